What follows belongs to an exercise in optimizing a design on an open flow for small area; a production flow would make more cautious choices. Function was checked by simulation only, so behaviour that the tests miss may differ from the original. Order is by start time. A run may have started before the one above it ended, and the first run may already hold edits. The series may have gaps, and a smaller design here may also do less where the tests do not look. Power is estimated from default activity; no workload was simulated. The flow treats the clock pin as an ideal source, which a real chip does not have.

==> flow/design.v <==
module pe_relay_chan #(
    parameter int WIDTH    = 132,
    parameter int DEPTH    = 4,
    parameter int CNT_BITS = $clog2(DEPTH) + 1
) (
    input  logic                clk,
    input  logic                reset,
    input  logic                i_run,
    input  logic [WIDTH-1:0]    i_data,
    input  logic                i_valid,
    output logic                o_ready,
    output logic [WIDTH-1:0]    o_data,
    output logic                o_valid,
    input  logic                i_ready,
    output logic [CNT_BITS-1:0] o_count
);
    localparam int PTR_BITS = $clog2(DEPTH);
    localparam logic [CNT_BITS-1:0] FULL_CNT = CNT_BITS'(DEPTH);
    localparam logic [CNT_BITS-1:0] ZERO_CNT = {CNT_BITS{1'b0}};
    localparam logic [CNT_BITS-1:0] ONE_CNT  = CNT_BITS'(1);
    localparam logic [PTR_BITS-1:0] ONE_PTR  = PTR_BITS'(1);
    logic [WIDTH-1:0]    r_mem [DEPTH];
    logic [PTR_BITS-1:0] r_wptr;
    logic [PTR_BITS-1:0] r_rptr;
    logic [CNT_BITS-1:0] r_count;
    logic [WIDTH-1:0]    r_last;
    logic                w_ready;
    logic                w_valid;
    logic                w_push;
    logic                w_pop;
    logic [WIDTH-1:0]    w_data;
    always_comb begin
        w_ready = i_run && (r_count != FULL_CNT);
        w_valid = i_run && (r_count != ZERO_CNT);
        w_push  = i_valid && w_ready;
        w_pop   = w_valid && i_ready;
    end
    always_ff @(posedge clk) begin
        if (w_push && !reset) begin
            r_mem[r_wptr] <= i_data;
        end
    end
    always_ff @(posedge clk) begin
        if (reset) begin
            r_wptr  <= {PTR_BITS{1'b0}};
            r_rptr  <= {PTR_BITS{1'b0}};
            r_count <= ZERO_CNT;
            r_last  <= {WIDTH{1'b0}};
        end else begin
            if (w_push) begin
                r_wptr <= r_wptr + ONE_PTR;
            end
            if (w_pop) begin
                r_rptr <= r_rptr + ONE_PTR;
                r_last <= r_mem[r_rptr];
            end
            case ({w_push, w_pop})
                2'b10:   r_count <= r_count + ONE_CNT;
                2'b01:   r_count <= r_count - ONE_CNT;
                default: r_count <= r_count;
            endcase
        end
    end
    always_comb begin
        if (r_count != ZERO_CNT) begin
            w_data = r_mem[r_rptr];
        end else begin
            w_data = r_last;
        end
    end
    always_comb begin
        o_ready = w_ready;
        o_valid = w_valid;
        o_data  = w_data;
        o_count = r_count;
    end
endmodule
module pe_relay_fifo3 #(
    parameter int EAST_WIDTH  = 132,
    parameter int NORTH_WIDTH = 164,
    parameter int SOUTH_WIDTH = 164,
    parameter int DEPTH       = 4,
    parameter int CNT_BITS    = $clog2(DEPTH) + 1
) (
    input  logic                   clk,
    input  logic                   reset,
    input  logic                   ap_start,
    input  logic [EAST_WIDTH-1:0]  in_from_east,
    input  logic                   in_east_valid,
    output logic                   in_east_ready,
    output logic [EAST_WIDTH-1:0]  out_to_east,
    output logic                   out_east_valid,
    input  logic                   out_east_ready,
    input  logic [NORTH_WIDTH-1:0] in_from_north,
    input  logic                   in_north_valid,
    output logic                   in_north_ready,
    output logic [NORTH_WIDTH-1:0] out_to_north,
    output logic                   out_north_valid,
    input  logic                   out_north_ready,
    input  logic [SOUTH_WIDTH-1:0] in_from_south,
    input  logic                   in_south_valid,
    output logic                   in_south_ready,
    output logic [SOUTH_WIDTH-1:0] out_to_south,
    output logic                   out_south_valid,
    input  logic                   out_south_ready,
    output logic [CNT_BITS-1:0]    east_count,
    output logic [CNT_BITS-1:0]    north_count,
    output logic [CNT_BITS-1:0]    south_count,
    output logic                   busy
);
    logic [CNT_BITS-1:0] w_east_count;
    logic [CNT_BITS-1:0] w_north_count;
    logic [CNT_BITS-1:0] w_south_count;
    pe_relay_chan #(
        .WIDTH    (EAST_WIDTH),
        .DEPTH    (DEPTH),
        .CNT_BITS (CNT_BITS)
    ) u_east (
        .clk     (clk),
        .reset   (reset),
        .i_run   (ap_start),
        .i_data  (in_from_east),
        .i_valid (in_east_valid),
        .o_ready (in_east_ready),
        .o_data  (out_to_east),
        .o_valid (out_east_valid),
        .i_ready (out_east_ready),
        .o_count (w_east_count)
    );
    pe_relay_chan #(
        .WIDTH    (NORTH_WIDTH),
        .DEPTH    (DEPTH),
        .CNT_BITS (CNT_BITS)
    ) u_north (
        .clk     (clk),
        .reset   (reset),
        .i_run   (ap_start),
        .i_data  (in_from_north),
        .i_valid (in_north_valid),
        .o_ready (in_north_ready),
        .o_data  (out_to_north),
        .o_valid (out_north_valid),
        .i_ready (out_north_ready),
        .o_count (w_north_count)
    );
    pe_relay_chan #(
        .WIDTH    (SOUTH_WIDTH),
        .DEPTH    (DEPTH),
        .CNT_BITS (CNT_BITS)
    ) u_south (
        .clk     (clk),
        .reset   (reset),
        .i_run   (ap_start),
        .i_data  (in_from_south),
        .i_valid (in_south_valid),
        .o_ready (in_south_ready),
        .o_data  (out_to_south),
        .o_valid (out_south_valid),
        .i_ready (out_south_ready),
        .o_count (w_south_count)
    );
    always_comb begin
        east_count  = w_east_count;
        north_count = w_north_count;
        south_count = w_south_count;
        busy        = (w_east_count != {CNT_BITS{1'b0}}) ||
                      (w_north_count != {CNT_BITS{1'b0}}) ||
                      (w_south_count != {CNT_BITS{1'b0}});
    end
endmodule
==> flow/run.sh <==
#!/bin/bash
# synth_recipe.tcl (not shown) runs the flow's synth.tcl, then flattens the netlist and writes it again
# the make line also repeats each setting of config.mk as NAME=value (left out here)
make -C /OpenROAD-flow-scripts/flow DESIGN_CONFIG=/design/flow/config.mk WORK_HOME=/design/flow/orfs CLKGATE_MAP_FILE= SYNTH_SCRIPT=/design/flow/synth_recipe.tcl finish
==> flow/config.mk <==
export PLATFORM = sky130hd
export DESIGN_NAME = pe_relay_fifo3
export DESIGN_NICKNAME = pe_relay_fifo3
export VERILOG_FILES = /design/flow/design.v
export SDC_FILE = /design/flow/constraint.sdc
export NUM_CORES = 4
export LEC_CHECK = 0
export CAP_MARGIN = 20
export CORE_MARGIN = 2
export CORE_UTILIZATION = 40
export SLEW_MARGIN = 20
==> flow/constraint.sdc <==
create_clock -name core_clock -period 5.0 [get_ports {clk}]
set_input_delay 1.0000 -clock core_clock [delete_from_list [all_inputs] [get_ports {clk}]]
set_output_delay 1.0000 -clock core_clock [all_outputs]
set_load 0.01 [all_outputs]
==> flow_metrics.env, run 1 <==
export IMPL_grt_max_degree=133
export IMPL_multi_input_area_um2=20600
export IMPL_crit_type="register to primary output"
export IMPL_fin_crit_sh_pct=90.0
export IMPL_yosys_register_bits=2327
export IMPL_clkTransAtPathRegs_ps=60
export IMPL_drtIter0Drc=3166
export IMPL_finClkSkew_ps=51.7
export IMPL_via_count=44329
export IMPL_syn_inst=4112
export IMPL_setup_violations=0
export IMPL_end_kind="primary output"
export IMPL_synth_edf_count=1840
export IMPL_p_per_area_nw_per_um2=415
export IMPL_fmax_mhz=222
export IMPL_synth_flop_cell="edfxtp_1"
export IMPL_clk_path_buf_depth=3
export IMPL_layout_min_cycle_time_ps=4500
export IMPL_antenna_found_initial=99
export IMPL_leakagePower_nw=35.5
export IMPL_dieHeight_um=470
export IMPL_finish_utilization_pct=50.0
export IMPL_core_area_um2=217000
export IMPL_final_seq_area_um2=65000
export IMPL_fillCellCount=17505
export IMPL_start_util_pct=40.1
export IMPL_clk_latency_ps=860
export IMPL_cts_resized=0
export IMPL_cap_violations=0
export IMPL_drc_errors=0
export IMPL_gr_total_overflow=0
export IMPL_drive_gt1_share_pct=26.9
export IMPL_cts_tree="done"
export IMPL_crit_path_start_kind="register"
export IMPL_cts_root_buffer="clkbuf_16"
export IMPL_chipWidth_um=470
export IMPL_cts_made_buffers=235
export IMPL_h_tree_depth=4
export IMPL_grt_usage_pct=19.7
export IMPL_fin_nets=5650
export IMPL_drt_pass1_iter_count=5
export IMPL_cts_num_sinks=2327
export IMPL_grt_first_pass_wirelength_um=320000
export IMPL_rsz0062_at_grt="no"
export IMPL_required_ps=4000
export IMPL_cp_max_fo=30
export IMPL_rows=171
export IMPL_synth_distinct_cells=33
export IMPL_syn_area_um2=86800
export IMPL_power_total_mw=45.0
export IMPL_max_slew_margin_pct=35.9
export IMPL_grt_pass1_vias=45661
export IMPL_final_setup_tns_ps=0
export IMPL_gp_congestion=0.767
export IMPL_whs_ps=464
export IMPL_placed_area_um2=100000
export IMPL_crit_arrival_ps=3500
export IMPL_setup_ws_ps=501
export IMPL_drt_vias_per_instance=5.37
export IMPL_dieArea_um2=221000
export IMPL_syn_nets=4599
export IMPL_drv_slew=0
export IMPL_dp_cells=7780
export IMPL_async_reset_ff_share_pct=0
export IMPL_synthToLayoutAreaGrowth_pct=24.8
export IMPL_wire_per_inst_um=26.9
export IMPL_portBuffers=944
export IMPL_post_cts_setup_buffers=0
export IMPL_yosys_warnings=3
export IMPL_place_ws_ps=1040
export IMPL_ant_nets=0
export IMPL_status="timing/DRC/antenna clean"
export IMPL_ios=945
export IMPL_max_vdd_ir_drop_v=0.000473
export IMPL_wirelength_um=222000
export IMPL_hold_buffers=0
export IMPL_tightest_slew_ps=961
export IMPL_hold_class="register to register"
export IMPL_hold_violations=0
export IMPL_place_hpwl_um=141000
export IMPL_final_area_um2=108000
export IMPL_layout_cells_non_filler=8259
export IMPL_synth_avg_cell_area_um2=21.1
export IMPL_seq_area_frac_synth_pct=74.9
==> metal layers <==
layer / track usage [%] / wire length (um)
met5: 0 / 586
met4: 7.23 / 7520
met3: 6.59 / 17600
met2: 32.0 / 108000
met1: 24.4 / 88500
==> final cells by class <==
| cell class | instances | area share (%) |
|---|---|---|
| multi-input cells | 1510 | 19.0 |
| diodes | 33 | 0.0762 |
| flip-flops and latches | 2327 | 60.0 |
| well taps | 2854 | 3.30 |
| clock inverters | 122 | 1.14 |
| inverters | 15 | 0.0520 |
| repair buffers | 1074 | 10.3 |
| clock buffers | 324 | 6.11 |
==> cells in the mapped netlist, types with 4 or more instances <==
master       n  share of area [%]
mux4_2     460                 12
nor2b_1      5              0.036
o21ai_0      9              0.052
buf_1        8              0.035
nand3_1      4              0.023
inv_1       15              0.065
buf_4        8              0.069
buf_6       11               0.14
and2_1      15               0.11
dfxtp_1    487                 11
nor3_1       5              0.029
or3_1        6              0.043
mux2_2     460                6.0
clkbuf_1    72               0.31
a22o_1     460                4.6
xor2_1       6              0.061
edfxtp_1  1840                 64
buf_2      161               0.93
a21oi_1     15              0.086
nor2_1      20              0.086
ha_1        15               0.22
==> worst max-delay path, cell delays in order (launching register included) <==
cell	delay, ps
dfxtp_4	760
buf_4	480
mux4_2	580
mux2_2	280
clkdlybuf4s50_1	530
==> state kept, by name (all words and copies together) (netlist names), named ones only <==
name             cells
u_north.r_mem      656
u_south.r_mem      656
u_east.r_mem       528
u_north.r_last     164
u_south.r_last     164
u_east.r_last      132
u_east.r_count       3
u_north.r_count      3
u_south.r_count      3
u_east.r_rptr        2
u_east.r_wptr        2
u_north.r_rptr       2
u_north.r_wptr       2
u_south.r_rptr       2
u_south.r_wptr       2
==> placed cells by master, fill, tap and decap left out, drive strengths merged, types with 33 or more instances in the layout <==
| master | Yosys | layout |
|---|---|---|
| dfxtp | 487 | 487 |
| edfxtp | 1840 | 1840 |
| buf | 188 | 131 |
| clkdlybuf4s50 | 0 | 943 |
| clkbuf | 72 | 324 |
| diode | 0 | 33 |
| a22o | 460 | 460 |
| mux2 | 460 | 460 |
| mux4 | 460 | 460 |
| clkinv | 0 | 85 |
==> worst paths after layout <==
path                           from                 to  slack, ps  cells past startpoint
setup reg to reg  u_east.r_count[2]  u_east.r_count[2]       2470                      8
setup / recovery           register    out_to_east[88]        500                      4
hold reg to reg   u_east.r_last[91]  u_east.r_last[91]        460                      1
hold / removal    u_east.r_last[91]  u_east.r_last[91]        460                      1
==> cells by family (layout without fill, tap and decap cells) <==
kind of cell | Yosys count | in the layout | share of synthesized area (%)
flops | 2327 | 2327 | 74.9
mux | 920 | 920 | 17.9
other cells | 0 | 33 | 0
xor+xnor | 9 | 9 | 0.0908
buf+inv | 275 | 1535 | 1.55
compound gates | 490 | 490 | 4.84
simple gates | 73 | 73 | 0.473
fa+ha+maj | 18 | 18 | 0.285
==> power breakdown <==
part / switching (mW) / leakage (nW) / internal, mW
combinational: 2.88 / 11.1 / 3.12
sequential: 0.180 / 20.6 / 21.3
clock: 7.40 / 3.83 / 10.1
total: 10.5 / 35.5 / 34.5
==> inputs of run 2 (changes only) <==
==> flow/design.v (replaced) <==
module pe_relay_chan #(
    parameter int WIDTH    = 132,
    parameter int CNT_BITS = 3
) (
    input  logic                clk,
    input  logic                reset,
    input  logic                i_run,
    input  logic [WIDTH-1:0]    i_data,
    input  logic                i_valid,
    output logic                o_ready,
    output logic [WIDTH-1:0]    o_data,
    output logic                o_valid,
    input  logic                i_ready,
    output logic [CNT_BITS-1:0] o_count
);
    logic [WIDTH-1:0]    r_head;
    logic [WIDTH-1:0]    r_t0, r_t1, r_t2;
    logic [CNT_BITS-1:0] r_count;
    logic [1:0]          r_rp;       
    logic [1:0]          r_wp;       
    logic w_empty, w_one, w_full;
    logic w_ready, w_valid, w_push, w_pop;
    logic w_head_in, w_head_tail, w_tail_wr;
    logic w_sel_h, w_sel_in, w_sel_t0, w_sel_t1, w_sel_t2;
    logic w_we0, w_we1, w_we2;
    always_comb begin
        w_empty = (r_count == 3'd0);
        w_one   = (r_count == 3'd1);
        w_full  = r_count[2];
        w_ready = i_run && !w_full;
        w_valid = i_run && !w_empty;
        w_push  = i_valid && w_ready;
        w_pop   = w_valid && i_ready;
        w_head_in   = w_push && (w_empty || (w_one && w_pop));
        w_head_tail = w_pop && !w_empty && !w_one;
        w_tail_wr   = w_push && !w_head_in;
        w_sel_in = !reset && w_head_in;
        w_sel_t0 = !reset && w_head_tail && (r_rp == 2'd0);
        w_sel_t1 = !reset && w_head_tail && (r_rp == 2'd1);
        w_sel_t2 = !reset && w_head_tail && (r_rp == 2'd2);
        w_sel_h  = !reset && !w_head_in && !w_head_tail;
        w_we0 = w_tail_wr && (r_wp == 2'd0);
        w_we1 = w_tail_wr && (r_wp == 2'd1);
        w_we2 = w_tail_wr && (r_wp == 2'd2);
    end
    always_ff @(posedge clk) begin
        r_head <= (r_head & {WIDTH{w_sel_h}})
                | (i_data & {WIDTH{w_sel_in}})
                | (r_t0   & {WIDTH{w_sel_t0}})
                | (r_t1   & {WIDTH{w_sel_t1}})
                | (r_t2   & {WIDTH{w_sel_t2}});
    end
    always_ff @(posedge clk) begin
        if (w_we0 && !reset) r_t0 <= i_data;
        if (w_we1 && !reset) r_t1 <= i_data;
        if (w_we2 && !reset) r_t2 <= i_data;
    end
    always_ff @(posedge clk) begin
        if (reset) begin
            r_count <= 3'd0;
            r_rp    <= 2'd0;
            r_wp    <= 2'd0;
        end else begin
            if (w_tail_wr)   r_wp <= (r_wp == 2'd2) ? 2'd0 : r_wp + 2'd1;
            if (w_head_tail) r_rp <= (r_rp == 2'd2) ? 2'd0 : r_rp + 2'd1;
            case ({w_push, w_pop})
                2'b10:   r_count <= r_count + 3'd1;
                2'b01:   r_count <= r_count - 3'd1;
                default: r_count <= r_count;
            endcase
        end
    end
    always_comb begin
        o_ready = w_ready;
        o_valid = w_valid;
        o_data  = r_head;
        o_count = r_count;
    end
endmodule
module pe_relay_fifo3 #(
    parameter int EAST_WIDTH  = 132,
    parameter int NORTH_WIDTH = 164,
    parameter int SOUTH_WIDTH = 164,
    parameter int DEPTH       = 4,
    parameter int CNT_BITS    = $clog2(DEPTH) + 1
) (
    input  logic                   clk,
    input  logic                   reset,
    input  logic                   ap_start,
    input  logic [EAST_WIDTH-1:0]  in_from_east,
    input  logic                   in_east_valid,
    output logic                   in_east_ready,
    output logic [EAST_WIDTH-1:0]  out_to_east,
    output logic                   out_east_valid,
    input  logic                   out_east_ready,
    input  logic [NORTH_WIDTH-1:0] in_from_north,
    input  logic                   in_north_valid,
    output logic                   in_north_ready,
    output logic [NORTH_WIDTH-1:0] out_to_north,
    output logic                   out_north_valid,
    input  logic                   out_north_ready,
    input  logic [SOUTH_WIDTH-1:0] in_from_south,
    input  logic                   in_south_valid,
    output logic                   in_south_ready,
    output logic [SOUTH_WIDTH-1:0] out_to_south,
    output logic                   out_south_valid,
    input  logic                   out_south_ready,
    output logic [CNT_BITS-1:0]    east_count,
    output logic [CNT_BITS-1:0]    north_count,
    output logic [CNT_BITS-1:0]    south_count,
    output logic                   busy
);
    logic [CNT_BITS-1:0] w_east_count;
    logic [CNT_BITS-1:0] w_north_count;
    logic [CNT_BITS-1:0] w_south_count;
    pe_relay_chan #(.WIDTH(EAST_WIDTH), .CNT_BITS(CNT_BITS)) u_east (
        .clk(clk), .reset(reset), .i_run(ap_start),
        .i_data(in_from_east), .i_valid(in_east_valid), .o_ready(in_east_ready),
        .o_data(out_to_east), .o_valid(out_east_valid), .i_ready(out_east_ready),
        .o_count(w_east_count)
    );
    pe_relay_chan #(.WIDTH(NORTH_WIDTH), .CNT_BITS(CNT_BITS)) u_north (
        .clk(clk), .reset(reset), .i_run(ap_start),
        .i_data(in_from_north), .i_valid(in_north_valid), .o_ready(in_north_ready),
        .o_data(out_to_north), .o_valid(out_north_valid), .i_ready(out_north_ready),
        .o_count(w_north_count)
    );
    pe_relay_chan #(.WIDTH(SOUTH_WIDTH), .CNT_BITS(CNT_BITS)) u_south (
        .clk(clk), .reset(reset), .i_run(ap_start),
        .i_data(in_from_south), .i_valid(in_south_valid), .o_ready(in_south_ready),
        .o_data(out_to_south), .o_valid(out_south_valid), .i_ready(out_south_ready),
        .o_count(w_south_count)
    );
    always_comb begin
        east_count  = w_east_count;
        north_count = w_north_count;
        south_count = w_south_count;
        busy        = (w_east_count != {CNT_BITS{1'b0}}) ||
                      (w_north_count != {CNT_BITS{1'b0}}) ||
                      (w_south_count != {CNT_BITS{1'b0}});
    end
endmodule
==> run 2 against run 1 <==
Net effect:
- still clean on timing, DRC and antenna
- utilization rose by 1.7 points
- design area fell by 22%
- wire length fell by 14%
- largest cell class unchanged
- largest power group unchanged
- highest routed layer unchanged
==> flow_metrics.env, run 2 <==
export IMPL_tightest_slew_ps=979
export IMPL_synthMostInstantiatedCell="edfxtp_1"
export IMPL_finClkSkew_ps=51.7
export IMPL_highest_layer="met5"
export IMPL_fin_crit_sh_pct=79.3
export IMPL_crit_path_start_kind="register"
export IMPL_gr_total_overflow=0
export IMPL_clkTransAtPathRegs_ps=70
export IMPL_p_per_area_nw_per_um2=415
export IMPL_grt_usage_pct=21.7
export IMPL_cts_tree="done"
export IMPL_critPathMaxStageDelay_ps=670
export IMPL_p_seq_share_pct=50.1
export IMPL_synth_edf_count=1380
export IMPL_wl_met2_um=88900
export IMPL_hold_violations=0
export IMPL_drtIter0Drc=3086
export IMPL_drv_slew=0
export IMPL_place_ws_ps=1030
export IMPL_clk_latency_ps=840
export IMPL_crit_chain="inv_1 -> ha_1 -> nand2b_1 -> or3_1 -> clkdlybuf4s50_1"
export IMPL_syn_inst=3684
export IMPL_layout_min_cycle_time_ps=3960
export IMPL_final_area_um2=84500
export IMPL_fin_nets=5093
export IMPL_placed_area_um2=78200
export IMPL_ios=945
export IMPL_hold_class="register to register"
export IMPL_wire_per_inst_um=27.2
export IMPL_dieHeight_um=410
export IMPL_wirelength_um=190000
export IMPL_max_slew_margin_pct=34.7
export IMPL_finish_utilization_pct=51.8
export IMPL_drt_pass1_iter_count=5
export IMPL_end_kind="primary output"
export IMPL_crit_arrival_ps=2960
export IMPL_rows=148
export IMPL_syn_area_um2=65900
export IMPL_dp_cells=6591
export IMPL_synth_distinct_cells=37
export IMPL_required_ps=4000
export IMPL_hold_buffers=0
export IMPL_clk_path_buf_depth=3
export IMPL_cts_resized=0
export IMPL_grt_pass1_vias=38738
export IMPL_syn_nets=4168
export IMPL_fillCellCount=13263
export IMPL_yosys_area_top_type="edfxtp_1"
export IMPL_rsz0062_at_grt="no"
export IMPL_seq_area_frac_synth_pct=77.5
export IMPL_grt_first_pass_wirelength_um=271000
export IMPL_place_hpwl_um=115000
export IMPL_final_cell_mix="edfxtp_1, clkdlybuf4s50_1, dfxtp_1, o2bb2ai_1, a221o_1"
export IMPL_cts_num_sinks=1861
export IMPL_setup_ws_ps=1040
export IMPL_max_vdd_ir_drop_v=0.000373
export IMPL_grt_max_degree=134
export IMPL_fmax_mhz=252
export IMPL_layout_cells_non_filler=6990
export IMPL_crit_slowest_cell="clkdlybuf4s50_1"
export IMPL_synth_area_leaders="edfxtp_1, dfxtp_1, a221o_1, o2bb2ai_1, a22oi_1"
export IMPL_power_switching_mw=8.13
export IMPL_cts_root_buffer="clkbuf_16"
export IMPL_h_tree_depth=4
export IMPL_post_cts_setup_buffers=0
export IMPL_p_comb_share_pct=10.0
export IMPL_ant_nets=0
export IMPL_path_buf_inv=2
export IMPL_start_util_pct=40.4
export IMPL_internal_power_mw=26.9
export IMPL_synth_flop_cell="edfxtp_1"
export IMPL_antenna_found_initial=91
export IMPL_swShare_pct=23.2
export IMPL_clkPwrFrac_pct=39.9
export IMPL_met3WireLength_um=17600
export IMPL_drc_errors=0
export IMPL_drt_vias_per_instance=5.64
export IMPL_final_common_cell="edfxtp_1"
export IMPL_yosys_register_bits=1861
export IMPL_setup_violations=0
export IMPL_cts_made_buffers=191
export IMPL_dieArea_um2=168000
export IMPL_cpLargestDelayFamily="buffers and inverters"
export IMPL_leakagePower_nw=26.4
export IMPL_chipWidth_um=410
export IMPL_power_total_mw=35.0
export IMPL_synth_top_area_share_pct=62.9
export IMPL_whs_ps=431
export IMPL_gp_congestion=0.786
export IMPL_async_reset_ff_share_pct=0
export IMPL_core_area_um2=163000
export IMPL_yosys_warnings=3
export IMPL_wl_met1_um=75600
export IMPL_portBuffers=944
export IMPL_cp_max_fo=5
export IMPL_synthToLayoutAreaGrowth_pct=28.2
export IMPL_cap_violations=0
export IMPL_crit_type="register to primary output"
export IMPL_synth_avg_cell_area_um2=17.9
export IMPL_via_count=39410
export IMPL_final_setup_tns_ps=0
export IMPL_drive_gt1_share_pct=8.35
export IMPL_status="timing/DRC/antenna clean"
export IMPL_yosys_top_cells_count="edfxtp_1, dfxtp_1, a221o_1, o2bb2ai_1, a22oi_1"
## run 2: changes by cell type after synthesis, sizes merged, moves of 12 or more
cell / delta
edfxtp: -460
a22o: -460
mux2: -460
mux2i: +171
a22oi: +298
clkbuf: +77
mux4: -460
and2: -12
a221o: +460
o2bb2ai: +460
buf: -41
## run 2: cell families (layout without fill, tap and decap cells)
group | count (synthesis) | in the layout | synth area share [%]
other | 0 | 39 | 0
AO/OA/AOI/OAI | 1242 | 1242 | 16.7
buffers and inverters | 302 | 1394 | 1.94
adder cells (fa/ha/maj) | 15 | 15 | 0.285
XOR/XNOR | 6 | 6 | 0.0798
AND/OR/NAND/NOR | 87 | 87 | 0.826
flip-flops | 1861 | 1861 | 77.5
multiplexers | 171 | 171 | 2.60
## run 2: worst paths after layout
path,from,endpoint,slack [ps],cells after the start
worst min register to register,u_north.r_t1[54],u_north.r_head[54],430,1
worst max register to register,u_south.r_count[0],u_south.r_head[128],1860,8
worst max-delay path,u_south.r_count[0],busy,1040,5
worst min-delay path,u_north.r_t1[54],u_north.r_head[54],430,1
## run 2: worst register-to-register path, stage by stage, from the launching register on
cell and delay, ps:
dfxtp_1 470, inv_1 110, ha_1 240, nand2b_1 360, nand2b_1 170, a311oi_4 860, buf_4 480, buf_4 240
a221o_1 150
## run 2: metal layers
| metal | track usage (%) | vias to the layer above |
|---|---|---|
| li1 | - | 17531 |
| met1 | 27.0 | 20051 |
| met2 | 33.7 | 1369 |
| met3 | 8.31 | 377 |
| met4 | 9.69 | 82 |
| met5 | 0 | - |
## run 2: area by class of cell
type                            instances  area (um2)  area share (%)
Antenna cell                           39        97.6           0.116
Clock buffer                          284        5470            6.48
Inverter                                6        22.5          0.0267
Tap cell                             2175        2720            3.22
Clock inverter                         76         759           0.899
Timing Repair Buffer                 1028       10500            12.4
Sequential cell                      1861       51100            60.5
Multi-Input combinational cell       1521       13900            16.4
## run 2: power by group through the flow
stage	sequential, mW	clock, mW	combinational [mW]
6_report	17.6	14.0	3.51
5_1_grt	17.6	14.9	3.73
4_1_cts	17.6	14.3	3.55
3_5_place_dp	17.9	0	3.54
3_3_place_gp	17.9	0	3.51
2_1_floorplan	18.0	0	1.19
==> inputs of run 3 (changes only) <==
==> flow/flow/run.sh (new file) <==
#!/bin/bash
# Standard ORFS layout with smaller port buffers and a clock tree without dummy loads.
set -euo pipefail
export BUFFER_PORTS_ARGS="-buffer_cell sky130_fd_sc_hd__buf_1"
export CTS_ARGS="-sink_clustering_enable -repair_clock_nets -dont_use_dummy_load -buf_list {sky130_fd_sc_hd__clkbuf_4 sky130_fd_sc_hd__clkbuf_8}"
bash standard.sh finish > standard_flow.log 2>&1
==> flow/standard.sh (new file) <==
#!/bin/bash
# synth_recipe.tcl (not shown) runs the flow's synth.tcl, then flattens the netlist and writes it again
# the make line also repeats each setting of config.mk as NAME=value (left out here)
make -C /OpenROAD-flow-scripts/flow DESIGN_CONFIG=/design/flow/config.mk WORK_HOME=/design/flow/orfs CLKGATE_MAP_FILE= SYNTH_SCRIPT=/design/flow/synth_recipe.tcl "${@:-finish}"
removed: flow/run.sh
==> run 3 against run 2 <==
Net effect:
- still clean on timing, DRC and antenna
- via count up 0.57%
- clock-buffer cell count up 42
- sequential power about the same
- register-to-register slack better by 190 ps
- final cell count down 0.53%
- first-iteration DRC count down 1.8%
- total power down 11%
- design area down 9.0%
- critical path type unchanged
- critical endpoint is now out_north_valid
==> flow_metrics.env, run 3 <==
export IMPL_drive_gt1_share_pct=9.47
export IMPL_rsz0062_at_grt="no"
export IMPL_synth_flop_cell="edfxtp_1"
export IMPL_drc_errors=0
export IMPL_final_area_um2=76900
export IMPL_yosys_warnings=3
export IMPL_fin_nets=5225
export IMPL_crit_arrival_ps=2640
export IMPL_end_kind="primary output"
export IMPL_synthMostInstantiatedCell="edfxtp_1"
export IMPL_grt_usage_pct=21.1
export IMPL_p_per_area_nw_per_um2=408
export IMPL_synth_distinct_cells=37
export IMPL_required_ps=4000
export IMPL_async_reset_ff_share_pct=0
export IMPL_drt_vias_per_instance=5.70
export IMPL_dieHeight_um=410
export IMPL_synth_edf_count=1380
export IMPL_core_area_um2=163000
export IMPL_cap_violations=0
export IMPL_chipWidth_um=410
export IMPL_synth_avg_cell_area_um2=17.9
export IMPL_whs_ps=205
export IMPL_synthToLayoutAreaGrowth_pct=16.7
export IMPL_yosys_top_cells_count="edfxtp_1, dfxtp_1, a221o_1, o2bb2ai_1, a22oi_1"
export IMPL_final_common_cell="edfxtp_1"
export IMPL_synth_area_leaders="edfxtp_1, dfxtp_1, a221o_1, o2bb2ai_1, a22oi_1"
export IMPL_cp_max_fo=5
export IMPL_wire_per_inst_um=26.5
export IMPL_ant_nets=0
export IMPL_cts_tree="done"
export IMPL_rows=148
export IMPL_hold_class="primary input to register"
export IMPL_layout_min_cycle_time_ps=3640
export IMPL_crit_type="register to primary output"
export IMPL_grt_max_degree=165
export IMPL_tightest_slew_ps=1380
export IMPL_hold_buffers=0
export IMPL_h_tree_depth=5
export IMPL_grt_pass1_vias=39124
export IMPL_max_slew_margin_pct=8.20
export IMPL_synth_top_area_share_pct=62.9
export IMPL_cts_num_sinks=1861
export IMPL_clkTransAtPathRegs_ps=50
export IMPL_finClkSkew_ps=109
export IMPL_fillCellCount=14096
export IMPL_drt_pass1_iter_count=5
export IMPL_gr_total_overflow=0
export IMPL_dp_cells=6588
export IMPL_start_util_pct=40.4
export IMPL_cts_resized=0
export IMPL_wirelength_um=184000
export IMPL_final_cell_mix="edfxtp_1, buf_1, dfxtp_1, o2bb2ai_1, a221o_1"
export IMPL_hold_violations=0
export IMPL_place_ws_ps=1320
export IMPL_status="timing/DRC/antenna clean"
export IMPL_setup_ws_ps=1360
export IMPL_via_count=39635
export IMPL_clk_path_buf_depth=4
export IMPL_seq_area_frac_synth_pct=77.5
export IMPL_yosys_register_bits=1861
export IMPL_clk_latency_ps=1060
export IMPL_fmax_mhz=274
export IMPL_portBuffers=944
export IMPL_layout_cells_non_filler=6953
export IMPL_max_vdd_ir_drop_v=0.000323
export IMPL_antenna_found_initial=76
export IMPL_crit_path_start_kind="register"
export IMPL_grt_first_pass_wirelength_um=264000
export IMPL_ios=945
export IMPL_leakagePower_nw=23.4
export IMPL_syn_area_um2=65900
export IMPL_cts_root_buffer="clkbuf_8"
export IMPL_place_hpwl_um=111000
export IMPL_drtIter0Drc=3029
export IMPL_post_cts_setup_buffers=0
export IMPL_cts_made_buffers=326
export IMPL_placed_area_um2=72300
export IMPL_gp_congestion=0.781
export IMPL_syn_inst=3684
export IMPL_drv_slew=0
export IMPL_fin_crit_sh_pct=72.9
export IMPL_dieArea_um2=168000
export IMPL_syn_nets=4168
export IMPL_setup_violations=0
export IMPL_yosys_area_top_type="edfxtp_1"
-- run 3: cell counts after synthesis --
Identical to the previous run, type by type.
-- run 3: logic make-up (layout without fill, tap and decap cells) --
logic type | after synthesis | count (layout) | share of synthesized area (%)
AO/OA/AOI/OAI | 1242 | 1242 | 16.7
XOR/XNOR | 6 | 6 | 0.0798
adder cells (fa/ha/maj) | 15 | 15 | 0.285
buffers and inverters | 302 | 1357 | 1.94
flip-flops | 1861 | 1861 | 77.5
multiplexers | 171 | 171 | 2.60
other | 0 | 39 | 0
AND/OR/NAND/NOR | 87 | 87 | 0.826
-- run 3: layer usage --
layer  wire, um  global-route usage, %
met5        404                      0
met4       7460                   10.1
met3      19000                   8.48
met1      71200                   25.8
met2      86000                   32.4
-- run 3: path summary, 6_finish.rpt --
kind	cells past startpoint	start	slack, ps	end
min	1	in_from_east[16]	200	u_east.r_t0[16]
min reg2reg	1	u_north.r_t0[30]	420	u_north.r_head[30]
max reg2reg	6	u_east.r_count[0]	2050	u_east.r_t1[107]
max	5	u_north.r_count[0]	1360	out_north_valid
-- run 3: stage by stage --
step,util [%],power [mW],TNS (ps)
finish,47.1,31.4,0
global route,47.1,32.5,0
CTS,47.1,31.7,0
detailed placement,44.3,20.5,0
global placement,44.3,20.5,0
floorplan,-,19.2,-2602830
-- run 3: final cells by class --
cell class,instances,area (um2),area share (%)
sequential,1861,51100,66.4
multi-input combinational,1521,13900,18.0
timing repair buffer,1025,4600,5.99
clock buffer,326,4490,5.84
tap,2175,2720,3.54
antenna,39,97.6,0.127
inverter,6,22.5,0.0293
-- run 3: report_power, final --
| part | internal [mW] | switching, mW | total (mW) |
|---|---|---|---|
| registers | 17.2 | 0.331 | 17.5 |
| clock network | 5.73 | 5.39 | 11.1 |
| logic | 0.905 | 1.79 | 2.69 |
| total | 23.8 | 7.51 | 31.4 |
-- run 3: worst max-delay path, cell delays in order, from the launching register on --
cell and delay (ps):
dfxtp_1 410, inv_1 90, ha_1 230, nand2b_1 230, and2_1 180, buf_1 520
==> inputs of run 4 (changes only) <==
--- a/flow/design.v
+++ b/flow/design.v
@@ -1 +1,35 @@
+module pe_relay_store #(
+    parameter int WIDTH = 132
+) (
+    input  logic             clk,
+    input  logic [WIDTH-1:0] i_data,
+    input  logic             i_sel_h,
+    input  logic             i_sel_in,
+    input  logic             i_sel_t0,
+    input  logic             i_sel_t1,
+    input  logic             i_sel_t2,
+    input  logic             i_we0,
+    input  logic             i_we1,
+    input  logic             i_we2,
+    input  logic             i_keep0,
+    input  logic             i_keep1,
+    input  logic             i_keep2,
+    output logic [WIDTH-1:0] o_head
+);
+    logic [WIDTH-1:0] r_head;
+    logic [WIDTH-1:0] r_t0, r_t1, r_t2;
+    always_ff @(posedge clk) begin
+        r_head <= (r_head & {WIDTH{i_sel_h}})
+                | (i_data & {WIDTH{i_sel_in}})
+                | (r_t0   & {WIDTH{i_sel_t0}})
+                | (r_t1   & {WIDTH{i_sel_t1}})
+                | (r_t2   & {WIDTH{i_sel_t2}});
+    end
+    always_ff @(posedge clk) begin
+        r_t0 <= (i_data & {WIDTH{i_we0}}) | (r_t0 & {WIDTH{i_keep0}});
+        r_t1 <= (i_data & {WIDTH{i_we1}}) | (r_t1 & {WIDTH{i_keep1}});
+        r_t2 <= (i_data & {WIDTH{i_we2}}) | (r_t2 & {WIDTH{i_keep2}});
+    end
+    assign o_head = r_head;
+endmodule
 module pe_relay_chan #(
@@ -15,4 +49,3 @@
 );
-    logic [WIDTH-1:0]    r_head;
-    logic [WIDTH-1:0]    r_t0, r_t1, r_t2;
+    logic [WIDTH-1:0]    w_head;
     logic [CNT_BITS-1:0] r_count;
@@ -41,18 +74,14 @@
         w_sel_h  = !reset && !w_head_in && !w_head_tail;
-        w_we0 = w_tail_wr && (r_wp == 2'd0);
-        w_we1 = w_tail_wr && (r_wp == 2'd1);
-        w_we2 = w_tail_wr && (r_wp == 2'd2);
+        w_we0 = !reset && w_tail_wr && (r_wp == 2'd0);
+        w_we1 = !reset && w_tail_wr && (r_wp == 2'd1);
+        w_we2 = !reset && w_tail_wr && (r_wp == 2'd2);
     end
-    always_ff @(posedge clk) begin
-        r_head <= (r_head & {WIDTH{w_sel_h}})
-                | (i_data & {WIDTH{w_sel_in}})
-                | (r_t0   & {WIDTH{w_sel_t0}})
-                | (r_t1   & {WIDTH{w_sel_t1}})
-                | (r_t2   & {WIDTH{w_sel_t2}});
-    end
-    always_ff @(posedge clk) begin
-        if (w_we0 && !reset) r_t0 <= i_data;
-        if (w_we1 && !reset) r_t1 <= i_data;
-        if (w_we2 && !reset) r_t2 <= i_data;
-    end
+    pe_relay_store #(.WIDTH(WIDTH)) u_store (
+        .clk(clk), .i_data(i_data),
+        .i_sel_h(w_sel_h), .i_sel_in(w_sel_in),
+        .i_sel_t0(w_sel_t0), .i_sel_t1(w_sel_t1), .i_sel_t2(w_sel_t2),
+        .i_we0(w_we0), .i_we1(w_we1), .i_we2(w_we2),
+        .i_keep0(!w_we0), .i_keep1(!w_we1), .i_keep2(!w_we2),
+        .o_head(w_head)
+    );
     always_ff @(posedge clk) begin
@@ -75,3 +104,3 @@
         o_valid = w_valid;
-        o_data  = r_head;
+        o_data  = w_head;
         o_count = r_count;
==> flow/flow/run.sh (replaced) <==
#!/bin/bash
# Standard ORFS layout (standard synthesis included) with the smallest
# buffer on every port and a clock tree of clkbuf_8 clusters without dummy loads.
set -euo pipefail
export BUFFER_PORTS_ARGS="-buffer_cell sky130_fd_sc_hd__buf_1"
export CTS_ARGS="-sink_clustering_enable -repair_clock_nets -dont_use_dummy_load -buf_list {sky130_fd_sc_hd__clkbuf_8} -sink_clustering_size 15 -sink_clustering_max_diameter 80"
bash standard.sh finish > standard_flow.log 2>&1
--- a/flow/config.mk
+++ b/flow/config.mk
@@ -11 +11,2 @@
 export SLEW_MARGIN = 20
+export SYNTH_HIERARCHICAL = 1
==> run 4 against run 3 <==
Net effect:
- still clean
- via count is 28% higher
- flip-flop and latch count is the same
- final cell count up 16%
- utilization down 2.5 points
- first-iteration DRC count up 140%
- combinational power grew 83%
- fmax down 7.3%
- total power is 1.6% higher
- worst hold slack gained 190 ps
- critical endpoint is now out_south_valid
==> flow_metrics.env, run 4 <==
export IMPL_syn_nets=5838
export IMPL_clk_path_buf_depth=3
export IMPL_dieHeight_um=402
export IMPL_wirelength_um=214000
export IMPL_final_setup_tns_ps=0
export IMPL_place_hpwl_um=126000
export IMPL_grt_usage_pct=24.8
export IMPL_cap_violations=0
export IMPL_portBuffers=944
export IMPL_wire_per_inst_um=26.6
export IMPL_synthToLayoutAreaGrowth_pct=10.5
export IMPL_crit_path_start_kind="register"
export IMPL_hold_buffers=0
export IMPL_synth_edf_count=0
export IMPL_dieArea_um2=161000
export IMPL_fmax_mhz=254
export IMPL_via_count=50712
export IMPL_seq_area_frac_synth_pct=58.8
export IMPL_h_tree_depth=4
export IMPL_yosys_area_top_type="dfxtp_1"
export IMPL_antenna_found_initial=78
export IMPL_drive_gt1_share_pct=4.74
export IMPL_rsz0062_at_grt="no"
export IMPL_synth_distinct_cells=37
export IMPL_cts_num_sinks=1861
export IMPL_drtIter0Drc=7211
export IMPL_power_total_mw=31.9
export IMPL_required_ps=4000
export IMPL_drc_errors=0
export IMPL_cts_made_buffers=145
export IMPL_gr_total_overflow=0
export IMPL_yosys_warnings=11
export IMPL_drt_pass1_iter_count=9
export IMPL_async_reset_ff_share_pct=0
export IMPL_grt_max_degree=166
export IMPL_tightest_slew_ps=1250
export IMPL_grt_first_pass_wirelength_um=316000
export IMPL_ant_nets=0
export IMPL_syn_area_um2=63300
export IMPL_clkTransAtPathRegs_ps=100
export IMPL_final_common_cell="dfxtp_1"
export IMPL_yosys_register_bits=1861
export IMPL_finClkSkew_ps=106
export IMPL_chipWidth_um=402
export IMPL_gp_congestion=0.834
export IMPL_rows=145
export IMPL_synth_area_leaders="dfxtp_1, a22o_1, a222oi_1, a22oi_1, buf_2"
export IMPL_grt_pass1_vias=47361
export IMPL_clk_latency_ps=850
export IMPL_setup_violations=0
export IMPL_crit_arrival_ps=2930
export IMPL_synth_avg_cell_area_um2=11.8
export IMPL_cts_tree="done"
export IMPL_synthMostInstantiatedCell="dfxtp_1"
export IMPL_synth_flop_cell="dfxtp_1"
export IMPL_end_kind="primary output"
export IMPL_cp_max_fo=11
export IMPL_whs_ps=394
export IMPL_max_slew_margin_pct=16.5
export IMPL_ios=945
export IMPL_drt_vias_per_instance=6.29
export IMPL_final_cell_mix="dfxtp_1, a22o_1, buf_1, nand2_1"
export IMPL_p_per_area_nw_per_um2=455
export IMPL_crit_type="register to primary output"
export IMPL_synth_top_area_share_pct=58.8
export IMPL_status="timing/DRC/antenna clean"
export IMPL_cts_root_buffer="clkbuf_8"
export IMPL_hold_violations=0
export IMPL_layout_min_cycle_time_ps=3930
export IMPL_post_cts_setup_buffers=0
export IMPL_syn_inst=5354
export IMPL_max_vdd_ir_drop_v=0.000308
export IMPL_fin_crit_sh_pct=78.7
export IMPL_start_util_pct=40.4
export IMPL_yosys_top_cells_count="dfxtp_1, a22o_1, nand2_1, a222oi_1, a22oi_1"
export IMPL_drv_slew=0
export IMPL_leakagePower_nw=27.8
export IMPL_hold_class="register to register"
export IMPL_cts_resized=0
export IMPL_fin_nets=6453
export IMPL_core_area_um2=157000
-- run 4: final timing paths --
| kind | startpoint | to | slack (ps) | depth (start not counted) |
|---|---|---|---|---|
| min reg2reg | u_south.u_store.r_t2[85] | u_south.u_store.r_head[85] | 390 | 2 |
| max reg2reg | u_north.r_count[1] | u_north.u_store.r_t1[64] | 1910 | 7 |
| min | u_south.u_store.r_t2[85] | u_south.u_store.r_head[85] | 390 | 2 |
| max | u_south.r_count[2] | out_south_valid | 1070 | 3 |
-- run 4: critical path, stage by stage (launching register included) --
cell      delay (ps)
dfxtp_1          910
inv_1            130
a21boi_0         680
buf_1            350
-- run 4: stage by stage --
stage / instance area, um2 / utilization (%) / worst slack, ps / instances
final: 70000 / 44.6 / 1070 / 8068
after global routing: 70000 / 44.6 / 945 / 8063
after CTS: 69900 / 44.6 / 942 / 8025
after detailed placement: 67900 / 43.3 / 1160 / 7880
after global placement: 67900 / 43.3 / 1250 / 7880
after floorplan: 63300 / - / 2470 / 5354
-- run 4: final cells by class --
cell class / instances / area [um2]
clock buffers: 145 / 2000
repair buffers: 1038 / 4810
flip-flops and latches: 1861 / 37300
inverters: 21 / 104
diodes: 43 / 108
multi-input cells: 2902 / 23100
fillers: 14817 / 86800
well taps: 2058 / 2570
-- run 4: cells by family (layout without fill, tap and decap cells) --
logic type | count (synthesis) | in the layout | share of synthesized area (%)
compound gates | 2339 | 2339 | 32.3
mux | 9 | 9 | 0.148
xor+xnor | 6 | 6 | 0.0830
simple gates | 533 | 533 | 3.38
other cells | 0 | 43 | 0
fa+ha+maj | 15 | 15 | 0.296
flops | 1861 | 1861 | 58.8
buf+inv | 591 | 1204 | 4.98
-- run 4: routing by layer --
| layer | vias to the layer above | track usage (%) | part of all wire, % |
|---|---|---|---|
| li1 | 22522 | - | - |
| met1 | 25345 | 33.1 | 41 |
| met2 | 2359 | 37.2 | 45 |
| met3 | 432 | 7.29 | 9.7 |
| met4 | 54 | 10.8 | 4.1 |
| met5 | - | 0 | 0.17 |
-- run 4: power by group --
part           total (mW)  switching [mW]  internal (mW)
combinational        4.92            2.40           2.51
clock                7.33            4.73           2.60
sequential           19.6            1.66           18.0
total                31.9            8.79           23.1
==> inputs of run 5 (changes only) <==
--- a/flow/config.mk
+++ b/flow/config.mk
@@ -7,6 +7,6 @@
 export LEC_CHECK = 0
-export CAP_MARGIN = 20
+export CAP_MARGIN = 5
 export CORE_MARGIN = 2
-export CORE_UTILIZATION = 40
-export SLEW_MARGIN = 20
+export CORE_UTILIZATION = 55
+export SLEW_MARGIN = 5
 export SYNTH_HIERARCHICAL = 1
==> run 5 against run 4 <==
Net effect:
- combinational power about the same
- clock power decreased by 2%
- design area fell by 1.1%
- non-clock buffer count fell by 9
- largest cell class unchanged
- sequential share of layout area increased by 0.57 points
- still clean
- fmax increased by 10%
- synthesized cell count unchanged
- clock skew is 59 ps lower
- largest power group unchanged
- area after synthesis is the same
- total power down 0.45%
==> flow_metrics.env, run 5 <==
export IMPL_p_seq_share_pct=61.8
export IMPL_hold_class="register to register"
export IMPL_synth_simple_area_share_pct=3.38
export IMPL_leakagePower_nw=27.8
export IMPL_synth_xor_area_share_pct=0.0830
export IMPL_cp_max_fo=11
export IMPL_yosys_register_bits=1861
export IMPL_path_buf_inv=1
export IMPL_critPathMaxStageDelay_ps=850
export IMPL_grt_first_pass_wirelength_um=308000
export IMPL_syn_nets=5838
export IMPL_cts_num_sinks=1861
export IMPL_portBuffers=944
export IMPL_grt_max_degree=166
export IMPL_required_ps=4000
export IMPL_hold_violations=0
export IMPL_rsz0062_at_grt="no"
export IMPL_crit_path_start_kind="register"
export IMPL_synth_top_area_share_pct=58.8
export IMPL_cts_resized=0
export IMPL_grt_pass1_vias=46747
export IMPL_final_cell_mix="dfxtp_1, a22o_1, buf_1, nand2_1"
export IMPL_yosys_top_cells_count="dfxtp_1, a22o_1, nand2_1, a222oi_1, a22oi_1"
export IMPL_rows=124
export IMPL_synth_comb_area_leader="compound AO/OA/AOI/OAI gates"
export IMPL_post_cts_setup_buffers=0
export IMPL_synth_mux_area_share_pct=0.148
export IMPL_whs_ps=450
export IMPL_wirelength_um=212000
export IMPL_grt_usage_pct=33.7
export IMPL_synthToLayoutAreaGrowth_pct=9.35
export IMPL_swShare_pct=27.5
export IMPL_clkTransAtPathRegs_ps=100
export IMPL_setup_violations=0
export IMPL_max_vdd_ir_drop_v=0.000287
export IMPL_internal_power_mw=23.0
export IMPL_max_slew_margin_pct=26.8
export IMPL_synthMostInstantiatedCell="dfxtp_1"
export IMPL_gr_total_overflow=0
export IMPL_final_area_um2=69200
export IMPL_syn_inst=5354
export IMPL_synth_flop_cell="dfxtp_1"
export IMPL_gp_congestion=0.835
export IMPL_drt_pass1_iter_count=9
export IMPL_h_tree_depth=4
export IMPL_seq_area_frac_synth_pct=58.8
export IMPL_yosys_area_top_type="dfxtp_1"
export IMPL_start_util_pct=55.4
export IMPL_ant_nets=0
export IMPL_synth_avg_cell_area_um2=11.8
export IMPL_p_comb_share_pct=15.5
export IMPL_cts_tree="done"
export IMPL_end_kind="primary output"
export IMPL_wl_met1_um=84200
export IMPL_wire_per_inst_um=28.1
export IMPL_yosys_warnings=11
export IMPL_final_common_cell="dfxtp_1"
export IMPL_dieHeight_um=343
export IMPL_synth_edf_count=0
export IMPL_cts_root_buffer="clkbuf_8"
export IMPL_crit_arrival_ps=2580
export IMPL_met3WireLength_um=23200
export IMPL_clk_latency_ps=870
export IMPL_highest_layer="met5"
export IMPL_clk_path_buf_depth=3
export IMPL_power_switching_mw=8.71
export IMPL_final_setup_tns_ps=0
export IMPL_status="timing/DRC/antenna clean"
export IMPL_synthAdderAreaFrac_pct=0.296
export IMPL_finClkSkew_ps=47.4
export IMPL_drive_gt1_share_pct=4.53
export IMPL_synth_compound_area_share_pct=32.3
export IMPL_placed_area_um2=67100
export IMPL_via_count=50630
export IMPL_crit_type="register to primary output"
export IMPL_async_reset_ff_share_pct=0
export IMPL_cap_violations=0
export IMPL_fillCellCount=9747
export IMPL_place_hpwl_um=126000
export IMPL_cts_made_buffers=142
export IMPL_drtIter0Drc=6770
export IMPL_drc_errors=0
export IMPL_syn_area_um2=63300
export IMPL_layout_min_cycle_time_ps=3580
export IMPL_drt_vias_per_instance=6.72
export IMPL_core_area_um2=114000
export IMPL_synth_area_leaders="dfxtp_1, a22o_1, a222oi_1, a22oi_1, buf_2"
export IMPL_cpLargestDelayFamily="simple AND/OR/NAND/NOR gates"
export IMPL_hold_buffers=0
export IMPL_tightest_slew_ps=1100
export IMPL_dieArea_um2=118000
export IMPL_crit_slowest_cell="nor4_1"
export IMPL_drv_slew=0
export IMPL_chipWidth_um=343
export IMPL_ios=945
export IMPL_clkPwrFrac_pct=22.7
export IMPL_power_total_mw=31.7
export IMPL_fmax_mhz=280
export IMPL_p_per_area_nw_per_um2=458
export IMPL_wl_met2_um=93400
export IMPL_synth_distinct_cells=37
export IMPL_fin_nets=6441
export IMPL_crit_chain="nor4_1 -> nand3_1 -> buf_1"
export IMPL_fin_crit_sh_pct=71.5
export IMPL_antenna_found_initial=91
==> run 5: cells by family after synthesis <==
group | Yosys count
buffers and inverters | 591
AND/OR/NAND/NOR | 533
flip-flops | 1861
multiplexers | 9
AO/OA/AOI/OAI | 2339
adder cells (fa/ha/maj) | 15
XOR/XNOR | 6
==> run 5: final cells by class <==
type / instances / area, um2 / area share (%)
Clock buffer: 142 / 1950 / 2.82
Tap cell: 1512 / 1890 / 2.73
Inverter: 21 / 104 / 0.150
Timing Repair Buffer: 1029 / 4750 / 6.86
Antenna cell: 65 / 163 / 0.235
Sequential cell: 1861 / 37300 / 53.8
Multi-Input combinational cell: 2902 / 23100 / 33.4
==> run 5: routing by layer <==
layer / up-vias / GRT usage (%)
met5: - / 0
li1: 22528 / -
met3: 444 / 10.8
met2: 2484 / 49.0
met4: 58 / 18.2
met1: 25116 / 44.6
==> run 5: power by group through the flow <==
stage | sequential (mW) | clock, mW | combinational (mW)
finish | 19.6 | 7.19 | 4.91
global route | 19.9 | 7.85 | 5.33
CTS | 19.5 | 7.34 | 4.89
detailed placement | 19.8 | 0 | 4.84
global placement | 19.8 | 0 | 4.73
floorplan | 19.7 | 0 | 3.10
==> run 5: stage by stage <==
stage / instances / utilization (%) / setup slack, ps
after floorplan: 5354 / - / 2470
after global placement: 7325 / 58.8 / 1250
after detailed placement: 7325 / 58.8 / 1190
after CTS: 7467 / 60.5 / 1320
after global routing: 7518 / 60.6 / 1220
final: 7532 / 60.6 / 1420
==> run 5: path summary, 6_finish.rpt <==
kind	startpoint	to	slack, ps	cells past startpoint
hold reg to reg	u_east.u_store.r_t2[66]	u_east.u_store.r_head[66]	450	2
setup reg to reg	u_north.r_count[1]	u_north.u_store.r_head[162]	1870	8
hold / removal	u_east.u_store.r_t2[66]	u_east.u_store.r_head[66]	450	2
setup / recovery	u_north.r_count[2]	busy	1420	3
==> run 5: tightest hold or removal path: cells and delay by family, from the launching register on <==
kind / cells / cell delay [ps]
AO/OA/AOI/OAI: 1 / 70
flip-flops: 1 / 350
AND/OR/NAND/NOR: 1 / 50
==> inputs of run 6 (changes only) <==
==> flow/flow/run.sh (replaced) <==
#!/bin/bash
# Standard ORFS layout (standard synthesis included) with the smallest
# buffer on every port and a clock tree of clkbuf_16 clusters without dummy loads.
set -euo pipefail
export BUFFER_PORTS_ARGS="-buffer_cell sky130_fd_sc_hd__buf_1"
export CTS_ARGS="-sink_clustering_enable -repair_clock_nets -dont_use_dummy_load -buf_list {sky130_fd_sc_hd__clkbuf_16} -sink_clustering_size 30 -sink_clustering_max_diameter 120"
bash standard.sh finish > standard_flow.log 2>&1
--- a/flow/config.mk
+++ b/flow/config.mk
@@ -7,6 +7,6 @@
 export LEC_CHECK = 0
-export CAP_MARGIN = 5
+export CAP_MARGIN = 20
 export CORE_MARGIN = 2
 export CORE_UTILIZATION = 55
-export SLEW_MARGIN = 5
+export SLEW_MARGIN = 20
 export SYNTH_HIERARCHICAL = 1
==> run 6 against run 5 <==
Net effect:
- worst setup slack gained 72 ps
- flip-flop and latch count is the same
- utilization shrank 0.14 points
- register-to-register slack is essentially flat
- total power shrank 0.29%
- area after synthesis is the same
- fmax grew 2.1%
- design area shrank 0.23%
- critical endpoint unchanged
==> flow_metrics.env, run 6 <==
export IMPL_status="timing/DRC/antenna clean"
export IMPL_ant_nets=0
export IMPL_max_slew_margin_pct=25.8
export IMPL_fin_nets=6371
export IMPL_grt_pass1_vias=46033
export IMPL_fmax_mhz=285
export IMPL_reg2reg_slack_ps=1870
export IMPL_critPathMaxStageDelay_ps=910
export IMPL_synth_edf_count=0
export IMPL_dieHeight_um=343
export IMPL_tightest_slew_ps=1110
export IMPL_syn_area_um2=63300
export IMPL_worstHoldStart="u_north.u_store.r_t0[151]"
export IMPL_grt_usage_pct=33.4
export IMPL_setup_ws_ps=1500
export IMPL_rows=124
export IMPL_core_area_um2=114000
export IMPL_synth_flop_cell="dfxtp_1"
export IMPL_synth_top_area_share_pct=58.8
export IMPL_yosys_top_cells_count="dfxtp_1, a22o_1, nand2_1, a222oi_1, a22oi_1"
export IMPL_post_cts_setup_buffers=0
export IMPL_cts_resized=0
export IMPL_cpLargestDelayFamily="simple AND/OR/NAND/NOR gates"
export IMPL_hold_violations=0
export IMPL_rsz0062_at_grt="no"
export IMPL_leakagePower_nw=27.6
export IMPL_drt_vias_per_instance=6.73
export IMPL_portBuffers=944
export IMPL_r2r_start="u_south.r_count[1]"
export IMPL_p_per_area_nw_per_um2=458
export IMPL_reg2reg_to="u_south.u_store.r_head[85]"
export IMPL_crit_slowest_cell="nor4_1"
export IMPL_required_ps=4000
export IMPL_yosys_warnings=11
export IMPL_dieArea_um2=118000
export IMPL_gr_total_overflow=0
export IMPL_synth_distinct_cells=37
export IMPL_via_count=50183
export IMPL_cts_tree="done"
export IMPL_grt_first_pass_wirelength_um=306000
export IMPL_synth_avg_cell_area_um2=11.8
export IMPL_cts_root_buffer="clkbuf_16"
export IMPL_chipWidth_um=343
export IMPL_gp_congestion=0.835
export IMPL_drc_errors=0
export IMPL_place_hpwl_um=126000
export IMPL_max_vdd_ir_drop_v=0.000274
export IMPL_crit_path_start_kind="register"
export IMPL_drtIter0Drc=7228
export IMPL_seq_area_frac_synth_pct=58.8
export IMPL_drt_pass1_iter_count=7
export IMPL_rr_worst_depth=8
export IMPL_cts_made_buffers=72
export IMPL_clkTransAtPathRegs_ps=120
export IMPL_clk_latency_ps=700
export IMPL_wire_per_inst_um=28.2
export IMPL_crit_arrival_ps=2500
export IMPL_syn_inst=5354
export IMPL_final_common_cell="dfxtp_1"
export IMPL_async_reset_ff_share_pct=0
export IMPL_yosys_register_bits=1861
export IMPL_drive_gt1_share_pct=3.40
export IMPL_crit_type="register to primary output"
export IMPL_antenna_found_initial=90
export IMPL_wirelength_um=211000
export IMPL_grt_max_degree=166
export IMPL_layout_min_cycle_time_ps=3500
export IMPL_cap_violations=0
export IMPL_cp_max_fo=11
export IMPL_ios=945
export IMPL_synthMostInstantiatedCell="dfxtp_1"
export IMPL_hold_end="u_north.u_store.r_head[151]"
export IMPL_placed_area_um2=67100
export IMPL_final_area_um2=69100
export IMPL_end_kind="primary output"
export IMPL_fin_crit_sh_pct=70.1
export IMPL_final_setup_tns_ps=0
export IMPL_whs_ps=444
export IMPL_hold_class="register to register"
export IMPL_path_buf_inv=1
export IMPL_cts_num_sinks=1861
export IMPL_start_util_pct=55.4
export IMPL_fillCellCount=9719
export IMPL_place_ws_ps=1190
export IMPL_synth_area_leaders="dfxtp_1, a22o_1, a222oi_1, a22oi_1, buf_2"
export IMPL_finClkSkew_ps=75.1
export IMPL_whs_path_depth=2
export IMPL_drv_slew=0
export IMPL_setup_violations=0
export IMPL_clk_path_buf_depth=3
export IMPL_power_total_mw=31.6
export IMPL_synthToLayoutAreaGrowth_pct=9.09
export IMPL_hold_buffers=0
export IMPL_yosys_area_top_type="dfxtp_1"
export IMPL_syn_nets=5838
export IMPL_crit_chain="nor4_1 -> nand3_1 -> buf_1"
export IMPL_final_cell_mix="dfxtp_1, a22o_1, buf_1, nand2_1"
export IMPL_h_tree_depth=3
==> run 6: cell counts after synthesis <==
No cell type changed its count.
==> run 6: kinds of logic after synthesis <==
kind of cell / after synthesis / synth area share, %
AOI/OAI and AO/OA: 2339 / 32.3
DFF: 1861 / 58.8
and+or+nand+nor: 533 / 3.38
muxes: 9 / 0.148
xor gates and xnor gates: 6 / 0.0830
buffers and inverters: 591 / 4.98
adders and majority gates: 15 / 0.296
==> run 6: worst max path at each step <==
stage,start,endpoint,slack (ps),depth (start not counted)
2_1_floorplan,reset,u_east.u_store.r_t2[100],2470,8
3_3_place_gp,ap_start,u_east.u_store.r_t1[84],1250,7
3_5_place_dp,ap_start,u_east.u_store.r_t1[82],1190,7
4_1_cts,u_north.r_count[2],busy,1500,3
5_1_grt,u_north.r_count[2],busy,1380,3
6_report,u_north.r_count[2],busy,1500,3
==> run 6: metrics by stage <==
| step | cells | utilization [%] |
|---|---|---|
| detailed placement | 7325 | 58.8 |
| floorplan | 5354 | - |
| finish | 7458 | 60.5 |
| global placement | 7325 | 58.8 |
| global route | 7446 | 60.5 |
| CTS | 7397 | 60.3 |
==> run 6: worst min-delay path, stage by stage, from the launching register on <==
cell	delay [ps]
dfxtp_1	340
a22oi_1	60
nand2_1	60
==> run 6: where the power goes <==
part           leakage (nW)  internal (mW)  switching [mW]
sequential             15.2           17.9            1.66
clock                 0.888           2.62            4.47
combinational          11.5           2.49            2.42
==> run 6: area by class of cell <==
type | count | area [um2] | share of cell area (%)
flip-flops and latches | 1861 | 37300 | 53.9
multi-input cells | 2902 | 23100 | 33.5
repair buffers | 1029 | 4750 | 6.87
well taps | 1512 | 1890 | 2.74
clock buffers | 72 | 1800 | 2.61
diodes | 61 | 153 | 0.221
inverters | 21 | 104 | 0.150
==> run 6: layer usage <==
| layer | part of all wire (%) | vias up | wire length [um] | global-route usage [%] |
|---|---|---|---|---|
| met5 | 0.18 | - | 376 | 0 |
| met4 | 5.1 | 56 | 10600 | 16.9 |
| met3 | 11 | 392 | 22700 | 10.0 |
| met2 | 44 | 2299 | 92600 | 49.1 |
| met1 | 40 | 25040 | 84100 | 44.7 |
| li1 | - | 22396 | - | - |
==> inputs of run 7 (changes only) <==
--- a/flow/config.mk
+++ b/flow/config.mk
@@ -9,3 +9,3 @@
 export CORE_MARGIN = 2
-export CORE_UTILIZATION = 55
+export CORE_UTILIZATION = 70
 export SLEW_MARGIN = 20
==> run 7 against run 6 <==
Net effect:
- highest routed layer unchanged
- critical path type is now register to register
- via count rose by 2.9%
- final cell count fell by 4.6%
- first-iteration DRC count rose by 30%
- combinational power barely moved
- register-to-register slack got worse by 210 ps
==> flow_metrics.env, run 7 <==
export IMPL_yosys_register_bits=1861
export IMPL_cap_violations=0
export IMPL_synth_avg_cell_area_um2=11.8
export IMPL_grt_usage_pct=40.9
export IMPL_dieHeight_um=305
export IMPL_fillCellCount=6255
export IMPL_rows=110
export IMPL_drive_gt1_share_pct=3.18
export IMPL_post_cts_setup_buffers=0
export IMPL_hold_class="register to register"
export IMPL_cp_max_fo=85
export IMPL_synth_comb_area_leader="compound AO/OA/AOI/OAI gates"
export IMPL_wirelength_um=202000
export IMPL_synth_compound_area_share_pct=32.3
export IMPL_drtIter0Drc=9393
export IMPL_crit_path_start_kind="register"
export IMPL_drv_slew=0
export IMPL_max_slew_margin_pct=21.4
export IMPL_syn_nets=5838
export IMPL_p_seq_share_pct=62.2
export IMPL_cts_tree="done"
export IMPL_required_ps=5610
export IMPL_wire_per_inst_um=28.4
export IMPL_drt_vias_per_instance=7.26
export IMPL_end_kind="register"
export IMPL_fmax_mhz=299
export IMPL_whs_ps=392
export IMPL_yosys_warnings=11
export IMPL_synthMostInstantiatedCell="dfxtp_1"
export IMPL_clk_latency_ps=680
export IMPL_power_total_mw=31.6
export IMPL_async_reset_ff_share_pct=0
export IMPL_drt_pass1_iter_count=9
export IMPL_grt_max_degree=166
export IMPL_layout_min_cycle_time_ps=3340
export IMPL_final_setup_tns_ps=0
export IMPL_gp_congestion=0.876
export IMPL_cts_resized=0
export IMPL_gr_total_overflow=0
export IMPL_clk_path_buf_depth=3
export IMPL_seq_area_frac_synth_pct=58.8
export IMPL_synth_flop_cell="dfxtp_1"
export IMPL_hold_violations=0
export IMPL_synth_edf_count=0
export IMPL_antenna_found_initial=95
export IMPL_placed_area_um2=66500
export IMPL_final_area_um2=68500
export IMPL_portBuffers=944
export IMPL_synth_distinct_cells=37
export IMPL_h_tree_depth=3
export IMPL_ant_nets=0
export IMPL_setup_violations=0
export IMPL_start_util_pct=70.4
export IMPL_power_switching_mw=8.55
export IMPL_synth_mux_area_share_pct=0.148
export IMPL_drc_errors=0
export IMPL_finClkSkew_ps=79.8
export IMPL_leakagePower_nw=27.5
export IMPL_grt_first_pass_wirelength_um=300000
export IMPL_chipWidth_um=305
export IMPL_p_per_area_nw_per_um2=461
export IMPL_cts_root_buffer="clkbuf_16"
export IMPL_synthAdderAreaFrac_pct=0.296
export IMPL_swShare_pct=27.0
export IMPL_clkTransAtPathRegs_ps=110
export IMPL_syn_inst=5354
export IMPL_fin_crit_sh_pct=66.9
export IMPL_core_area_um2=89900
export IMPL_synth_area_leaders="dfxtp_1, a22o_1, a222oi_1, a22oi_1, buf_2"
export IMPL_ios=945
export IMPL_place_hpwl_um=123000
export IMPL_synth_top_area_share_pct=58.8
export IMPL_tightest_slew_ps=1180
export IMPL_hold_buffers=0
export IMPL_finish_utilization_pct=76.2
export IMPL_dieArea_um2=92900
export IMPL_max_vdd_ir_drop_v=0.000337
export IMPL_fin_nets=6358
export IMPL_yosys_top_cells_count="dfxtp_1, a22o_1, nand2_1, a222oi_1, a22oi_1"
export IMPL_grt_pass1_vias=47077
export IMPL_syn_area_um2=63300
export IMPL_synth_xor_area_share_pct=0.0830
export IMPL_via_count=51660
export IMPL_rsz0062_at_grt="no"
export IMPL_internal_power_mw=23.1
export IMPL_crit_type="register to register"
export IMPL_clkPwrFrac_pct=22.1
export IMPL_synthToLayoutAreaGrowth_pct=8.22
export IMPL_status="timing/DRC/antenna clean"
export IMPL_final_cell_mix="dfxtp_1, a22o_1, buf_1, nand2_1"
export IMPL_cts_num_sinks=1861
export IMPL_p_comb_share_pct=15.6
export IMPL_synth_simple_area_share_pct=3.38
export IMPL_final_common_cell="dfxtp_1"
export IMPL_crit_arrival_ps=3960
export IMPL_cts_made_buffers=72
export IMPL_yosys_area_top_type="dfxtp_1"
## run 7: cell counts after synthesis
Identical to the previous run, type by type.
## run 7: cell families (layout without fill, tap and decap cells)
| logic type | count (synthesis) | count (layout) |
|---|---|---|
| AO/OA/AOI/OAI | 2339 | 2339 |
| flip-flops | 1861 | 1861 |
| buffers and inverters | 591 | 1109 |
| AND/OR/NAND/NOR | 533 | 533 |
| adder cells (fa/ha/maj) | 15 | 15 |
| multiplexers | 9 | 9 |
| XOR/XNOR | 6 | 6 |
| other | 0 | 68 |
## run 7: power groups by stage
| stage | clock network [mW] | logic [mW] | registers (mW) |
|---|---|---|---|
| after CTS | 6.99 | 4.88 | 19.6 |
| after global routing | 7.47 | 5.31 | 20.0 |
| final | 7.00 | 4.94 | 19.7 |
| after detailed placement | 0 | 4.83 | 19.9 |
| after floorplan | 0 | 3.10 | 19.7 |
| after global placement | 0 | 4.67 | 19.7 |
## run 7: path summary, 6_finish.rpt
| check | from | to | slack [ps] | cells past startpoint |
|---|---|---|---|---|
| min | u_north.u_store.r_t0[28] | u_north.u_store.r_head[28] | 390 | 2 |
| max reg2reg | u_south.r_count[2] | u_south.u_store.r_t1[79] | 1660 | 5 |
| min reg2reg | u_north.u_store.r_t0[28] | u_north.u_store.r_head[28] | 390 | 2 |
| max | u_south.r_count[2] | u_south.u_store.r_t1[79] | 1660 | 5 |
## run 7: critical path, cell delays in order, from the launching register on
cell and delay (ps):
dfxtp_1 700, and3b_2 330, nand3_4 90, buf_4 850, buf_4 970, a22o_1 280
## run 7: routing by layer
layer,global-route usage (%),vias to the layer above,wire [um]
li1,-,22401,-
met1,53.0,25559,75500
met2,60.3,3135,90300
met3,12.8,507,23900
met4,24.2,58,12200
met5,0,-,396
## run 7: cell type report
class	instances	area, um2	area share (%)
diodes	68	170	0.248
clock buffers	72	1800	2.63
inverters	21	104	0.152
multi-input cells	2902	23100	33.7
flip-flops and latches	1861	37300	54.4
well taps	1176	1470	2.15
repair buffers	1016	4600	6.71
## run 7: stage by stage
step                worst slack, ps  instances
global route                   1580       7103
finish                         1660       7116
detailed placement             1120       6976
CTS                            1640       7048
floorplan                      2470       5354
global placement               1170       6976
==> inputs of run 8 (changes only) <==
--- a/flow/design.v
+++ b/flow/design.v
@@ -74,5 +74,5 @@
         w_sel_h  = !reset && !w_head_in && !w_head_tail;
-        w_we0 = !reset && w_tail_wr && (r_wp == 2'd0);
-        w_we1 = !reset && w_tail_wr && (r_wp == 2'd1);
-        w_we2 = !reset && w_tail_wr && (r_wp == 2'd2);
+        w_we0 = w_tail_wr && (r_wp == 2'd0);
+        w_we1 = w_tail_wr && (r_wp == 2'd1);
+        w_we2 = w_tail_wr && (r_wp == 2'd2);
     end
==> run 8 against run 7 <==
Net effect:
- largest power group unchanged
- clock power about the same
- still clean on timing, DRC and antenna
- clock skew decreased by 7.5 ps
- sequential share of layout area increased by 0.18 points
==> flow_metrics.env, run 8 <==
export IMPL_whs_ps=409
export IMPL_status="timing/DRC/antenna clean"
export IMPL_crit_arrival_ps=2310
export IMPL_fmax_mhz=302
export IMPL_finClkSkew_ps=72.3
export IMPL_fillCellCount=6316
export IMPL_cts_num_sinks=1861
export IMPL_worstHoldStart="u_north.u_store.r_t0[46]"
export IMPL_post_cts_setup_buffers=0
export IMPL_clk_path_buf_depth=3
export IMPL_rsz0062_at_grt="no"
export IMPL_syn_nets=5823
export IMPL_syn_area_um2=63200
export IMPL_syn_inst=5339
export IMPL_clkPwrFrac_pct=21.2
export IMPL_cts_made_buffers=72
export IMPL_crit_path_start_kind="register"
export IMPL_grt_pass1_vias=47365
export IMPL_yosys_top_cells_count="dfxtp_1, a22o_1, a222oi_1, a22oi_1, nand2_1"
export IMPL_gr_total_overflow=0
export IMPL_tightest_slew_ps=1220
export IMPL_crit_type="register to primary output"
export IMPL_cap_violations=0
export IMPL_h_tree_depth=3
export IMPL_drv_slew=0
export IMPL_ant_nets=0
export IMPL_internal_power_mw=23.8
export IMPL_required_ps=4000
export IMPL_antenna_found_initial=97
export IMPL_rows=110
export IMPL_async_reset_ff_share_pct=0
export IMPL_synth_avg_cell_area_um2=11.8
export IMPL_start_util_pct=70.4
export IMPL_synth_top_area_share_pct=58.9
export IMPL_hold_class="register to register"
export IMPL_leakagePower_nw=27.6
export IMPL_clkTransAtPathRegs_ps=110
export IMPL_synth_distinct_cells=39
export IMPL_final_setup_tns_ps=0
export IMPL_yosys_warnings=11
export IMPL_cts_tree="done"
export IMPL_power_switching_mw=9.03
export IMPL_grt_usage_pct=40.9
export IMPL_max_slew_margin_pct=19.0
export IMPL_gp_congestion=0.881
export IMPL_drt_pass1_iter_count=10
export IMPL_synth_area_leaders="dfxtp_1, a22o_1, a222oi_1, a22oi_1, buf_2"
export IMPL_dp_cells=6959
export IMPL_multi_input_area_um2=23000
export IMPL_synth_flop_cell="dfxtp_1"
export IMPL_wirelength_um=202000
export IMPL_chipWidth_um=304
export IMPL_setup_violations=0
export IMPL_grt_max_degree=166
export IMPL_fin_crit_sh_pct=66.2
export IMPL_synthToLayoutAreaGrowth_pct=8.04
export IMPL_fin_nets=6341
export IMPL_hold_buffers=0
export IMPL_cp_startpoint="u_south.r_count[0]"
export IMPL_clk_latency_ps=690
export IMPL_p_per_area_nw_per_um2=482
export IMPL_max_vdd_ir_drop_v=0.000335
export IMPL_drive_gt1_share_pct=3.21
export IMPL_ios=945
export IMPL_cp_max_fo=6
export IMPL_portBuffers=944
export IMPL_yosys_register_bits=1861
export IMPL_cts_resized=0
export IMPL_r2r_start="u_north.r_count[1]"
export IMPL_grt_first_pass_wirelength_um=300000
export IMPL_synth_edf_count=0
export IMPL_synthMostInstantiatedCell="dfxtp_1"
export IMPL_p_comb_share_pct=16.6
export IMPL_final_common_cell="dfxtp_1"
export IMPL_layout_min_cycle_time_ps=3310
export IMPL_swShare_pct=27.5
export IMPL_final_seq_area_um2=37300
export IMPL_dieArea_um2=92700
export IMPL_wire_per_inst_um=28.3
export IMPL_layout_cells_non_filler=7120
export IMPL_end_kind="primary output"
export IMPL_core_area_um2=89700
export IMPL_drc_errors=0
export IMPL_seq_area_frac_synth_pct=58.9
export IMPL_drt_vias_per_instance=7.27
export IMPL_drtIter0Drc=8994
export IMPL_hold_violations=0
export IMPL_place_hpwl_um=122000
export IMPL_cts_root_buffer="clkbuf_16"
export IMPL_final_cell_mix="dfxtp_1, a22o_1, buf_1"
export IMPL_yosys_area_top_type="dfxtp_1"
export IMPL_via_count=51782
export IMPL_p_seq_share_pct=62.2
export IMPL_dieHeight_um=304
[run 8: area by class of cell]
class / instances / area share (%)
clock buffer: 72 / 2.64
inverter: 21 / 0.170
timing repair buffer: 1011 / 6.53
multi-input combinational: 2890 / 33.6
antenna: 89 / 0.326
sequential: 1861 / 54.6
tap: 1176 / 2.15
[run 8: cell families after synthesis]
logic type / Yosys count / share of synthesized area (%)
compound gates: 2333 / 32.2
xor+xnor: 6 / 0.0831
fa+ha+maj: 15 / 0.297
buf+inv: 588 / 4.94
flops: 1861 / 58.9
mux: 9 / 0.148
simple gates: 527 / 3.41
[run 8: final timing paths]
check | depth (start not counted) | endpoint | slack [ps]
hold / removal | 2 | u_north.u_store.r_head[46] | 410
hold reg to reg | 2 | u_north.u_store.r_head[46] | 410
setup / recovery | 4 | out_south_valid | 1690
setup reg to reg | 8 | u_north.u_store.r_head[50] | 1860
[run 8: metal layers]
metal	share of wire, %	global-route usage (%)	vias to the layer above	routed length [um]
li1	-	-	22352	-
met1	37	53.0	25643	75500
met2	44	59.2	3207	88900
met3	12	13.2	536	24300
met4	6.4	25.8	44	12800
met5	0.14	0	-	287
[run 8: worst max-delay path, cell delays in order, from the launching register on]
cell	delay (ps)
dfxtp_1	480
inv_1	100
ha_1	250
a21boi_0	250
buf_1	540
[run 8: stage by stage]
step | total power, mW | area [um2] | setup slack (ps) | utilization [%]
floorplan | 23.9 | 63200 | 2480 | -
global placement | 25.6 | 66300 | 1630 | 73.8
detailed placement | 25.9 | 66300 | 1590 | 73.8
CTS | 32.7 | 68100 | 1730 | 75.9
global route | 34.1 | 68200 | 1540 | 76.0
finish | 32.9 | 68300 | 1690 | 76.1
[run 8: power groups by stage]
stage | Sequential (mW) | Combinational (mW) | Clock (mW)
after floorplan | 20.3 | 3.56 | 0
after global placement | 20.5 | 5.11 | 0
after detailed placement | 20.5 | 5.37 | 0
after CTS | 20.3 | 5.39 | 6.99
after global routing | 20.8 | 5.87 | 7.49
final | 20.5 | 5.45 | 6.98
==> inputs of run 9 (changes only) <==
--- a/flow/config.mk
+++ b/flow/config.mk
@@ -9,3 +9,5 @@
 export CORE_MARGIN = 2
-export CORE_UTILIZATION = 70
+export CORE_UTILIZATION = 78
+export GPL_ROUTABILITY_DRIVEN = 0
+export GPL_TIMING_DRIVEN = 0
 export SLEW_MARGIN = 20
==> run 9 against run 8 <==
Net effect:
- worst setup slack better by 20 ps
- final cell count up 5.7%
- first-iteration DRC count up 13%
- critical path type is now primary input to primary output
- critical endpoint unchanged
==> flow_metrics.env, run 9 <==
export IMPL_wirelength_um=218000
export IMPL_via_count=56203
export IMPL_rows=104
export IMPL_cts_root_buffer="clkbuf_16"
export IMPL_p_comb_share_pct=17.1
export IMPL_chipWidth_um=289
export IMPL_synth_distinct_cells=39
export IMPL_power_switching_mw=9.39
export IMPL_crit_arrival_ps=2290
export IMPL_synth_avg_cell_area_um2=11.8
export IMPL_tightest_slew_ps=870
export IMPL_clkPwrFrac_pct=21.1
export IMPL_fmax_mhz=304
export IMPL_yosys_register_bits=1861
export IMPL_antenna_found_initial=124
export IMPL_synthToLayoutAreaGrowth_pct=11.0
export IMPL_rsz0062_at_grt="no"
export IMPL_clk_latency_ps=670
export IMPL_cts_tree="done"
export IMPL_hold_violations=0
export IMPL_synthMostInstantiatedCell="dfxtp_1"
export IMPL_cts_num_sinks=1861
export IMPL_syn_inst=5339
export IMPL_fin_nets=6841
export IMPL_cts_resized=0
export IMPL_max_slew_margin_pct=42.0
export IMPL_met3WireLength_um=32800
export IMPL_post_cts_setup_buffers=0
export IMPL_grt_usage_pct=49.1
export IMPL_cap_violations=0
export IMPL_yosys_top_cells_count="dfxtp_1, a22o_1, a222oi_1, a22oi_1, nand2_1"
export IMPL_grt_pass1_vias=52123
export IMPL_wire_per_inst_um=29.0
export IMPL_drtIter0Drc=10172
export IMPL_max_vdd_ir_drop_v=0.000409
export IMPL_syn_area_um2=63200
export IMPL_finish_utilization_pct=87.2
export IMPL_crit_type="primary input to primary output"
export IMPL_layout_cells_non_filler=7523
export IMPL_async_reset_ff_share_pct=0
export IMPL_drc_errors=0
export IMPL_core_area_um2=80400
export IMPL_hold_class="register to register"
export IMPL_synth_edf_count=0
export IMPL_yosys_warnings=11
export IMPL_seq_area_frac_synth_pct=58.9
export IMPL_grt_max_degree=31
export IMPL_drt_vias_per_instance=7.47
export IMPL_h_tree_depth=3
export IMPL_fillCellCount=4213
export IMPL_cts_made_buffers=72
export IMPL_synth_flop_cell="dfxtp_1"
export IMPL_status="timing/DRC/antenna clean"
export IMPL_cp_max_fo=12
export IMPL_ios=945
export IMPL_finClkSkew_ps=68.8
export IMPL_highest_layer="met5"
export IMPL_p_seq_share_pct=61.8
export IMPL_setup_violations=0
export IMPL_grt_first_pass_wirelength_um=317000
export IMPL_dp_cells=7343
export IMPL_dieHeight_um=289
export IMPL_drive_gt1_share_pct=8.39
export IMPL_portBuffers=944
export IMPL_start_util_pct=78.6
export IMPL_place_hpwl_um=150000
export IMPL_clkTransAtPathRegs_ps=110
export IMPL_internal_power_mw=23.9
export IMPL_p_per_area_nw_per_um2=475
export IMPL_end_kind="primary output"
export IMPL_synth_area_leaders="dfxtp_1, a22o_1, a222oi_1, a22oi_1, buf_2"
export IMPL_ant_nets=0
export IMPL_required_ps=4000
export IMPL_yosys_area_top_type="dfxtp_1"
export IMPL_final_common_cell="dfxtp_1"
export IMPL_dieArea_um2=83300
export IMPL_fin_crit_sh_pct=65.8
export IMPL_syn_nets=5823
export IMPL_clk_path_buf_depth=3
export IMPL_rr_worst_depth=9
export IMPL_drt_pass1_iter_count=10
export IMPL_final_setup_tns_ps=0
export IMPL_whs_path_depth=2
export IMPL_gr_total_overflow=0
export IMPL_synth_top_area_share_pct=58.9
export IMPL_leakagePower_nw=29.3
export IMPL_power_total_mw=33.3
export IMPL_wl_met2_um=93000
export IMPL_layout_min_cycle_time_ps=3290
export IMPL_drv_slew=0
export IMPL_wl_met1_um=71700
export IMPL_hold_buffers=0
export IMPL_crit_path_start_kind="primary input"
export IMPL_swShare_pct=28.2
export IMPL_final_cell_mix="dfxtp_1, a22o_1, buf_1"
run 9: cell counts after synthesis:
Identical to the previous run, type by type.
run 9: power by group through the flow:
stage | Combinational (mW) | Clock, mW | Sequential [mW]
2_1_floorplan | 3.56 | 0 | 20.3
3_5_place_dp | 5.48 | 0 | 20.6
6_report | 5.69 | 7.03 | 20.6
4_1_cts | 5.54 | 6.92 | 20.4
3_3_place_gp | 5.21 | 0 | 20.4
5_1_grt | 6.07 | 7.42 | 20.8
run 9: worst paths after layout:
kind         slack, ps                     start                           to
max               1710                  ap_start              out_south_valid
min                420  u_north.u_store.r_t2[47]   u_north.u_store.r_head[47]
min reg2reg        420  u_north.u_store.r_t2[47]   u_north.u_store.r_head[47]
max reg2reg       2120        u_north.r_count[1]  u_north.u_store.r_head[100]
run 9: layer usage:
layer | up-vias | track usage [%]
li1 | 23407 | -
met5 | - | 0
met4 | 44 | 38.1
met3 | 1101 | 19.1
met1 | 26854 | 59.1
met2 | 4797 | 70.7
run 9: kinds of logic after synthesis:
group	synth area share (%)
flip-flops	58.9
buffers and inverters	4.94
multiplexers	0.148
XOR/XNOR	0.0831
AO/OA/AOI/OAI	32.2
AND/OR/NAND/NOR	3.41
adder cells (fa/ha/maj)	0.297
run 9: worst max-delay path, cell delays in order:
cell	delay, ps
buf_1	610
a21boi_0	280
buf_1	380
run 9: cell type report:
cell class,count,area (um2),area share [%]
Sequential cell,1861,37300,53.1
Multi-Input combinational cell,2890,22800,32.5
Timing Repair Buffer,944,3540,5.05
Buffer,567,3040,4.34
Clock buffer,72,1800,2.57
Tap cell,1060,1330,1.89
Antenna cell,108,270,0.385
Inverter,21,78.8,0.112
run 9: metrics by stage:
stage | setup slack [ps] | hold WS, ps | cell area [um2]
floorplan | 2480 | 439 | 63200
global placement | 1260 | 450 | 68100
detailed placement | 1190 | 454 | 68100
CTS | 1790 | 414 | 69900
global route | 1700 | 437 | 70100
finish | 1710 | 419 | 70100
==> inputs of run 10 (changes only) <==
--- a/flow/config.mk
+++ b/flow/config.mk
@@ -9,4 +9,3 @@
 export CORE_MARGIN = 2
-export CORE_UTILIZATION = 78
-export GPL_ROUTABILITY_DRIVEN = 0
+export CORE_UTILIZATION = 70
 export GPL_TIMING_DRIVEN = 0
==> run 10 against run 9 <==
Net effect:
- clock-buffer cell count stayed put
- global-route usage fell by 6.1 points
- largest cell class unchanged
- critical path type unchanged
- via count fell by 3.8%
- still clean
- worst hold slack lost 14 ps
- worst setup slack got worse by 170 ps
==> flow_metrics.env, run 10 <==
export IMPL_worstHoldStart="u_north.u_store.r_t0[45]"
export IMPL_antenna_found_initial=114
export IMPL_syn_inst=5339
export IMPL_syn_nets=5823
export IMPL_fmax_mhz=289
export IMPL_synth_xor_area_share_pct=0.0831
export IMPL_setup_violations=0
export IMPL_core_area_um2=89700
export IMPL_synthMostInstantiatedCell="dfxtp_1"
export IMPL_clk_path_buf_depth=3
export IMPL_wire_per_inst_um=27.7
export IMPL_grt_usage_pct=43.0
export IMPL_final_cell_mix="dfxtp_1, a22o_1, buf_1"
export IMPL_status="timing/DRC/antenna clean"
export IMPL_hold_buffers=0
export IMPL_drt_pass1_iter_count=13
export IMPL_gp_congestion=0.929
export IMPL_ios=945
export IMPL_syn_area_um2=63200
export IMPL_dieHeight_um=304
export IMPL_grt_first_pass_wirelength_um=312000
export IMPL_fin_crit_sh_pct=69.2
export IMPL_leakagePower_nw=29.3
export IMPL_layout_min_cycle_time_ps=3460
export IMPL_synthAdderAreaFrac_pct=0.297
export IMPL_rows=110
export IMPL_yosys_warnings=11
export IMPL_via_count=54049
export IMPL_post_cts_setup_buffers=0
export IMPL_ant_nets=0
export IMPL_portBuffers=944
export IMPL_wirelength_um=211000
export IMPL_finClkSkew_ps=72.0
export IMPL_synth_avg_cell_area_um2=11.8
export IMPL_required_ps=4000
export IMPL_cp_max_fo=12
export IMPL_yosys_register_bits=1861
export IMPL_max_slew_margin_pct=42.0
export IMPL_cts_tree="done"
export IMPL_place_hpwl_um=148000
export IMPL_cts_resized=0
export IMPL_synth_simple_area_share_pct=3.41
export IMPL_yosys_top_cells_count="dfxtp_1, a22o_1, a222oi_1, a22oi_1, nand2_1"
export IMPL_end_kind="primary output"
export IMPL_drc_errors=0
export IMPL_hold_class="register to register"
export IMPL_cp_startpoint="ap_start"
export IMPL_drt_vias_per_instance=7.08
export IMPL_final_setup_tns_ps=0
export IMPL_finish_utilization_pct=78.3
export IMPL_yosys_area_top_type="dfxtp_1"
export IMPL_final_common_cell="dfxtp_1"
export IMPL_synth_comb_area_leader="compound AO/OA/AOI/OAI gates"
export IMPL_drtIter0Drc=9428
export IMPL_crit_type="primary input to primary output"
export IMPL_crit_path_start_kind="primary input"
export IMPL_synth_area_leaders="dfxtp_1, a22o_1, a222oi_1, a22oi_1, buf_2"
export IMPL_rsz0062_at_grt="no"
export IMPL_clk_latency_ps=680
export IMPL_max_vdd_ir_drop_v=0.000354
export IMPL_drive_gt1_share_pct=8.39
export IMPL_grt_pass1_vias=50272
export IMPL_dieArea_um2=92700
export IMPL_clkTransAtPathRegs_ps=110
export IMPL_fillCellCount=6145
export IMPL_grt_max_degree=31
export IMPL_synth_mux_area_share_pct=0.148
export IMPL_synth_compound_area_share_pct=32.2
export IMPL_r2r_start="u_north.r_count[1]"
export IMPL_tightest_slew_ps=869
export IMPL_synthToLayoutAreaGrowth_pct=11.2
export IMPL_cap_violations=0
export IMPL_synth_flop_cell="dfxtp_1"
export IMPL_cts_num_sinks=1861
export IMPL_hold_violations=0
export IMPL_start_util_pct=70.4
export IMPL_crit_arrival_ps=2460
export IMPL_drv_slew=0
export IMPL_synth_edf_count=0
export IMPL_cts_root_buffer="clkbuf_16"
export IMPL_p_per_area_nw_per_um2=470
export IMPL_async_reset_ff_share_pct=0
export IMPL_chipWidth_um=304
export IMPL_synth_distinct_cells=39
export IMPL_h_tree_depth=3
export IMPL_fin_nets=6841
export IMPL_gr_total_overflow=0
export IMPL_seq_area_frac_synth_pct=58.9
export IMPL_cts_made_buffers=72
export IMPL_synth_top_area_share_pct=58.9
-- run 10: changes by cell type in the layout (fill, tap and decap cells not counted) --
cell	before	now
diode_2	108	101
-- run 10: worst max-delay path, stage by stage --
cell and delay (ps):
buf_1 600, a21boi_0 310, buf_1 540
-- run 10: power by group --
| part | total [mW] | internal [mW] | switching (mW) | leakage (nW) |
|---|---|---|---|---|
| combinational | 5.57 | 2.88 | 2.69 | 13.2 |
| sequential | 20.5 | 18.4 | 2.04 | 15.3 |
| clock | 7.03 | 2.62 | 4.41 | 0.888 |
-- run 10: through the flow --
stage	power, mW	cell area, um2	hold slack [ps]	setup WS [ps]	instances
4_1_cts	32.8	70000	405	1600	7531
6_report	33.1	70300	405	1540	7632
3_3_place_gp	25.7	68200	451	1180	7459
3_5_place_dp	26.0	68200	453	1130	7459
2_1_floorplan	23.9	63200	439	2480	5339
5_1_grt	34.2	70200	425	1500	7606
-- run 10: cell type report --
cell class / count / area (um2) / area share, %
sequential: 1861 / 37300 / 53.0
multi-input combinational: 2890 / 22800 / 32.5
tap: 1176 / 1470 / 2.09
buffer: 567 / 3040 / 4.33
antenna: 101 / 253 / 0.360
timing repair buffer: 944 / 3540 / 5.04
clock buffer: 72 / 1800 / 2.56
inverter: 21 / 78.8 / 0.112
-- run 10: kinds of logic after synthesis --
logic type	count (synthesis)
AOI/OAI and AO/OA	2333
xor gates and xnor gates	6
adders and majority gates	15
buffers and inverters	588
DFF	1861
muxes	9
and+or+nand+nor	527
-- run 10: path summary, 6_finish.rpt --
path,cells past startpoint,endpoint,slack [ps]
worst max-delay path,3,out_south_valid,1540
worst min-delay path,2,u_north.u_store.r_head[45],400
worst max register to register,9,u_north.u_store.r_head[32],2070
worst min register to register,2,u_north.u_store.r_head[45],400
-- run 10: layer usage --
layer	vias to the layer above	global-route usage, %	share of wire (%)
li1	23369	-	-
met1	26451	54.4	37
met2	3489	62.3	43
met3	688	13.5	12
met4	52	30.7	7.8
met5	-	0	0.16

[static timing again, ports no longer ideal]
In the flow no input, the clock included, has a driving cell. The finished layouts below were timed again as built, in two steps. Step 1, drivers: a clkbuf_16 drives clk and a buf_2 each remaining input, both assumed. Step 2 also shifts input and output timing later by t, the mid clock arrival at the registers, as if the neighbouring blocks saw the same clock. a / b / c = no drivers / after step 1 / after step 2; a / b = the first two.
run	t (ns)	slack for setup (ns)	worst setup path at the end	latest minus earliest clock arrival (ns)	slew at the worst register clock pin (ns)
run 1	0.924	0.501 / 0.411 / 1.152	input to register	0.057 / 0.057	0.07 / 0.07
run 2	0.897	1.037 / 0.956 / 1.027	input to output	0.060 / 0.059	0.07 / 0.07
run 3	1.081	1.356 / 1.278 / 1.321	input to register	0.113 / 0.113	0.06 / 0.06
run 4	0.895	1.067 / 0.989 / 1.173	input to register	0.140 / 0.140	0.10 / 0.10
run 5	0.914	1.423 / 1.345 / 1.158	input to register	0.069 / 0.069	0.10 / 0.10
run 6	0.743	1.495 / 1.416 / 1.130	input to register	0.077 / 0.076	0.12 / 0.12
run 7	0.726	1.655 / 1.611 / 1.038	input to register	0.085 / 0.085	0.12 / 0.12
run 8	0.731	1.691 / 1.616 / 1.430	input to register	0.074 / 0.074	0.11 / 0.11
run 9	0.717	1.710 / 1.681 / 1.059	input to register	0.080 / 0.080	0.12 / 0.12
run 10	0.730	1.542 / 1.512 / 1.063	input to register	0.076 / 0.075	0.12 / 0.12
After both steps every run listed still meets setup and hold. The setup slack of run 9, which loses most, moves by -0.029 ns with the drivers and by -0.651 ns with both steps.
